This design comes from an exercise in tuning for small area on the open sky130 flow, not from production work.
At most, simulation tests tie the RTL to the original design; equivalence was not proved.
The runs stand in the order in which they began. Some may have run side by side, so a run need not build on the results above it, and the first need not be the original design.
The series may have gaps, and a smaller design here may also do less where the tests do not look.
No functional check of the RTL was part of run 1.
Power figures rest on the tool's default switching activity, not on a simulated workload.

==> flow/design.v <==
package instr_mem_pkg;
  localparam int unsigned DATA_W = 16;
  localparam logic [DATA_W-1:0] NOP = 16'h0000;
  localparam int unsigned DEFAULT_PROGRAM_LEN = 8;
  localparam logic [DEFAULT_PROGRAM_LEN*DATA_W-1:0] DEFAULT_PROGRAM = {
    16'hF000, 16'h7E05, 16'h6000, 16'h5504,
    16'h4403, 16'h3312, 16'h1202, 16'h1101
  };
endpackage
module instr_mem (
  input  logic        clk,
  input  logic        rst_n,
  input  logic [15:0] pc,
  output logic [15:0] instruction,
  output logic        addr_fault,
  input  logic        we,
  input  logic [15:0] waddr,
  input  logic [15:0] wdata
);
  localparam int unsigned DEPTH  = 64;
  localparam int unsigned DATA_W = instr_mem_pkg::DATA_W;
  localparam int unsigned IMG_N  = instr_mem_pkg::DEFAULT_PROGRAM_LEN;
  logic [DEPTH*DATA_W-1:0] mem_q;    
  logic [DEPTH*DATA_W-1:0] mem_d;
  logic [DEPTH-1:0]        written_q;
  logic             w_in_range;
  logic [DEPTH-1:0] w_sel;     
  logic [DEPTH-1:0] w_hold;    
  assign w_in_range = (waddr[15:7] == 9'd0);
  always_comb begin
    for (int unsigned i = 0; i < DEPTH; i++) begin
      w_sel[i]  = we && w_in_range && (waddr[6:1] == 6'(i));
      w_hold[i] = !w_sel[i];
    end
  end
  for (genvar i = 0; i < DEPTH; i++) begin : g_word
    instr_mem_wsel #(.W(DATA_W)) u_wsel (
      .sel (w_sel[i]),
      .hold(w_hold[i]),
      .wd  (wdata),
      .q   (mem_q[i*DATA_W +: DATA_W]),
      .d   (mem_d[i*DATA_W +: DATA_W])
    );
  end
  always_ff @(posedge clk) begin
    mem_q <= mem_d;
  end
  always_ff @(posedge clk or negedge rst_n) begin
    if (!rst_n) written_q <= '0;
    else        written_q <= written_q | w_sel;
  end
  logic             r_in_range;
  logic [DEPTH-1:0] r_row;
  logic [DATA_W-1:0] rd_word;
  assign r_in_range = (pc[15:7] == 9'd0);
  always_comb begin
    rd_word = '0;
    for (int unsigned i = 0; i < DEPTH; i++) begin
      r_row[i] = r_in_range && (pc[6:1] == 6'(i));
      if (r_row[i] && written_q[i]) rd_word = rd_word | mem_q[i*DATA_W +: DATA_W];
      if (i < IMG_N) begin
        if (r_row[i] && !written_q[i])
          rd_word = rd_word | instr_mem_pkg::DEFAULT_PROGRAM[i*DATA_W +: DATA_W];
      end
    end
    instruction = rd_word;
    addr_fault  = pc[0] | ~r_in_range;
  end
endmodule
module instr_mem_wsel #(
  parameter int unsigned W = 16
) (
  input  logic         sel,
  input  logic         hold,
  input  logic [W-1:0] wd,
  input  logic [W-1:0] q,
  output logic [W-1:0] d
);
  assign d = ({W{sel}} & wd) | ({W{hold}} & q);
endmodule
==> flow/flow/run.sh <==
#!/bin/bash
# Layout flow: the standard synthesis unchanged, then the standard ORFS
# steps, with the buffers and upsized gates that ABC leaves dropped before
# floorplanning (the resizer adds back what timing, slew and load need).
set -euo pipefail
W=$(pwd)
F=$W/flow
bash standard.sh synth > $W/synth.log 2>&1
bash standard.sh PRE_FLOORPLAN_TCL=$F/pre_floorplan.tcl REMOVE_ABC_BUFFERS=1 \
  finish > $W/layout.log 2>&1
==> flow/flow/pre_floorplan.tcl <==
# Drop ABC's buffers and set every combinational gate to its smallest drive
# strength; later repair steps size up what timing needs.
remove_buffers
set lib_cells {}
foreach m [get_lib_cells *] { dict set lib_cells [get_name $m] 1 }
set n 0
foreach inst [get_cells *] {
  set master [get_property $inst ref_name]
  if {![regexp {^(sky130_fd_sc_hd__)([a-z0-9]+)_([0-9]+)$} $master -> pfx base drv]} { continue }
  if {[string match "df*" $base] || [string match "sdf*" $base] || [string match "edf*" $base] || [string match "conb" $base]} { continue }
  foreach d {0 1} {
    set cand ${pfx}${base}_$d
    if {$d >= $drv} { break }
    if {[dict exists $lib_cells $cand] && [lsearch $::env(DONT_USE_CELLS) $cand] < 0} {
      replace_cell $inst $cand
      incr n
      break
    }
  }
}
puts "pre_floorplan: downsized $n instances"
==> flow/standard.sh <==
#!/bin/bash
# synth_recipe.tcl (not shown) runs the flow's synth.tcl, then flattens the netlist and writes it again
# the make line also repeats each setting of config.mk as NAME=value (left out here)
make -C /OpenROAD-flow-scripts/flow DESIGN_CONFIG=/design/flow/config.mk WORK_HOME=/design/flow/orfs CLKGATE_MAP_FILE= SYNTH_SCRIPT=/design/flow/synth_recipe.tcl "${@:-finish}"
==> flow/config.mk <==
export PLATFORM = sky130hd
export DESIGN_NAME = instr_mem
export DESIGN_NICKNAME = instr_mem
export VERILOG_FILES = /design/flow/design.v
export SDC_FILE = /design/flow/constraint.sdc
export NUM_CORES = 4
export LEC_CHECK = 0
export CAP_MARGIN = 20
export CORE_MARGIN = 2
export CORE_UTILIZATION = 40
export SETUP_SLACK_MARGIN = 0.2
export SLEW_MARGIN = 20
export SYNTH_HIERARCHICAL = 1
==> flow/constraint.sdc <==
create_clock -name core_clock -period 6.0 [get_ports {clk}]
set_input_delay 1.2000 -clock core_clock [delete_from_list [all_inputs] [get_ports {clk}]]
set_output_delay 1.2000 -clock core_clock [all_outputs]
set_load 0.01 [all_outputs]
==> results of run 1 <==
where the power goes:
group	internal, mW	total, mW	switching (mW)
Combinational	0.0874	0.373	0.285
Sequential	7.23	7.24	0.00331
Clock	4.35	7.48	3.13
registers in the layout, summed over array words and instances, names as in the netlist:
register and count:
mem_q 1024, written_q 64
layout by cell type, fill, tap and decap left out, drive strengths merged, types with 5 or more instances in the layout:
cell / count
a22o: 1118
dfxtp: 1024
buf: 591
a22oi: 194
clkbuf: 180
nand2: 130
a221oi: 103
inv: 73
nand4: 70
nor4: 70
nand3: 69
nand2b: 64
dfrtp: 64
a222oi: 51
or4b: 30
or4bb: 27
nor2: 25
clkinv: 24
clkdlybuf4s50: 19
nor3: 18
dlygate4sd2: 15
and3: 12
diode: 11
or4: 11
o21ai: 10
bufinv: 9
a2111oi: 7
a21oi: 6
a31oi: 5
dlymetal6s2s: 5
and2: 5
layer usage:
| layer | routed length, µm | share of wire | vias up | GRT usage |
|---|---|---|---|---|
| met5 | 192 | 0.00084 | - | 0.01306 |
| met4 | 22470 | 0.098 | 14 | 0.3286 |
| met1 | 81840 | 0.36 | 19840 | 0.5581 |
| li1 | - | - | 15170 | - |
| met3 | 38550 | 0.17 | 1151 | 0.2133 |
| met2 | 86840 | 0.38 | 4015 | 0.5988 |
worst paths after layout:
| path | end | slack (ns) | cells past startpoint |
|---|---|---|---|
| worst max register to register | written_q[2] | 5.13 | 1 |
| worst min-delay path | written_q[62] | 0.46 | 1 |
| min in group asynchronous | written_q[1] | 0.61 | 1 |
| worst min register to register | written_q[62] | 0.46 | 1 |
| max in group asynchronous | written_q[2] | 4.75 | 1 |
| worst max-delay path | instruction[12] | 0.15 | 14 |
final cells by class:
class	count	area [µm²]	share of cell area
antenna	11	27.53	0.0005358
multi-input combinational	2074	17280	0.3365
clock buffer	176	3457	0.06730
sequential	1088	22100	0.4302
tap	1276	1597	0.03108
inverter	69	259.0	0.005042
clock inverter	38	470.5	0.009158
timing repair buffer	637	6176	0.1202
timing repair:
| item | 4_1_cts | 5_1_grt |
|---|---|---|
| setup buffers | 15 | 21 |
| cloned | 3 | 0 |
| setup endpoints to repair | 16 | 15 |
| resized for setup | 142 | 31 |
| pin swaps | 36 | 13 |
==> notes.md, run 1 <==
Among all stages on the critical path, the largest delay is contributed by or4_4. Clock tree synthesis selected as its root buffer the cell clkbuf_16. Die extent in y: 315.1 µm. The wire length after detailed routing was 229900 µm; the average instance area after synthesis was 11.98 µm². After detailed routing, the average wire length per cell comes to 42.82 µm. The startpoint-to-endpoint class of the critical path was in -> out.

The number of nets with antenna violations after routing is 0. The tightest hold path in the finished design has a slack of 0.4572 ns. The pin slew with the least headroom to its limit works out to 1.375 ns. The setup TNS came out at 0 ns. The iteration-0 DRC count of the detailed router was 7627; the number of maximum-capacitance constraint violations was 0. The run gives 4.80 ns as the required time of the critical path. For the worst setup slack before clock tree synthesis, the log shows -0.4199 ns. The tools report the total track usage as 0.4493.

The count of placed standard cells in the final layout, fillers left out is 5369. The count of endpoints failing hold in the final timing report came out at 0. The area overhead of the layout relative to synthesis came out at 32.74%.

STA classifies the critical path startpoint as a primary input. Hold repair after CTS inserted 0 buffers. Of all nets on the critical path, the largest fanout is 8. Via density per instance: 7.486. Tracing the worst setup path back leads to its startpoint at pc[10].

After clock tree synthesis, the clock-pin slew on the worst setup and hold paths is 0.06 ns. Summed over all layers, the global routing overflow is 0. VDD sags by at most 232.4 µV.

The tools report the total DRC errors in the routed layout as 0. Derived from the worst setup path, the maximum achievable clock frequency is 0.1710 GHz. Final setup skew: 0 ns. Power density normalized to cell area: 293.7 mW/mm². The worst-case headroom to the max-slew limit came out at 0.08324.

The most numerous cell type found on the critical path is buf_4. Class of the tightest hold or removal check: reg -> reg. The tools report the buffer levels on the longest clock path as 3.

STA classifies the critical path endpoint as an output pin. The fraction of layout cells with a size suffix above 1 came out at 0.2224. The final layout contains 4034 nets. Final instance area: 0.05137 mm². Setup repair after global routing could not meet its margin everywhere. The final-report max-slew violation count came out at 0. The wire length of the first global-routing pass is 307600 µm, and the post-route worst setup slack is 0.1525 ns.

The run gives 0.09628 mm² as the core area. Entering global routing, the biggest net connects 65 pins. The shortest clock period the worst path allows after layout is 5.848 ns, and the number of fill cells is 8356. The longest individual stage delay on the worst path was 0.63 ns. During synthesis, Yosys emitted a total of 7 warnings. The sum of net half-perimeters after detailed placement is 149400 µm. The total placed instance area is 0.04629 mm². The via count of the first global-routing pass was 36330.

For the full die area, the log shows 0.09926 mm². The H-tree was split into 3 levels. Detailed routing inserted a total of 40200 vias.

In this run, placement finished with an instance count of 5104. For the number of antenna violations at the first check in global routing, the log shows 15. The total of buffers placed on input and output ports is 66, and the number of primary I/O pins is 68. The die is 315.1 µm wide. After floorplanning, the core was divided into 114 placement rows. Final weighted congestion in routability-driven placement: 1.084. Final period utilization: 0.9746. The critical path goes through dlygate4sd2_1 > or4_4 > buf_4 > buf_4 > nor4_2 > buf_6 > buf_4 > a22oi_1 > nand4_1 > nor3_1 > buf_4 > nand2_2 > buf_4 > clkdlybuf4s50_1. Synthesis handed over a netlist of 3231 instances. The tools report the worst reg2reg path startpoint as written_q[2]. The logs give 15.09 mW for the overall power consumption and 21.32 nW for the cell leakage power. The number of buffers and inverters on the critical path is 8.

Final design utilization: 0.5336. The clock insertion delay at the later pin of the skew report is 0.71 ns, and the clock sink total is 1088. Clock buffer count from CTS: 113.

The startpoint of the most critical hold path was written_q[62]. Family with the most delay on the worst path: buffers and inverters. The flow ran to the end and the layout has no timing, DRC or antenna violations.

In this run the cell area of the synthesized design comes to 0.03870 mm². Total setup violations reported at the end of the flow: 0. The logs give 0.4020 for the effective utilization at floorplan and 4.65 ns for the data arrival time of the critical path. TritonCTS built the clock tree.

Detailed-router iteration count before antenna repair: 9.
==> run 2: too many edits to list; what changed since run 1 <==
flow/design.v: 80 -> 1477 lines; modules unchanged: 1
  instr_mem: edited, 60 -> 1415 lines, shown in part
  instr_mem_a221oi: new, 3 lines
  instr_mem_a222oi: new, 3 lines
  instr_mem_a22oi: new, 3 lines
  instr_mem_a31oi: new, 3 lines
  instr_mem_and3: new, 3 lines
  instr_mem_and3b: new, 3 lines
  instr_mem_and4: new, 3 lines
  instr_mem_inv: new, 3 lines
  instr_mem_nand2: new, 3 lines
  instr_mem_nand3: new, 3 lines
  instr_mem_nand4: new, 3 lines
  instr_mem_nor2: new, 3 lines
  instr_mem_nor3: new, 3 lines
  instr_mem_or2: new, 3 lines
==> module instr_mem, changes in run 2, first 51 of 1424 lines <==
@@ -13,17 +13,15 @@
   localparam int unsigned IMG_N  = instr_mem_pkg::DEFAULT_PROGRAM_LEN;
   logic [DEPTH*DATA_W-1:0] mem_q;    
   logic [DEPTH*DATA_W-1:0] mem_d;
-  logic [DEPTH-1:0]        written_q;
-  logic             w_in_range;
+  logic [DEPTH-1:0]        written_q;  
+  logic             w_en;
+  logic [5:0]       wa_n;
+  logic [7:0]       w_lo;      
+  logic [7:0]       w_hi;      
   logic [DEPTH-1:0] w_sel;     
   logic [DEPTH-1:0] w_hold;    
-  assign w_in_range = (waddr[15:7] == 9'd0);
-  always_comb begin
-    for (int unsigned i = 0; i < DEPTH; i++) begin
-      w_sel[i]  = we && w_in_range && (waddr[6:1] == 6'(i));
-      w_hold[i] = !w_sel[i];
-    end
-  end
+  logic [DEPTH-1:0] written_d;
+  assign w_en = we && (waddr[15:7] == 9'd0);
   for (genvar i = 0; i < DEPTH; i++) begin : g_word
     instr_mem_wsel #(.W(DATA_W)) u_wsel (
       .sel (w_sel[i]),
@@ -38,23 +36,1380 @@
   end
   always_ff @(posedge clk or negedge rst_n) begin
     if (!rst_n) written_q <= '0;
-    else        written_q <= written_q | w_sel;
-  end
-  logic             r_in_range;
-  logic [DEPTH-1:0] r_row;
-  logic [DATA_W-1:0] rd_word;
-  assign r_in_range = (pc[15:7] == 9'd0);
-  always_comb begin
-    rd_word = '0;
-    for (int unsigned i = 0; i < DEPTH; i++) begin
-      r_row[i] = r_in_range && (pc[6:1] == 6'(i));
-      if (r_row[i] && written_q[i]) rd_word = rd_word | mem_q[i*DATA_W +: DATA_W];
-      if (i < IMG_N) begin
-        if (r_row[i] && !written_q[i])
-          rd_word = rd_word | instr_mem_pkg::DEFAULT_PROGRAM[i*DATA_W +: DATA_W];
-      end
-    end
-    instruction = rd_word;
-    addr_fault  = pc[0] | ~r_in_range;
+    else        written_q <= written_d;
   end
+  logic             r_out_range;
+  logic [5:0]       pc_n;
==> module instr_mem_a221oi as of run 2 <==
module instr_mem_a221oi (input logic a1, input logic a2, input logic b1, input logic b2, input logic c1, output logic y);
  assign y = ~((a1 & a2) | (b1 & b2) | c1);
endmodule
==> module instr_mem_a222oi as of run 2 <==
module instr_mem_a222oi (input logic a1, input logic a2, input logic b1, input logic b2, input logic c1, input logic c2, output logic y);
  assign y = ~((a1 & a2) | (b1 & b2) | (c1 & c2));
endmodule
==> module instr_mem_a22oi as of run 2 <==
module instr_mem_a22oi (input logic a1, input logic a2, input logic b1, input logic b2, output logic y);
  assign y = ~((a1 & a2) | (b1 & b2));
endmodule
==> module instr_mem_a31oi as of run 2 <==
module instr_mem_a31oi (input logic a1, input logic a2, input logic a3, input logic b1, output logic y);
  assign y = ~((a1 & a2 & a3) | b1);
endmodule
==> module instr_mem_and3 as of run 2 <==
module instr_mem_and3 (input logic a, input logic b, input logic c, output logic y);
  assign y = a & b & c;
endmodule
==> module instr_mem_and3b as of run 2 <==
module instr_mem_and3b (input logic a_n, input logic b, input logic c, output logic y);
  assign y = ~a_n & b & c;
endmodule
==> module instr_mem_and4 as of run 2 <==
module instr_mem_and4 (input logic a, input logic b, input logic c, input logic d, output logic y);
  assign y = a & b & c & d;
endmodule
==> module instr_mem_inv as of run 2 <==
module instr_mem_inv (input logic a, output logic y);
  assign y = ~a;
endmodule
==> module instr_mem_nand2 as of run 2 <==
module instr_mem_nand2 (input logic a, input logic b, output logic y);
  assign y = ~(a & b);
endmodule
==> module instr_mem_nand3 as of run 2 <==
module instr_mem_nand3 (input logic a, input logic b, input logic c, output logic y);
  assign y = ~(a & b & c);
endmodule
==> module instr_mem_nand4 as of run 2 <==
module instr_mem_nand4 (input logic a, input logic b, input logic c, input logic d, output logic y);
  assign y = ~(a & b & c & d);
endmodule
==> module instr_mem_nor2 as of run 2 <==
module instr_mem_nor2 (input logic a, input logic b, output logic y);
  assign y = ~(a | b);
endmodule
==> module instr_mem_nor3 as of run 2 <==
module instr_mem_nor3 (input logic a, input logic b, input logic c, output logic y);
  assign y = ~(a | b | c);
endmodule
==> module instr_mem_or2 as of run 2 <==
module instr_mem_or2 (input logic a, input logic b, output logic y);
  assign y = a | b;
endmodule
==> flow/flow/run.sh (replaced) <==
#!/bin/bash
# Layout flow: the standard synthesis unchanged, then the standard ORFS
# steps, with the buffers and upsized gates that ABC leaves dropped before
# floorplanning (the resizer adds back what timing, slew and load need),
# plain buffers on the ports, and larger clock-tree sink clusters.
set -euo pipefail
W=$(pwd)
F=$W/flow
bash standard.sh synth > $W/synth.log 2>&1
bash standard.sh \
  PRE_FLOORPLAN_TCL=$F/pre_floorplan.tcl \
  REMOVE_ABC_BUFFERS=1 \
  GPL_TIMING_DRIVEN=1 \
  "BUFFER_PORTS_ARGS=-buffer_cell sky130_fd_sc_hd__buf_2" \
  "CTS_ARGS=-sink_clustering_enable -repair_clock_nets -dont_use_dummy_load -buf_list sky130_fd_sc_hd__clkbuf_4 -sink_clustering_size 10 -sink_clustering_max_diameter 40" \
  finish > $W/layout.log 2>&1
==> flow/flow/pre_floorplan.tcl (replaced) <==
# Drop ABC's buffers and set every combinational gate to the smallest-area
# drive strength of its cell (the strongest of equal-area ones); later repair
# steps size up what timing, slew and load need.
remove_buffers
set dont_use $::env(DONT_USE_CELLS)
set best [dict create]
foreach lc [get_lib_cells *] {
  set name [get_name $lc]
  if {![regexp {^(sky130_fd_sc_hd__[a-z0-9]+)_([0-9]+)$} $name -> fam drv]} { continue }
  if {[lsearch $dont_use $name] >= 0} { continue }
  set area [get_property $lc area]
  if {![dict exists $best $fam]} {
    dict set best $fam [list $name $area $drv]
  } else {
    lassign [dict get $best $fam] bn ba bd
    if {$area < $ba - 1e-6 || ($area < $ba + 1e-6 && $drv > $bd)} {
      dict set best $fam [list $name $area $drv]
    }
  }
}
set n 0
foreach inst [get_cells *] {
  set master [get_property $inst ref_name]
  if {![regexp {^(sky130_fd_sc_hd__([a-z0-9]+))_([0-9]+)$} $master -> fam base drv]} { continue }
  if {[regexp {^(df|sdf|edf|dl|conb|tap|fill|decap)} $base]} { continue }
  if {![dict exists $best $fam]} { continue }
  set target [lindex [dict get $best $fam] 0]
  if {$target ne $master} {
    replace_cell $inst $target
    incr n
  }
}
puts "pre_floorplan: resized $n instances"
==> flow/config.mk (replaced) <==
export PLATFORM = sky130hd
export DESIGN_NAME = instr_mem
export DESIGN_NICKNAME = instr_mem
export VERILOG_FILES = /design/flow/design.v
export SDC_FILE = /design/flow/constraint.sdc
export NUM_CORES = 4
export LEC_CHECK = 0
export CAP_MARGIN = 5
export CORE_MARGIN = 2
export CORE_UTILIZATION = 50
export SETUP_SLACK_MARGIN = 0.5
export SLEW_MARGIN = 5
export SYNTH_HIERARCHICAL = 1
==> notes.md, run 2 <==
Power density normalized to cell area: 273.0 mW/mm². The clock insertion delay at the later pin of the skew report was 0.97 ns; the shortest clock period the worst path allows after layout was 5.665 ns. The data arrival time of the critical path is 4.47 ns. For the final routed database, the setup TNS stands at 0 ns. The average wire per cell in the routed design is 32.00 µm, and the final instance area is 0.04021 mm².

Setup repair after global routing could not meet its margin everywhere. The detailed router placed 31010 vias in this run. Flip-flop count of the largest register after layout: 1024. mem_q holds more flip-flops than any other register. The run gives 0.07637 mm² as the full die area.

The worst setup path is launched from a primary input. The run gives 199.4 µV as the worst-case vdd ir drop. For the logic gate share of total power, the log shows 0.024.

Counting tap cells, the placed design contains a total of 4027 instances. The share of power burned in the clock network came out at 0.317. The area overhead of the layout relative to synthesis is 8.407%. Buffers added to address setup during post-CTS repair amount to 0.

The count of endpoints failing hold in the final timing report was 0. The final period utilization was 0.9442; the via density per instance was 7.421. The run gives 0 as the total congestion overflow.

The wire length after detailed routing came out at 133700 µm. The run gives 0.659 as the fraction of power consumed by sequential logic. The worst setup path is captured at an output pin. The total area inside the core boundary comes to 0.07321 mm². The congestion estimate from routability-driven global placement came to 0.9521.

The logs give 0.2284 for the worst-case headroom to the max-slew limit and 0 for the number of maximum-capacitance constraint violations. The number of nets with antenna violations after routing is 0, and the clock sink total is 1088. The tools report the number of antenna violations at the first check in global routing as 10. The tools report the CTS H-tree depth as 4.

The detailed router finished its first iteration with 5436 violations. The largest registers in the layout are mem_q x1024, written_q x64. After detailed routing, the number of remaining DRC violations is 0. No sink is reached through more buffers than the 3 on the longest clock path. The post-route worst setup slack was 0.3346 ns.

The root buffer cell chosen for the clock tree is clkbuf_4. The first global-routing pass estimated 196800 µm of wire. TritonCTS built the clock tree.

The buffer and inverter count on the worst path was 3. Across the routed clock network, the largest skew measured is 0 ns. For the total placed instance area, the log shows 0.03906 mm². In the layout the commonest cells are a22o_1 (1024), dfxtp_1 (1024), a222oi_1 (324). The tools report the required time of the critical path as 4.80 ns.

At the pin with the least slew margin, the transition time is 1.157 ns. The number of primary I/O pins is 68. The die boundary width works out to 276.4 µm. The detailed-router iteration count before antenna repair is 10, and the cell leakage power is 16.13 nW.

The internal power of the cells totals 8.375 mW. For the final hold slack, the log shows 0.3341 ns. Traced cell by cell, the critical path runs through buf_2 > inv_2 > and3_1 > and3_1 > a222oi_1 > nand4_1 > nor2_1 > a31oi_1 > buf_2. On the critical path the largest part of the delay comes from simple AND/OR/NAND/NOR gates. The tools report the effective utilization at floorplan as 0.5067.

At the end of the flow, the number of nets in the layout was 3267. The slowest stage of the critical path belongs to the cell a222oi_1. The fraction of layout cells with a size suffix above 1 is 0.1353, and the total setup violations reported at the end of the flow is 0. The tools report the final design utilization as 0.5492. The switching power summed over all nets is 2.600 mW.

The flow ran to the end and the layout has no timing, DRC or antenna violations. The average instance area after synthesis works out to 12.58 µm². The clock transition at the register clock pins on the worst setup and hold paths after CTS is 0.10 ns. After technology mapping, the gate count stands at 2949.

Share of total power consumed by net switching: 0.2369. Counting the buffers created by CTS gives 146. Warning count from the yosys run: 7. The count of placed standard cells in the final layout, fillers left out was 4179. The logs give 65 for the maximum number of pins on one net before global-route repair and 0.4243 ns for the worst setup slack before clock tree synthesis. In this run the cell area of the synthesized design comes to 0.03709 mm². Die extent in y: 276.4 µm.

In this run the tool buffered the top-level ports with 66 buffer cells. Overall power consumption: 10.98 mW. The initialized floorplan defines 99 standard-cell rows. The total track usage was 0.3366. The highest fanout seen on the critical path was 16.

The number of fill cells is 6192, and the final-report max-slew violation count is 0. The timing-limited maximum frequency came out at 0.1765 GHz. The longest individual stage delay on the worst path is 0.81 ns. The worst setup path is of the in -> out kind. The via count of the first global-routing pass is 29100.

The path class of the tightest hold or removal check is in -> async. Summed over all nets, the half-perimeter wirelength after detailed placement is 79930 µm.
==> run 2: cell types whose count changed in the layout (fill, tap and decap cells not counted), sizes merged, moves of 64 or more <==
cell / before / now
buf: 591 / 119
nand2b: 64 / 0
a22o: 1118 / 1024
a22oi: 194 / 3
a221oi: 103 / 21
a222oi: 51 / 324
nor4: 70 / 3
and3: 12 / 88
==> run 2: cell type report <==
| cell class | count | area (µm²) | area share |
|---|---|---|---|
| repair buffers | 119 | 765.7 | 0.01904 |
| inverters | 82 | 307.8 | 0.007655 |
| well taps | 959 | 1200 | 0.02984 |
| multi-input cells | 1779 | 14720 | 0.3662 |
| clock buffers | 146 | 1096 | 0.02726 |
| flip-flops and latches | 1088 | 22100 | 0.5497 |
| diodes | 6 | 15.01 | 0.0003734 |
==> run 2: repair_timing <==
item | CTS | global route
gates resized for setup | 3 | 21
pin swaps | 1 | 8
setup endpoints to repair | 5 | 15
hold buffers | 0 | 0
==> run 2: path summary, 6_finish.rpt <==
| path | start | slack (ns) | to | cells past startpoint |
|---|---|---|---|---|
| min reg2reg | written_q[24] | 0.46 | written_q[24] | 1 |
| min in group core_clock | written_q[24] | 0.46 | written_q[24] | 1 |
| max | pc[3] | 0.33 | instruction[12] | 9 |
| min | rst_n | 0.33 | written_q[36] | 1 |
| max reg2reg | written_q[6] | 5.21 | written_q[6] | 1 |
| max in group asynchronous | rst_n | 4.90 | written_q[4] | 1 |
==> run 2: power groups by stage <==
stage	Combinational, mW	Sequential [mW]	Clock, mW
2_1_floorplan	0.0242	7.40	0
3_3_place_gp	0.246	7.40	0
3_5_place_dp	0.252	7.40	0
4_1_cts	0.252	7.23	3.55
5_1_grt	0.267	7.23	3.83
6_report	0.263	7.23	3.48
==> run 2: metal layers <==
layer | vias up | GRT usage | wire [µm]
li1 | 13180 | - | -
met1 | 15500 | 0.5091 | 58620
met2 | 2102 | 0.4585 | 54810
met3 | 228 | 0.08864 | 16290
met4 | 2 | 0.1132 | 3957
met5 | - | 0.005003 | 50
==> run 3: changes to the inputs <==
--- a/flow/flow/run.sh
+++ b/flow/flow/run.sh
@@ -10,7 +10,7 @@
 bash standard.sh \
   PRE_FLOORPLAN_TCL=$F/pre_floorplan.tcl \
   REMOVE_ABC_BUFFERS=1 \
-  GPL_TIMING_DRIVEN=1 \
+  GPL_TIMING_DRIVEN=0 \
   "BUFFER_PORTS_ARGS=-buffer_cell sky130_fd_sc_hd__buf_2" \
   "CTS_ARGS=-sink_clustering_enable -repair_clock_nets -dont_use_dummy_load -buf_list sky130_fd_sc_hd__clkbuf_4 -sink_clustering_size 10 -sink_clustering_max_diameter 40" \
   finish > $W/layout.log 2>&1
==> notes.md, run 3 <==
The flow ran to the end and the layout has no timing, DRC or antenna violations. The power density normalized to cell area was 273.0 mW/mm²; the count of endpoints failing hold in the final timing report was 0. The count of nets after finishing was 3223. The cell count of the worst reg-to-reg path is 1, and the maximum number of pins on one net before global-route repair is 65. The first global-routing pass estimated 194700 µm of wire. The setup TNS is 0 ns, and the clock transition at the register clock pins on the worst setup and hold paths after CTS is 0.10 ns.

In this run the vertical extent of the chip is 276.4 µm. The highest fanout seen on the critical path is 16, and the iteration-0 DRC count of the detailed router is 5233. Counting every instance in the synthesized netlist gives 2949.

In this run the static leakage power is 15.97 nW. The total setup violations reported at the end of the flow is 0, and the buffer levels on the longest clock path is 3. The share of total power consumed by net switching works out to 0.2357. The initialized floorplan defines 99 standard-cell rows. The critical path runs through a total of 9 cells. The area of combinational cells with multiple inputs was 0.01477 mm². The tools report the final-report max-slew violation count as 0. Yosys printed 7 warnings. The overall power consumption was 10.95 mW. The tools report the number of nets with antenna violations after routing as 0.

The final period utilization was 0.9512. In the final layout, the registers with the most flip-flops are mem_q x1024, written_q x64. The tools report the clock insertion delay at the later pin of the skew report as 0.99 ns.

For this run the aggregate overflow at the end of global routing stands at 0. For the number of primary I/O pins, the log shows 68. For this run, design rule violations remaining after detail routing come to 0. Setup repair after global routing could not meet its margin everywhere. The tool flagged a number of max-cap violations equal to 0. Pin slew with the least headroom to its limit: 1.100 ns. The post-route worst setup slack was 0.2926 ns; the worst-case headroom to the max-slew limit was 0.2666. Routed via count: 31000. The tools report the logic gate share of total power as 0.025.

The area overhead of the layout relative to synthesis was 8.153%. The die boundary width is 276.4 µm, and the fraction of power consumed by sequential logic is 0.660. Buffer and inverter count on the worst path: 3. The logs give 0.03709 mm² for the cell area after technology mapping and 0.1752 GHz for the timing-limited maximum frequency.

The share of power burned in the clock network is 0.314. For the clock sink total, the log shows 1088. Buffers added to address setup during post-CTS repair amount to 0.

TritonCTS built the clock tree. The full die area is 0.07637 mm², and the area used by sequential logic in the layout is 0.02210 mm². The filler cells instantiated in the layout total 6251.

Internal power comes to 8.368 mW. The tools report the CTS H-tree depth as 4. The clock arrives with 0 ns of skew. The fraction of layout cells with a size suffix above 1 is 0.1297, and the sum of net half-perimeters after detailed placement is 81990 µm. The placed instances occupy a cell area of 0.03893 mm². On the worst path, the slowest cell contributes a delay of 0.89 ns. The register containing the most flip-flops in the final layout is mem_q. The clock buffer count from CTS was 143. The library cells used most frequently in the layout, excluding fill and tap cells, are a22o_1 (1024), dfxtp_1 (1024), a222oi_1 (324). The tools report the via count of the first global-routing pass as 29040. STA classifies the critical path startpoint as a primary input. The worst-case vdd ir drop is 176.1 µV. The worst setup path is of the in -> out kind. On the critical path, the stage with the largest delay is an instance of a222oi_1. For this block, the routed nets add up to 131600 µm of wire. Data arrival time of the critical path: 4.51 ns. The run gives 0.9571 as the final weighted congestion in routability-driven placement.

CTS placed an instance of clkbuf_4 at the clock tree root. OpenSTA, run right after detailed placement, puts the worst setup slack at 0.3207 ns. Walking the worst path, the cells encountered are buf_2 > inv_2 > and3_1 > and3_1 > a222oi_1 > nand4_1 > nor2_2 > a31oi_1 > buf_2.

The final design utilization was 0.5480. The effective utilization at floorplan was 0.5067; the detailed-router iteration count before antenna repair was 9. After detailed routing, the average wire length per cell comes to 31.78 µm. STA classifies the critical path endpoint as an output pin. The via density per instance is 7.488.

The average instance area after synthesis is 12.58 µm², and the total track usage is 0.3319. The number of antenna violations at the first check in global routing is 10, and the flip-flop count of the largest register after layout is 1024. At the worst endpoint, the required time is 4.80 ns. The finished cells cover 0.04011 mm². Core area: 0.07321 mm².

In this run the tool buffered the top-level ports with 66 buffer cells. In this design, the largest share of critical-path delay is due to simple AND/OR/NAND/NOR gates. Switching power summed over all nets: 2.581 mW. The worst path in the final design needs a cycle of 5.707 ns, including I/O delays and setup. Class of the tightest hold or removal check: in -> async.
==> run 3: through the flow <==
step                      cells  hold slack, ns
after global routing       4132          0.1008
after CTS                  4129         0.03534
after floorplan            2949          0.4287
final                      4140          0.1061
after global placement     3974          0.4402
after detailed placement   3986          0.4417
==> run 3: cell type report <==
type	count	area share
Antenna cell	11	0.0006862
Sequential cell	1088	0.5510
Multi-Input combinational cell	1779	0.3682
Inverter	82	0.007673
Timing Repair Buffer	78	0.01584
Tap cell	959	0.02991
Clock buffer	143	0.02676
==> run 3: routing by layer <==
| metal | wire length (µm) | track usage | up-vias |
|---|---|---|---|
| met2 | 54240 | 0.4557 | 2002 |
| met5 | 54 | 0.006879 | - |
| met1 | 57610 | 0.5016 | 15650 |
| met3 | 15270 | 0.07462 | 259 |
| li1 | - | - | 13090 |
| met4 | 4375 | 0.1250 | 2 |
==> run 3: path summary, 6_finish.rpt <==
path / start / endpoint / slack, ns
setup / recovery: pc[2] / instruction[1] / 0.29
hold / removal: rst_n / written_q[39] / 0.11
setup reg to reg: written_q[5] / written_q[5] / 5.21
hold reg to reg: written_q[51] / written_q[51] / 0.46
max in group asynchronous: rst_n / written_q[63] / 5.24
min in group core_clock: written_q[51] / written_q[51] / 0.46
==> run 3: power by group through the flow <==
stage | registers (mW) | logic (mW) | clock network [mW]
final | 7.23 | 0.277 | 3.44
after global routing | 7.23 | 0.283 | 3.79
after CTS | 7.23 | 0.266 | 3.51
after detailed placement | 7.40 | 0.266 | 0
after global placement | 7.40 | 0.235 | 0
after floorplan | 7.40 | 0.0242 | 0
==> run 3: timing repair <==
| item | in CTS | in global routing |
|---|---|---|
| setup endpoints to repair | 12 | 16 |
| gates resized for setup | 20 | 28 |
| pin swaps | 8 | 11 |
| hold buffers | 0 | 0 |
| cloned | 0 | 0 |
| hold endpoints to repair | 0 | 0 |
==> run 4: changes to the inputs <==
--- a/flow/flow/run.sh
+++ b/flow/flow/run.sh
@@ -11,6 +11,6 @@
   PRE_FLOORPLAN_TCL=$F/pre_floorplan.tcl \
   REMOVE_ABC_BUFFERS=1 \
   GPL_TIMING_DRIVEN=0 \
-  "BUFFER_PORTS_ARGS=-buffer_cell sky130_fd_sc_hd__buf_2" \
-  "CTS_ARGS=-sink_clustering_enable -repair_clock_nets -dont_use_dummy_load -buf_list sky130_fd_sc_hd__clkbuf_4 -sink_clustering_size 10 -sink_clustering_max_diameter 40" \
+  "BUFFER_PORTS_ARGS=-buffer_cell sky130_fd_sc_hd__buf_1" \
+  "CTS_ARGS=-sink_clustering_enable -repair_clock_nets -dont_use_dummy_load -buf_list sky130_fd_sc_hd__clkbuf_4 -sink_clustering_size 9 -sink_clustering_max_diameter 50" \
   finish > $W/layout.log 2>&1
--- a/flow/config.mk
+++ b/flow/config.mk
@@ -7,7 +7,7 @@
 export LEC_CHECK = 0
 export CAP_MARGIN = 5
 export CORE_MARGIN = 2
-export CORE_UTILIZATION = 50
+export CORE_UTILIZATION = 56
 export SETUP_SLACK_MARGIN = 0.5
 export SLEW_MARGIN = 5
 export SYNTH_HIERARCHICAL = 1
==> notes.md, run 4 <==
In this run the power density over the cells is 272.5 mW/mm². For the final weighted congestion in routability-driven placement, the log shows 0.9214. The share of total power consumed by net switching came out at 0.2348. In the final layout, the registers with the most flip-flops are mem_q x1024, written_q x64. CTS built an H-tree with a depth of 4. During placement, the flow inserted port buffers numbering 66. Entering global routing, the biggest net connects 38 pins. The number of rows created at floorplan is 94. The run gives 0 as the final-report max-slew violation count.

The count of endpoints failing hold in the final timing report is 0. After detailed placement, the design holds a cell count of 3901. The clock passes through at most 3 buffers. After layout, the worst setup slack is 0.3164 ns. For the clock insertion delay at the later pin of the skew report, the log shows 1.06 ns. Dividing the detail-routed wire length by the instance count gives 31.88 µm. The clock sink total was 1088.

The worst setup path is captured at an output pin. The capture point of the worst reg-to-reg path is written_q[15]. The critical path in this run is classified as in -> out.

For the worst setup path, the data arrival time is 4.48 ns. The core area is 0.06563 mm², and the worst-case headroom to the max-slew limit is 0.3207. Registers take 0.02210 mm². For this block, the via count after detailed routing is 30920. In this run the most critical hold path is launched from wdata[10].

The worst register-to-register path begins at written_q[15]. The flip-flop count of the largest register after layout works out to 1024. The cell count of the worst reg-to-reg path was 1; the number of nets with antenna violations after routing was 0. The fraction of layout cells with a size suffix above 1 is 0.1142. The logic gate share of total power came out at 0.026.

Setup repair after global routing could not meet its margin everywhere. The first global-routing pass estimated 190100 µm of wire. The pin slew with the least headroom to its limit was 1.019 ns; the warning count from the yosys run was 7. For this run, design rule violations remaining after detail routing come to 0. The highest fanout seen on the critical path was 16; the total setup violations reported at the end of the flow was 0. The internal power was 8.354 mW; the via density per instance was 7.624.

In this run the horizontal extent of the chip is 261.4 µm. The shortest clock period the worst path allows after layout works out to 5.684 ns. Between clock sinks in the finished design, the worst skew comes to 0 ns.

The share of power burned in the clock network was 0.312; the final instance area was 0.04007 mm². The worst hold path cell count came out at 2. The switching power summed over all nets is 2.563 mW.

The sum of net half-perimeters after detailed placement came out at 81180 µm. The total overflow left after global routing is 0. The register containing the most flip-flops in the final layout was mem_q. Overall power consumption: 10.92 mW.

Startpoint kind of the worst setup timing path: a primary input. The detailed router finished its first iteration with 5543 violations. The final hold slack came out at 0.4635 ns. Setup total negative slack on the finished layout was measured at 0 ns. The run finished with no timing, DRC or antenna violations. Static timing analysis puts the maximum clock frequency at 0.1759 GHz. The clock transition at the register clock pins on the worst setup and hold paths after CTS works out to 0.10 ns. The top cell types in the final layout, fill and taps aside, are a22o_1 (1024), dfxtp_1 (1024), a222oi_1 (324). The run gives 0.03709 mm² as the cell area after technology mapping. From bottom edge to top edge, the die measures 261.4 µm. Summed over all cells, the static leakage comes to 15.88 nW. The root buffer cell chosen for the clock tree is clkbuf_4. The logs give 68 for the number of primary I/O pins and 4056 for the count of placed standard cells in the final layout, fillers left out. Buffers inserted during clock tree synthesis total 140. The reg-to-reg setup timing slack came out at 5.18 ns. The count of nets after finishing came out at 3231. For the area of combinational cells with multiple inputs, the log shows 0.01476 mm². The worst-case IR drop observed on VDD is 178.8 µV. For the effective utilization at floorplan, the log shows 0.5652. The tool flagged a number of max-cap violations equal to 0. The post-CTS setup-driven buffer insertion count is 0, and the average instance area after synthesis is 12.58 µm². Number of antenna violations at the first check in global routing: 9. The logs give 28960 for the via count of the first global-routing pass and 4.80 ns for the required time of the critical path. The final period utilization came out at 0.9473. Class of the tightest hold or removal check: in -> reg. The wire length after detailed routing came out at 129300 µm. Prior to clock tree synthesis, the placed netlist has a worst setup slack of 0.3542 ns. Relative to the synthesized area, the layout overhead comes to 8.032%. Number of fill cells: 5350. TritonCTS built the clock tree. The die covers 0.06831 mm².

The final design utilization is 0.6106. Synthesis produced 2949 cells. The worst min-delay path endpoint was mem_q[906]. The tools report the total placed instance area as 0.03890 mm². For the total track usage, the log shows 0.3685. For this run, the detailed router's first-pass iteration total came to 9.

The tools report the fraction of power consumed by sequential logic as 0.662.
## run 4: metal layers
layer	part of all wire	up-vias	global-route usage
met5	0.00036	-	0
met4	0.034	6	0.1360
met3	0.13	230	0.09137
met2	0.41	2069	0.5098
met1	0.42	15500	0.5522
li1	-	13120	-
## run 4: critical path: stages
cell	delay, ns
buf_1	0.17
inv_2	0.06
and3_1	0.50
and3_2	0.54
a222oi_1	0.89
nand4_1	0.29
nor2_2	0.37
a31oi_1	0.26
buf_1	0.19
## run 4: area by class of cell
| type | count | area share |
|---|---|---|
| Sequential cell | 1088 | 0.5516 |
| Multi-Input combinational cell | 1779 | 0.3683 |
| Tap cell | 864 | 0.02698 |
| Clock buffer | 140 | 0.02623 |
| Timing Repair Buffer | 89 | 0.01833 |
| Inverter | 82 | 0.007681 |
| Antenna cell | 14 | 0.0008743 |
## run 4: worst max path at each step
stage | startpoint | end | slack (ns) | cells past startpoint
6_report | pc[1] | instruction[2] | 0.32 | 9
3_3_place_gp | pc[2] | instruction[3] | 0.35 | 9
3_5_place_dp | pc[2] | instruction[3] | 0.35 | 9
4_1_cts | pc[3] | instruction[12] | 0.50 | 9
2_1_floorplan | pc[6] | instruction[11] | 2.25 | 7
5_1_grt | pc[3] | instruction[1] | 0.37 | 9
## run 4: what timing repair did
action | 4_1_cts | 5_1_grt
pin swaps | 5 | 14
resized for setup | 14 | 28
endpoints found under the hold margin | 4 | 0
gates cloned | 0 | 0
setup endpoints to repair | 10 | 16
hold buffers | 1 | 0
## run 4: power groups by stage
stage               clock network, mW  registers [mW]  logic, mW
floorplan                           0            7.40     0.0242
global placement                    0            7.40      0.223
detailed placement                  0            7.40      0.269
CTS                              3.45            7.23      0.270
global route                     3.72            7.23      0.287
finish                           3.40            7.23      0.283
==> run 5: changes to the inputs <==
--- a/flow/flow/run.sh
+++ b/flow/flow/run.sh
@@ -11,6 +11,7 @@
   PRE_FLOORPLAN_TCL=$F/pre_floorplan.tcl \
   REMOVE_ABC_BUFFERS=1 \
   GPL_TIMING_DRIVEN=0 \
-  "BUFFER_PORTS_ARGS=-buffer_cell sky130_fd_sc_hd__buf_1" \
-  "CTS_ARGS=-sink_clustering_enable -repair_clock_nets -dont_use_dummy_load -buf_list sky130_fd_sc_hd__clkbuf_4 -sink_clustering_size 9 -sink_clustering_max_diameter 50" \
+  RECOVER_POWER=100 \
+  "BUFFER_PORTS_ARGS=-buffer_cell sky130_fd_sc_hd__buf_2" \
+  "CTS_ARGS=-sink_clustering_enable -repair_clock_nets -dont_use_dummy_load -buf_list sky130_fd_sc_hd__clkbuf_4 -sink_clustering_size 10 -sink_clustering_max_diameter 40" \
   finish > $W/layout.log 2>&1
--- a/flow/config.mk
+++ b/flow/config.mk
@@ -7,7 +7,7 @@
 export LEC_CHECK = 0
 export CAP_MARGIN = 5
 export CORE_MARGIN = 2
-export CORE_UTILIZATION = 56
+export CORE_UTILIZATION = 50
 export SETUP_SLACK_MARGIN = 0.5
 export SLEW_MARGIN = 5
 export SYNTH_HIERARCHICAL = 1
==> notes.md, run 5 <==
The run finished, with violations left. In this run the layout check failures are max-capacitance violations, max-slew violations. TritonCTS built the clock tree. Subtracting the final worst setup slack from the clock period gives 5.843 ns. The effective utilization at floorplan was 0.5067; the flip-flop count of the largest register after layout was 1024. The run gives 0 as the count of endpoints failing hold in the final timing report. After filler insertion, the fill cell instance count of the layout stands at 6267.

In this run the tool buffered the top-level ports with 66 buffer cells. For the worst setup path, the data arrival time is 4.64 ns. The first global-routing pass estimated 194700 µm of wire.

In this run the vertical extent of the chip is 276.4 µm. Of all nets on the critical path, the largest fanout is 16. CTS placed an instance of clkbuf_4 at the clock tree root. The largest registers in the layout are mem_q x1024, written_q x64. The startpoint kind of the worst setup timing path was a primary input. The cell area after technology mapping came out at 0.03709 mm².

The endpoint type of the worst setup path is an output pin. In this run the power density over the cells is 273.3 mW/mm². Dividing the detail-routed wire length by the instance count gives 31.81 µm.

Walking the worst path, the cells encountered are buf_2 > inv_2 > and3_1 > and3_1 > a222oi_1 > nand4_1 > nor2_1 > a31oi_1 > buf_2. The run gives 67 as the final-report max-slew violation count. The final period utilization works out to 0.9739. Buffer levels on the longest clock path: 3. The run gives 0.02210 mm² as the area used by sequential logic in the layout. In the routed layout, each cell is associated on average with a via count of 7.491.

The number of antenna violations at the first check in global routing was 10. Max-cap violations in this run came to 2. The cell family contributing the most delay on the critical path is simple AND/OR/NAND/NOR gates. The die boundary width came out at 276.4 µm.

On the critical path, the stage with the largest delay is an instance of a222oi_1. After clock tree synthesis, the setup repair step added 0 buffers. The critical path contains buffers and inverters numbering 3 combined. For the number of nets with antenna violations after routing, the log shows 0.

The logs give 65 for the maximum number of pins on one net before global-route repair and 4 for the CTS H-tree depth. The die covers 0.07637 mm². Static timing analysis puts the maximum clock frequency at 0.1711 GHz. During I/O placement, the number of pins put on the boundary was 68. In this run, the number of DRC markers left after iteration 0 of detailed routing was 5533. For the pin with the worst max-slew slack, the measured transition is 2.504 ns.

The total track usage is 0.3319, and the total setup violations reported at the end of the flow is 0. The run gives 4.80 ns as the required time of the critical path. In this run the standard cell core region covers 0.07321 mm². The cell leakage power was 16.07 nW. The path class of the tightest hold or removal check is reg -> reg.

For the final routed database, the setup TNS stands at 0 ns. The later pin in the worst-skew pair is clocked with a latency of 0.99 ns. The worst-case vdd ir drop was 176.5 µV.

For the worst-case headroom to the max-slew limit, the log shows -0.6691. The logs give 0 ns for the final setup skew and 0 for the total DRC errors in the routed layout. The average instance area after synthesis is 12.58 µm². Register containing the most flip-flops in the final layout: mem_q. Compared with the post-synthesis result, the final layout area differs by 7.971%. Setup repair after global routing could not meet its margin everywhere.

Summed over all layers, the global routing overflow is 0. At the end of the flow, the number of nets in the layout was 3223. Before antenna repair, the detailed router went through 9 iterations. For the via count of the first global-routing pass, the log shows 29040. For the cts-stage hold buffer count, the log shows 0. By startpoint and endpoint, the worst setup path is classified as in -> out.

For the placed instance count, the log shows 3986. The library cells used most frequently in the layout, excluding fill and tap cells, are a22o_1 (1024), dfxtp_1 (1024), a222oi_1 (324). The largest single stage delay on the critical path is 0.67 ns.

After detailed routing, the total wire length is 131500 µm. The Yosys step of the flow raised 7 warnings. Clock-pin slew was measured on the worst setup and hold paths at 0.06 ns. The final route contains 30980 vias.

For the clock sink total, the log shows 1088. Summed over all nets, the half-perimeter wirelength after detailed placement is 81990 µm. The number of clock buffers added by TritonCTS is 143. The tools report the number of rows created at floorplan as 99. The multi-input combinational cells in the finished layout cover a total of 0.01476 mm².

The count of placed standard cells in the final layout, fillers left out was 4135; the synthesized instance count was 2949. The congestion estimate from routability-driven global placement came to 0.9571. The fraction of layout cells with a size suffix above 1 was 0.1035.
[run 5: cell count changes in the layout (fill, tap and decap cells not counted), sizes merged]
cell / change
clkbuf: +18
buf: -25
diode: -8
dlygate4sd3: -1
[run 5: per-layer routing]
metal  global-route usage  part of all wire
met1               0.5016              0.44
met2               0.4557              0.41
met3              0.07462              0.12
met4               0.1250             0.035
met5             0.006879                 0
[run 5: power by group]
| group | switching, mW | internal (mW) | leakage (nW) |
|---|---|---|---|
| combinational | 0.234 | 0.0415 | 6.27 |
| clock | 2.34 | 1.10 | 0.658 |
| sequential | 0.00291 | 7.23 | 9.14 |
[run 5: worst paths after layout]
kind / cells after the start / slack (ns) / end / startpoint
setup reg to reg: 1 / 5.21 / written_q[30] / written_q[30]
min in group asynchronous: 1 / 0.60 / written_q[40] / rst_n
max in group asynchronous: 2 / 2.22 / written_q[63] / rst_n
hold / removal: 1 / 0.46 / written_q[63] / written_q[63]
hold reg to reg: 1 / 0.46 / written_q[63] / written_q[63]
setup / recovery: 9 / 0.16 / instruction[7] / pc[1]
[run 5: area by class of cell]
class / count / share of cell area
antenna: 6 / 0.0003749
inverter: 82 / 0.007686
timing repair buffer: 78 / 0.01478
multi-input combinational: 1779 / 0.3685
clock buffer: 143 / 0.02681
tap: 959 / 0.02996
sequential: 1088 / 0.5519
[run 5: what timing repair did]
item,4_1_cts,5_1_grt
endpoints found under the setup margin,12,16
pin swaps,8,11
resized for setup,20,28
[run 5: per-stage QoR]
step | power [mW] | setup slack (ns) | hold slack (ns) | cell area, µm² | utilization
after CTS | 11.00 | 0.4301 | 0.03534 | 40030 | 0.5468
final | 10.94 | 0.1569 | 0.4634 | 40050 | 0.5470
after global routing | 11.31 | 0.2793 | 0.4820 | 40040 | 0.5469
after detailed placement | 7.662 | 0.3207 | 0.4417 | 38930 | 0.5317
after global placement | 7.631 | 0.3334 | 0.4402 | 38620 | 0.5276
after floorplan | 7.420 | 2.247 | 0.4287 | 37090 | -
==> run 6: changes to the inputs <==
--- a/flow/flow/run.sh
+++ b/flow/flow/run.sh
@@ -11,7 +11,6 @@
   PRE_FLOORPLAN_TCL=$F/pre_floorplan.tcl \
   REMOVE_ABC_BUFFERS=1 \
   GPL_TIMING_DRIVEN=0 \
-  RECOVER_POWER=100 \
   "BUFFER_PORTS_ARGS=-buffer_cell sky130_fd_sc_hd__buf_2" \
   "CTS_ARGS=-sink_clustering_enable -repair_clock_nets -dont_use_dummy_load -buf_list sky130_fd_sc_hd__clkbuf_4 -sink_clustering_size 10 -sink_clustering_max_diameter 40" \
   finish > $W/layout.log 2>&1
--- a/flow/config.mk
+++ b/flow/config.mk
@@ -8,6 +8,7 @@
 export CAP_MARGIN = 5
 export CORE_MARGIN = 2
 export CORE_UTILIZATION = 50
-export SETUP_SLACK_MARGIN = 0.5
+export PLACE_DENSITY = 0.8
+export SETUP_SLACK_MARGIN = 0.4
 export SLEW_MARGIN = 5
 export SYNTH_HIERARCHICAL = 1
==> notes.md, run 6 <==
The flip-flop count of the largest register after layout was 1024. The capture point of the worst path is instruction[2]. For the full die area, the log shows 0.07637 mm².

Clock-pin slew was measured on the worst setup and hold paths at 0.10 ns. Capture point of the worst reg-to-reg path: written_q[0]. Buffer levels on the longest clock path: 3. In the layout the commonest cells are a22o_1 (1024), dfxtp_1 (1024), a222oi_1 (324).

The tools report the clock insertion delay at the later pin of the skew report as 0.99 ns. The startpoint kind of the worst setup timing path was a primary input. The path class of the tightest hold or removal check is in -> reg. The tools report the switching power summed over all nets as 2.511 mW.

In the final layout, the registers with the most flip-flops are mem_q x1024, written_q x64. Worst reg2reg path startpoint: written_q[0]. The floorplan has 99 rows. The worst-case headroom to the max-slew limit came out at 0.2602. The fraction of layout cells with a size suffix above 1 is 0.1163. Setup repair after global routing could not meet its margin everywhere. Cell internal power was estimated by the tool at 8.318 mW. The worst setup path startpoint was pc[1]. Detailed-router iteration count before antenna repair: 10.

The power density normalized to cell area is 270.9 mW/mm², and the fraction of power consumed by sequential logic is 0.668. Final weighted congestion in routability-driven placement: 0.9828. For the finished layout, the period the worst path requires is 5.848 ns. The tools report the cell leakage power as 15.94 nW.

The register containing the most flip-flops in the final layout was mem_q. The cell count after synthesis came out at 2949. For the worst setup path, the data arrival time is 4.65 ns. From synthesis to final layout, the design area changed by 7.769%.

For the reg-to-reg setup timing slack, the log shows 5.21 ns. The clock buffer count from CTS is 136. The number of primary I/O pins came out at 68. The logs give 5990 for the iteration-0 DRC count of the detailed router and 4.80 ns for the required time of the critical path.

Across all layers, the routed design uses 30730 vias. On the final layout, the worst clock skew is 0 ns. The root buffer selected by CTS was clkbuf_4. Buffers placed on the I/O ports in this run total 66.

Dividing the synthesized area by the synthesized cell count gives 12.58 µm². The cell area after technology mapping is 0.03709 mm². The tools report the total setup violations reported at the end of the flow as 0. Across the VDD grid, the largest voltage drop is 204.3 µV. The run finished with no timing, DRC or antenna violations. The effective utilization at floorplan was 0.5067. Number of maximum-capacitance constraint violations: 0. The run gives 0 as the number of nets with antenna violations after routing. From bottom edge to top edge, the die measures 276.4 µm. For this block, the routed nets add up to 121300 µm of wire.

After detailed routing, the number of vias per cell comes to 7.445. Power comes to 10.83 mW. Die boundary width: 276.4 µm.

The setup path with the least slack is of type in -> out. TritonCTS built the clock tree. The HPWL after detailed placement is 73630 µm.

Average wire per cell in the routed design: 29.39 µm. After clock tree synthesis, the setup repair step added 0 buffers. For this run, design rule violations remaining after detail routing come to 0. The logs give 0 for the count of endpoints failing hold in the final timing report and 180400 µm for the wire length of the first global-routing pass. The logic gate share of total power came out at 0.025.

Static timing analysis puts the maximum clock frequency at 0.1710 GHz. The cell count of the worst reg-to-reg path works out to 1. The share of power burned in the clock network was 0.307. In this run the worst path has a maximum fanout of 16.

The tools report the clock sink total as 1088. The worst setup path is captured at an output pin. The pin slew with the least headroom to its limit was 1.110 ns. The Yosys step of the flow raised 7 warnings. The total track usage came out at 0.3029.

The final period utilization is 0.9746. The final-report max-slew violation count is 0, and the via count of the first global-routing pass is 28250. The total congestion overflow came out at 0. Entering global routing, the biggest net connects 65 pins. For the core area, the log shows 0.07321 mm². Adding up every negative setup slack in the final design gives 0 ns. The share of total power consumed by net switching works out to 0.2319.

After filler insertion, the fill cell instance count of the layout stands at 6068. Number of antenna violations at the first check in global routing: 11. At the end of the flow, the number of nets in the layout was 3216. The H-tree was split into 4 levels.
## run 6: how the worst min path moves through the flow
stage,depth (start not counted),to,slack [ns],start
2_1_floorplan,1,written_q[10],0.43,written_q[10]
6_report,2,mem_q[289],0.45,wdata[1]
3_5_place_dp,1,written_q[37],0.44,written_q[37]
5_1_grt,2,mem_q[289],0.43,wdata[1]
4_1_cts,2,mem_q[289],0.37,wdata[1]
3_3_place_gp,1,written_q[55],0.44,written_q[55]
## run 6: metrics by stage
step,instances,utilization,hold WS [ns],worst slack (ns),cell area [µm²]
finish,4128,0.5460,0.4545,0.1525,39970
global route,4123,0.5458,0.4297,0.3279,39960
CTS,4122,0.5456,0.3713,0.5156,39940
detailed placement,3985,0.5316,0.4422,0.5135,38910
global placement,3974,0.5276,0.4387,0.5158,38620
floorplan,2949,-,0.4287,2.247,37090
## run 6: critical path, cell delays in order
cell and delay, ns:
buf_2 0.15, inv_2 0.06, and3_1 0.50, and3_2 0.52, a222oi_1 0.88, nand4_1 0.42, nor2_1 0.36, a31oi_1 0.29
buf_2 0.24
## run 6: area by class of cell
class,instances,area [µm²],area share
sequential,1088,22100,0.5529
clock buffer,136,1021,0.02554
inverter,82,307.8,0.007700
timing repair buffer,78,633.1,0.01584
tap,959,1200,0.03002
multi-input combinational,1779,14690,0.3676
antenna,6,15.01,0.0003756
## run 6: metal layers
layer | GRT usage | part of all wire
met1 | 0.4334 | 0.40
met2 | 0.4181 | 0.41
met3 | 0.09946 | 0.14
met4 | 0.1219 | 0.040
met5 | 0 | 0.00096
## run 6: power groups by stage
stage	Combinational [mW]	Sequential (mW)	Clock, mW
after global placement	0.233	7.40	0
after CTS	0.261	7.23	3.35
after detailed placement	0.260	7.40	0
final	0.274	7.23	3.32
after floorplan	0.0242	7.40	0
after global routing	0.275	7.23	3.65
## run 6: what timing repair did
item | in CTS | in global routing
resized for setup | 0 | 9
hold buffers | 1 | 0
endpoints found under the setup margin | 0 | 9
hold endpoints to repair | 9 | 0
==> run 7: changes to the inputs <==
--- a/flow/config.mk
+++ b/flow/config.mk
@@ -8,7 +8,7 @@
 export CAP_MARGIN = 5
 export CORE_MARGIN = 2
 export CORE_UTILIZATION = 50
-export PLACE_DENSITY = 0.8
-export SETUP_SLACK_MARGIN = 0.4
+export PLACE_DENSITY = 0.75
+export SETUP_SLACK_MARGIN = 0.5
 export SLEW_MARGIN = 5
 export SYNTH_HIERARCHICAL = 1
==> notes.md, run 7 <==
The flow ran to the end and the layout has no timing, DRC or antenna violations. Setup total negative slack on the finished layout was measured at 0 ns. Counting every sink on the clock net gives 1088. Counting along the longest clock path gives a buffer depth of 3. The endpoint identified for the worst register-to-register timing path is written_q[13].

The first routing iteration left 5978 violations. The met2 demand-to-capacity share in global routing was 0.4529; the average wire per cell in the routed design was 30.65 µm. The run gives 0.03709 mm² as the cell area after technology mapping. The warning count from the yosys run is 7, and the area overhead of the layout relative to synthesis is 7.661%. Timing would allow up to 0.1768 GHz.

Final design utilization: 0.5455. The register with the most flip-flops in the final layout is mem_q. The layer flagged by global routing as most heavily used is met2. Clock insertion delay at the later pin of the skew report: 1.06 ns.

In this run the static leakage power is 15.90 nW. The number of fill cells is 6093, and the clock buffer count from CTS is 139. The run gives 11 as the number of antenna violations at the first check in global routing.

Setup repair after global routing could not meet its margin everywhere. The run gives 0.5067 as the effective utilization at floorplan. The worst-case headroom to the max-slew limit was 0.3053; the wire length after detailed routing was 126500 µm. For the worst setup path, the data required time is 4.80 ns. Routability-driven placement finished with a final weighted congestion of 0.9573. The synthesized instance count came out at 2949.

Leaving out fill and tap cells, the most frequent cells in the layout are a22o_1 (1024), dfxtp_1 (1024), a222oi_1 (324). The detailed-router iteration count before antenna repair came out at 10. The endpoint type of the worst setup path was an output pin.

The core area was 0.07321 mm². The worst hold path terminates at mem_q[903]. After detailed routing, the number of remaining DRC violations is 0. The via count of the first global-routing pass is 29880, and the die boundary width is 276.4 µm. The total track usage was 0.3177; the maximum number of pins on one net before global-route repair was 65.

The run gives 77300 µm as the sum of net half-perimeters after detailed placement. Power density normalized to cell area: 272.6 mW/mm². The die extent in y was 276.4 µm.

The count of endpoints failing hold in the final timing report is 0, and the fraction of layout cells with a size suffix above 1 is 0.1215. The startpoint of the most critical hold path was wdata[7]. The tools report the number of primary I/O pins as 68. In the final design database the tool counted 3214 nets. Number of nets with antenna violations after routing: 0. The run gives 4 as the CTS H-tree depth. Final period utilization: 0.9429. For the full die area, the log shows 0.07637 mm². In this run the worst path has a maximum fanout of 16. On the final layout, the worst clock skew is 0 ns.

Root buffer selected by CTS: clkbuf_4. The register with the most flip-flops in the layout has 1024 of them. The total of buffers placed on input and output ports works out to 66. Average instance area after synthesis: 12.58 µm². The number of rows created at floorplan came out at 99.

Data on the critical path arrives at its endpoint at 4.46 ns. The first global-routing pass estimated 188900 µm of wire. For the post-CTS setup-driven buffer insertion count, the log shows 0. Startpoint kind of the worst setup timing path: a primary input. For the met3 track utilization from global routing, the log shows 0.08856. In the final layout, the registers with the most flip-flops are mem_q x1024, written_q x64. Summed over all layers, the global routing overflow is 0.

The min-delay analysis places its worst path in the category in -> reg. TritonCTS built the clock tree. In this run the register-to-register setup slack is 5.19 ns. Shortest clock period the worst path allows after layout: 5.657 ns.

The worst reg2reg path startpoint was written_q[13]. The logs give 0 for the final-report max-slew violation count and 31150 for the routed via count. Across the VDD grid, the largest voltage drop is 173.2 µV.

Setup violations remaining at the end of the flow were counted as 0. The worst hold path passes through 2 cells. At the pin with the least slew margin, the transition time is 1.042 ns.

The startpoint-to-endpoint class of the critical path is in -> out. OpenSTA, run right after detailed placement, puts the worst setup slack at 0.4590 ns. The cell count of the worst reg-to-reg path came out at 1. The clock transition at the register clock pins on the worst setup and hold paths after CTS is 0.09 ns. The met1 layer usage reported by global route is 0.4416, and the number of maximum-capacitance constraint violations is 0.

Using the TritonRoute via totals, the vias-per-cell ratio works out to 7.543. Setup slack closes at 0.3425 ns.
## run 7: cell count changes in the layout (fill, tap and decap cells not counted)
cell      previous run  this run
and3_2               8        26
buf_12               7         1
clkbuf_4           136       139
diode_2              6         9
and3_1              80        62
buf_16               4         5
## run 7: power breakdown
| group | switching (mW) | internal (mW) | total (mW) |
|---|---|---|---|
| Clock | 2.32 | 1.07 | 3.39 |
| Combinational | 0.225 | 0.0368 | 0.261 |
| Sequential | 0.00299 | 7.23 | 7.23 |
## run 7: final cells by class
cell class | instances | area (µm²) | share of cell area
clock buffer | 139 | 1044 | 0.02613
tap | 959 | 1200 | 0.03005
sequential | 1088 | 22100 | 0.5535
multi-input combinational | 1779 | 14720 | 0.3685
antenna | 9 | 22.52 | 0.0005640
timing repair buffer | 73 | 540.5 | 0.01354
inverter | 82 | 307.8 | 0.007708
## run 7: routing by layer
| layer | up-vias | wire [µm] | share of wire |
|---|---|---|---|
| met5 | - | 25 | 0.00020 |
| met2 | 2298 | 53660 | 0.42 |
| li1 | 13070 | - | - |
| met3 | 297 | 15870 | 0.13 |
| met4 | 4 | 5615 | 0.044 |
| met1 | 15470 | 51380 | 0.41 |
## run 7: critical path, cell delays in order
cell and delay, ns:
buf_2 0.13, and3_1 0.47, and3_1 0.57, a222oi_1 0.86, nand4_1 0.27, nor2_1 0.49, a31oi_1 0.24, buf_2 0.21
## run 7: worst max-delay path by stage
stage | start | end | cells past startpoint
after global placement | pc[3] | instruction[6] | 8
final | pc[3] | instruction[6] | 8
after global routing | pc[1] | instruction[12] | 9
after detailed placement | pc[3] | instruction[6] | 8
after CTS | pc[3] | instruction[3] | 9
after floorplan | pc[6] | instruction[11] | 7
## run 7: repair_timing
item | 4_1_cts | 5_1_grt
endpoints found under the hold margin | 3 | 0
cloned | 0 | 0
resized for setup | 1 | 26
hold buffers | 1 | 0
setup endpoints to repair | 1 | 13
pin swaps | 2 | 4
## run 7: per-stage QoR
stage / cell area, µm² / cells / power, mW / hold WS, ns
3_5_place_dp: 38820 / 3980 / 7.645 / 0.4419
5_1_grt: 39920 / 4126 / 11.21 / 0.3975
6_report: 39930 / 4129 / 10.89 / 0.4477
2_1_floorplan: 37090 / 2949 / 7.420 / 0.4287
4_1_cts: 39870 / 4120 / 10.90 / 0.3836
3_3_place_gp: 38620 / 3974 / 7.621 / 0.4403
==> run 8: changes to the inputs <==
--- a/flow/config.mk
+++ b/flow/config.mk
@@ -7,8 +7,8 @@
 export LEC_CHECK = 0
 export CAP_MARGIN = 5
 export CORE_MARGIN = 2
-export CORE_UTILIZATION = 50
-export PLACE_DENSITY = 0.75
+export CORE_UTILIZATION = 45
+export PLACE_DENSITY = 0.7
 export SETUP_SLACK_MARGIN = 0.5
 export SLEW_MARGIN = 5
 export SYNTH_HIERARCHICAL = 1
==> notes.md, run 8 <==
The run finished with no timing, DRC or antenna violations. STA classifies the critical path startpoint as a primary input. From left edge to right edge, the die measures 291.1 µm. For the detailed-router iteration count before antenna repair, the log shows 9. For the total track usage, the log shows 0.2816. Entering global routing, the biggest net connects 65 pins.

Via density per instance: 7.145. Counting flops per register, the top entry is mem_q. TritonCTS built the clock tree. The shortest clock period the worst path allows after layout was 5.639 ns.

The startpoint-to-endpoint class of the critical path is in -> out. Once layout is done, the placed cells without fillers occupy 0.04029 mm². The full die area came out at 0.08474 mm². Between clock sinks in the finished design, the worst skew comes to 0 ns.

IR analysis of the VDD net gives a maximum drop of 179.6 µV. After detailed routing, the total wire length is 123300 µm. The average wire per cell in the routed design was 29.08 µm. Setup repair after global routing left no endpoint under its margin.

For this block, the via count after detailed routing is 30300. The flip-flop count of the largest register after layout is 1024. The final period utilization is 0.9399. The logs give 0 for the number of nets with antenna violations after routing and 0.97 ns for the clock insertion delay at the later pin of the skew report.

Post-CTS setup-driven buffer insertion count: 0. The highest fanout seen on the critical path came out at 16. From synthesis to final layout, the design area changed by 8.632%. The class of the tightest hold or removal check was reg -> reg. The run gives 105 as the number of rows created at floorplan.

The first global-routing pass estimated 184400 µm of wire. CTS placed an instance of clkbuf_4 at the clock tree root. The total congestion overflow was 0.

Clock tree synthesis found a total of 1088 sinks. Data on the critical path is required at its endpoint by 4.80 ns. The setup TNS was 0 ns; the count of nets after finishing was 3219.

68 I/O pins were placed. Hold is met by 0.4613 ns. Setup violations remaining at the end of the flow were counted as 0. Most frequent cell on the critical path: buf_2.

Data arrives at the worst endpoint at 4.44 ns. In the routed design, unresolved DRC markers number 0. Detailed placement finished with a half-perimeter wire length of 75010 µm. The largest registers in the layout are mem_q x1024, written_q x64. The iteration-0 DRC count of the detailed router was 5394. STA classifies the critical path endpoint as an output pin. In this run the static leakage power is 15.98 nW. The cell with the largest stage delay on the worst path was a222oi_1.

TritonCTS created 135 clock buffers. The number of antenna violations at the first check in global routing was 7; the total of buffers placed on input and output ports was 66. After detailed placement, the total cell area comes to 0.03919 mm². In this design, the stage delay of the slowest critical-path cell is 0.66 ns. For this design the ratio of total power to cell area is 269.8 mW/mm². CTS built an H-tree with a depth of 4.

After clock tree synthesis, the clock-pin slew on the worst setup and hold paths is 0.08 ns. The core area was 0.08185 mm². The tools report the effective utilization at floorplan as 0.4532. The final-report max-slew violation count came out at 0. The final design utilization came out at 0.4923.

The synthesized netlist occupies a cell area of 0.03709 mm². The worst-case headroom to the max-slew limit is 0.2379. The buffer levels on the longest clock path was 3.

Routability-driven placement finished with a final weighted congestion of 0.9207. The count of endpoints failing hold in the final timing report was 0. The via count of the first global-routing pass is 28210, and the number of maximum-capacitance constraint violations is 0. Yosys printed 7 warnings. The fraction of layout cells with a size suffix above 1 is 0.1301.

The floorplan step set the die height to 291.1 µm. The pin slew with the least headroom to its limit was 1.143 ns. The logs give 2949 for the synthesized instance count and 7280 for the number of fill cells.

In this run the mean area of a mapped cell was 12.58 µm². The signal on the critical path passes through buf_2 > inv_2 > and3_1 > and3_2 > a222oi_1 > nand4_1 > nor2_1 > a31oi_1 > buf_2. In the layout the commonest cells are a22o_1 (1024), dfxtp_1 (1024), a222oi_1 (324).

The tools report the timing-limited maximum frequency as 0.1773 GHz.
## run 8: path summary, 6_finish.rpt
path                          startpoint         endpoint  slack [ns]  cells past startpoint
max                                pc[2]  instruction[13]        0.36                      9
min                        written_q[24]    written_q[24]        0.46                      1
max reg2reg                 written_q[2]     written_q[2]        5.20                      1
min reg2reg                written_q[24]    written_q[24]        0.46                      1
max in group asynchronous          rst_n    written_q[26]        4.70                      3
min in group asynchronous          rst_n     written_q[7]        0.66                      2
## run 8: metal layers
layer / GRT usage / routed length (µm)
met4: 0.1198 / 5054
met5: 0 / 32
met2: 0.3870 / 50940
met1: 0.4120 / 52280
met3: 0.07567 / 15010
## run 8: through the flow
| stage | total power [mW] | worst slack (ns) | instances |
|---|---|---|---|
| after floorplan | 7.420 | 2.247 | 2949 |
| after global placement | 7.635 | 0.3298 | 4085 |
| after detailed placement | 7.672 | 0.3714 | 4100 |
| after CTS | 10.92 | 0.4558 | 4236 |
| after global routing | 11.21 | 0.4914 | 4237 |
| final | 10.87 | 0.3607 | 4240 |
## run 8: layout make-up
type / instances / area [µm²] / share of cell area
inverters: 82 / 307.8 / 0.007639
diodes: 4 / 10.01 / 0.0002484
well taps: 1070 / 1339 / 0.03323
repair buffers: 82 / 773.2 / 0.01919
clock buffers: 135 / 1013 / 0.02515
multi-input cells: 1779 / 14750 / 0.3660
flip-flops and latches: 1088 / 22100 / 0.5485
## run 8: worst max-delay path: cells and delay by family
| family | cells | cell delay (ns) |
|---|---|---|
| buf+inv | 3 | 0.44 |
| compound gates | 2 | 0.97 |
| simple gates | 4 | 1.82 |
## run 8: repair_timing
action,CTS,global route
gates resized for setup,11,39
pin swaps,1,5
setup endpoints to repair,4,10
cloned,0,0
hold buffers,1,0
endpoints found under the hold margin,9,0
## run 8: power by group
group / switching (mW) / internal [mW]
registers: 0.00286 / 7.23
clock network: 2.31 / 1.04
logic: 0.235 / 0.0529
total: 2.55 / 8.32
==> run 9: changes to the inputs <==
--- a/flow/config.mk
+++ b/flow/config.mk
@@ -7,8 +7,8 @@
 export LEC_CHECK = 0
 export CAP_MARGIN = 5
 export CORE_MARGIN = 2
-export CORE_UTILIZATION = 45
-export PLACE_DENSITY = 0.7
+export CORE_UTILIZATION = 55
+export PLACE_DENSITY = 0.75
 export SETUP_SLACK_MARGIN = 0.5
 export SLEW_MARGIN = 5
 export SYNTH_HIERARCHICAL = 1
==> notes.md, run 9 <==
For the iteration-0 DRC count of the detailed router, the log shows 6448. The register containing the most flip-flops in the final layout was mem_q. In this design, the stage delay of the slowest critical-path cell is 0.79 ns.

Worst-case vdd ir drop: 152.5 µV. The clock passes through at most 3 buffers. The core area is 0.06692 mm².

The shortest clock period the worst path allows after layout is 5.670 ns. The tools report the count of endpoints failing hold in the final timing report as 0. The layout has 5345 filler cells. The switching power summed over all nets was 2.555 mW. Setup repair after global routing could not meet its margin everywhere.

The tools report the fraction of power consumed by sequential logic as 0.662. The wire length of the first global-routing pass came out at 193500 µm. Dividing total power by cell area gives a power density of 272.7 mW/mm².

The wire length after detailed routing was 131400 µm. Detailed placement finished with a half-perimeter wire length of 81650 µm. The routed via count was 31910. For the effective utilization at floorplan, the log shows 0.5542. The run gives 0.3640 as the total track usage. The tools report the startpoint kind of the worst setup timing path as a primary input. CTS placed an instance of clkbuf_4 at the clock tree root. The library cells used most frequently in the layout, excluding fill and tap cells, are a22o_1 (1024), dfxtp_1 (1024), a222oi_1 (324).

Final design utilization: 0.5987. The class of the tightest hold or removal check is in -> async. The highest fanout seen on the critical path was 16. In this run the critical register-to-register path is launched from written_q[7]. Setup violations remaining at the end of the flow were counted as 0. The CTS H-tree depth was 4; the via density per instance was 7.873. The via count of the first global-routing pass was 29680.

The area overhead of the layout relative to synthesis is 8.015%, and the cell area after technology mapping is 0.03709 mm². The worst-case headroom to the max-slew limit was 0.2829. Logic gate share of total power: 0.027. The tools report the number of primary I/O pins as 68. The die boundary width is 263.7 µm. For the pin with the worst max-slew slack, the measured transition is 1.076 ns.

Traced cell by cell, the critical path runs through buf_2 > inv_2 > and3_1 > and3_1 > a222oi_1 > nand4_1 > nor2_1 > a31oi_1 > buf_2. Before antenna repair, the detailed router went through 11 iterations. The final setup skew was 0 ns; the internal power was 8.370 mW. The cell leakage power was 16.02 nW. The tools report the count of placed standard cells in the final layout, fillers left out as 4053. The cell with the largest stage delay on the worst path is and3_1. For this run, design rule violations remaining after detail routing come to 0. The worst setup path is captured at an output pin.

The sequential cells in the finished layout cover a total of 0.02210 mm². Buffers inserted to repair hold after CTS numbered 0. The startpoint-to-endpoint class of the critical path was in -> out. The average wire per cell in the routed design was 32.43 µm; the total of buffers placed on input and output ports was 66. The number of antenna violations at the first check in global routing is 7, and the count of nets after finishing is 3225. In the final layout, the registers with the most flip-flops are mem_q x1024, written_q x64. The share of total power consumed by net switching works out to 0.2339. The share of power burned in the clock network is 0.311.

The final period utilization came out at 0.9451. At the worst endpoint, the arrival time is 4.47 ns. The flip-flop count of the largest register after layout works out to 1024. Data on the critical path is required at its endpoint by 4.80 ns.

The worst setup slack before clock tree synthesis came out at 0.4501 ns. The run gives 0 as the total congestion overflow. After detailed placement, the design holds a cell count of 3903.

The area of combinational cells with multiple inputs was 0.01472 mm²; the fraction of layout cells with a size suffix above 1 was 0.1242. TritonCTS built the clock tree. The post-route worst setup slack is 0.3297 ns, and the number of rows created at floorplan is 95.

The clock transition at the register clock pins on the worst setup and hold paths after CTS came out at 0.10 ns. The number of maximum-capacitance constraint violations came out at 0. Timing-limited maximum frequency: 0.1764 GHz. The average instance area after synthesis was 12.58 µm²; the post-CTS setup-driven buffer insertion count was 0. The die is 263.7 µm tall. Entering global routing, the biggest net connects 65 pins.

In this run the worst setup path begins at pc[1]. Yosys printed 7 warnings. Clock latency on the worst-skew pair, taken at its later pin, is 0.97 ns. The run finished with no timing, DRC or antenna violations. The final weighted congestion in routability-driven placement came out at 0.9364. In this run the remaining antenna-violating nets after routing total 0. After technology mapping, the gate count stands at 2949. The floorplan step defined a die boundary enclosing 0.06953 mm². Counting every sink on the clock net gives 1088. For the final routed database, the setup TNS stands at 0 ns. The clock buffer count from CTS is 142, and the final-report max-slew violation count is 0.
-- run 9: power by group through the flow --
stage	Sequential, mW	Combinational (mW)	Clock (mW)
floorplan	7.40	0.0242	0
detailed placement	7.40	0.283	0
global route	7.23	0.297	3.69
global placement	7.40	0.241	0
finish	7.23	0.299	3.40
CTS	7.23	0.283	3.41
-- run 9: final timing paths --
path	to	slack, ns	depth (start not counted)
max reg2reg	written_q[7]	5.15	1
min reg2reg	written_q[24]	0.47	1
max	instruction[11]	0.33	9
min	written_q[4]	0.09	1
min in group core_clock	mem_q[802]	0.47	2
max in group asynchronous	written_q[17]	5.26	2
-- run 9: area by class of cell --
type                    instances  area share
diodes                          8   0.0004997
clock buffers                 142     0.02661
inverters                      82    0.007683
multi-input cells            1779      0.3674
flip-flops and latches       1088      0.5517
well taps                     873     0.02726
repair buffers                 81     0.01886
-- run 9: metrics by stage --
step	hold WS (ns)	instance area (µm²)	power, mW
floorplan	0.4287	37090	7.420
global placement	0.4402	38510	7.637
detailed placement	0.4426	38940	7.679
CTS	0.003659	40010	10.92
global route	0.03252	40050	11.22
finish	0.08821	40060	10.93
-- run 9: worst max-delay path, delay by kind of cell --
family	cells	cell delay, ns
compound gates	2	0.87
buf+inv	3	0.47
simple gates	4	1.91
-- run 9: metal layers --
| layer | GRT usage | vias up | wire length (µm) |
|---|---|---|---|
| met3 | 0.1056 | 341 | 19470 |
| met2 | 0.5087 | 2633 | 54340 |
| met4 | 0.1535 | 4 | 5777 |
| li1 | - | 13090 | - |
| met5 | 0 | - | 23 |
| met1 | 0.5241 | 15850 | 51810 |
-- run 9: what timing repair did --
action	CTS	global route
endpoints found under the hold margin	0	0
endpoints found under the setup margin	6	16
pin swaps	3	8
resized for setup	3	24

==> re-timing with driven ports <==
In the flow no input, the clock included, has a driving cell. The finished layouts below were timed again as built, in two steps. Step 1 assumes that a clkbuf_16 drives the clock port and a buf_2 every other input. Step 2, shift: input delay + t, output delay - t, t = (earliest + latest rising clock arrival at the registers) / 2. This alone moves slack from input paths to output paths. Three values: no drivers, after step 1, after step 2; two values: the first two.
| run | t (ns) | slack for setup (ns) | hold WS [ns] | clock arrival spread, ns |
|---|---|---|---|---|
| run 1 | 0.803 | 0.152 / 0.127 / 0.127 | 0.457 / 0.457 / 0.457 | 0.039 / 0.040 |
| run 2 | 1.048 | 0.335 / 0.302 / 0.302 | 0.334 / 0.356 / 0.459 | 0.102 / 0.101 |
| run 3 | 1.065 | 0.293 / 0.263 / 0.263 | 0.106 / 0.120 / 0.464 | 0.094 / 0.094 |
| run 4 | 1.115 | 0.316 / 0.222 / 0.222 | 0.464 / 0.431 / 0.467 | 0.085 / 0.086 |
| run 5 | 1.047 | 0.157 / 0.133 / 0.133 | 0.463 / 0.463 / 0.463 | 0.098 / 0.098 |
| run 6 | 1.070 | 0.152 / 0.127 / 0.127 | 0.454 / 0.446 / 0.461 | 0.081 / 0.081 |
| run 7 | 1.083 | 0.343 / 0.303 / 0.303 | 0.448 / 0.411 / 0.466 | 0.154 / 0.155 |
| run 8 | 1.043 | 0.361 / 0.324 / 0.324 | 0.461 / 0.461 / 0.461 | 0.085 / 0.086 |
| run 9 | 1.022 | 0.330 / 0.298 / 0.298 | 0.088 / 0.057 / 0.467 | 0.152 / 0.153 |
The setup slack of run 4, which loses most, moves by -0.094 ns with the drivers and by -0.094 ns with both steps.
